Background: an optimization exercise with open tools, aiming at a short achievable clock period and few clock cycles per item. Do not read the settings as production practice.
In this exercise RTL edits were held to simulation tests only and were not proved equivalent to the original.
Runs are listed by start time; runs that overlapped did not see each other's results, and the first one shown may already differ from the original design.
Some runs may be left out. An edit can pass the tests and still lose a function that they never use.
No activity file was given, so power comes from the tool's default toggle rates.

===== run.sh =====
#!/bin/bash
# synth_recipe.tcl (not shown) runs the flow's synth.tcl, then flattens the netlist and writes it again
# the make line also repeats each setting of config.mk as NAME=value (left out here)
make -C /OpenROAD-flow-scripts/flow DESIGN_CONFIG=/design/flow/config.mk WORK_HOME=/design/flow/orfs CLKGATE_MAP_FILE= SYNTH_SCRIPT=/design/flow/synth_recipe.tcl finish

===== config.mk =====
export PLATFORM = sky130hd
export DESIGN_NAME = isit_top
export DESIGN_NICKNAME = isit_top
export VERILOG_FILES = /design/flow/design.v
export SDC_FILE = /design/flow/constraint.sdc
export NUM_CORES = 4
export LEC_CHECK = 0
export CAP_MARGIN = 20
export CORE_MARGIN = 2
export CORE_UTILIZATION = 40
export SLEW_MARGIN = 20

===== constraint.sdc =====
create_clock -name core_clock -period 6.5 [get_ports {clk}]
set_input_delay 1.3000 -clock core_clock [delete_from_list [all_inputs] [get_ports {clk}]]
set_output_delay 1.3000 -clock core_clock [all_outputs]
set_load 0.01 [all_outputs]

===== design.v =====
package isit_pkg;
  localparam int SLOT_COUNT_DEF = 30;
  localparam logic [7:0] MARK_DELETED   = 8'hFF;
  localparam logic [7:0] MARK_UNDEFINED = 8'hFE;
  typedef enum logic [3:0] {
    MODE_SET        = 4'd0,
    MODE_READ_ORDER = 4'd1,
    MODE_FIND       = 4'd2,
    MODE_NEXT       = 4'd3,
    MODE_SHIFT      = 4'd4,
    MODE_CLOSE      = 4'd5,
    MODE_REBUILD    = 4'd6,
    MODE_FREE       = 4'd7,
    MODE_CLEAR      = 4'd8
  } mode_t;
  typedef struct packed {
    logic [3:0] mode;
    logic [7:0] slot_address;
    logic [7:0] slot_value;
    logic [7:0] query_index;
  } in_req_t;
  typedef struct packed {
    logic [7:0] answer;
    logic       bad_address;
    logic       table_changed;
    logic [7:0] visible_total;
    logic [7:0] sum_out;
    logic [7:0] xor_out;
  } out_res_t;
  typedef enum logic [3:0] {
    ST_IDLE,
    ST_SET_RD,
    ST_SET_WR,
    ST_MAP_RD,
    ST_SCAN_RD,
    ST_SCAN_EV,
    ST_GAP_WR,
    ST_REB_CLR,
    ST_REB_RD,
    ST_REB_EV,
    ST_FILL_CHK,
    ST_FILL_EV,
    ST_DONE
  } state_t;
  typedef enum logic [1:0] {
    RSEL_REQ,
    RSEL_SCAN,
    RSEL_FREE
  } rd_sel_t;
  typedef struct packed {
    logic    load;
    logic    slot_rd;
    rd_sel_t rd_sel;
    logic    set_wr;
    logic    scan_ev;
    logic    gap_wr;
    logic    reb_clr;
    logic    reb_ev;
    logic    fill_skip;
    logic    fill_ev;
    logic    map_rd;
    logic    finish;
  } cmd_t;
  typedef struct packed {
    logic       bad;
    logic       scan_last;
    logic       outer_last;
    logic       fill_done;
    logic       map_j_vld;
    logic [3:0] mode;
  } sts_t;
endpackage
module isit_ctrl (
  input  logic       clk,
  input  logic       rst_n,
  input  logic       start,
  input  logic [3:0] in_mode,
  input  isit_pkg::sts_t       sts,
  output isit_pkg::cmd_t       cmd,
  output logic       busy
);
  isit_pkg::state_t state_r, state_nxt;
  always_ff @(posedge clk) begin
    if (!rst_n) begin
      state_r <= isit_pkg::ST_IDLE;
    end else begin
      state_r <= state_nxt;
    end
  end
  always_comb begin
    state_nxt = state_r;
    case (state_r)
      isit_pkg::ST_IDLE: begin
        if (start) begin
          case (in_mode)
            isit_pkg::MODE_SET:        state_nxt = isit_pkg::ST_SET_RD;
            isit_pkg::MODE_READ_ORDER: state_nxt = isit_pkg::ST_MAP_RD;
            isit_pkg::MODE_FIND,
            isit_pkg::MODE_NEXT,
            isit_pkg::MODE_SHIFT,
            isit_pkg::MODE_CLOSE,
            isit_pkg::MODE_FREE,
            isit_pkg::MODE_CLEAR:      state_nxt = isit_pkg::ST_SCAN_RD;
            isit_pkg::MODE_REBUILD:    state_nxt = isit_pkg::ST_REB_CLR;
            default:         state_nxt = isit_pkg::ST_DONE;
          endcase
        end
      end
      isit_pkg::ST_SET_RD: state_nxt = sts.bad ? isit_pkg::ST_DONE : isit_pkg::ST_SET_WR;
      isit_pkg::ST_SET_WR: state_nxt = isit_pkg::ST_DONE;
      isit_pkg::ST_MAP_RD: state_nxt = isit_pkg::ST_DONE;
      isit_pkg::ST_SCAN_RD: state_nxt = isit_pkg::ST_SCAN_EV;
      isit_pkg::ST_SCAN_EV: begin
        if (!sts.scan_last) begin
          state_nxt = isit_pkg::ST_SCAN_RD;
        end else if (sts.mode == isit_pkg::MODE_CLOSE) begin
          state_nxt = isit_pkg::ST_GAP_WR;
        end else if (sts.mode == isit_pkg::MODE_CLEAR) begin
          state_nxt = isit_pkg::ST_REB_CLR;
        end else begin
          state_nxt = isit_pkg::ST_DONE;
        end
      end
      isit_pkg::ST_GAP_WR: state_nxt = sts.outer_last ? isit_pkg::ST_DONE : isit_pkg::ST_SCAN_RD;
      isit_pkg::ST_REB_CLR: state_nxt = isit_pkg::ST_REB_RD;
      isit_pkg::ST_REB_RD: state_nxt = isit_pkg::ST_REB_EV;
      isit_pkg::ST_REB_EV: state_nxt = sts.scan_last ? isit_pkg::ST_FILL_CHK : isit_pkg::ST_REB_RD;
      isit_pkg::ST_FILL_CHK: begin
        if (sts.fill_done) begin
          state_nxt = isit_pkg::ST_DONE;
        end else if (!sts.map_j_vld) begin
          state_nxt = isit_pkg::ST_FILL_EV;
        end
      end
      isit_pkg::ST_FILL_EV: state_nxt = isit_pkg::ST_FILL_CHK;
      isit_pkg::ST_DONE: state_nxt = isit_pkg::ST_IDLE;
      default: state_nxt = isit_pkg::ST_IDLE;
    endcase
  end
  always_comb begin
    cmd        = '0;
    cmd.rd_sel = isit_pkg::RSEL_REQ;
    case (state_r)
      isit_pkg::ST_IDLE:    cmd.load = start;
      isit_pkg::ST_SET_RD:  cmd.slot_rd = !sts.bad;
      isit_pkg::ST_SET_WR:  cmd.set_wr = 1'b1;
      isit_pkg::ST_MAP_RD:  cmd.map_rd = 1'b1;
      isit_pkg::ST_SCAN_RD: begin
        cmd.slot_rd = 1'b1;
        cmd.rd_sel  = isit_pkg::RSEL_SCAN;
      end
      isit_pkg::ST_SCAN_EV: cmd.scan_ev = 1'b1;
      isit_pkg::ST_GAP_WR:  cmd.gap_wr = 1'b1;
      isit_pkg::ST_REB_CLR: cmd.reb_clr = 1'b1;
      isit_pkg::ST_REB_RD: begin
        cmd.slot_rd = 1'b1;
        cmd.rd_sel  = isit_pkg::RSEL_SCAN;
      end
      isit_pkg::ST_REB_EV:  cmd.reb_ev = 1'b1;
      isit_pkg::ST_FILL_CHK: begin
        if (!sts.fill_done) begin
          if (sts.map_j_vld) begin
            cmd.fill_skip = 1'b1;
          end else begin
            cmd.slot_rd = 1'b1;
            cmd.rd_sel  = isit_pkg::RSEL_FREE;
          end
        end
      end
      isit_pkg::ST_FILL_EV: cmd.fill_ev = 1'b1;
      isit_pkg::ST_DONE:    cmd.finish = 1'b1;
      default:    cmd.finish = 1'b0;
    endcase
  end
  assign busy = (state_r != isit_pkg::ST_IDLE);
endmodule
module isit_dp #(
  parameter int SLOT_COUNT = isit_pkg::SLOT_COUNT_DEF
) (
  input  logic     clk,
  input  logic     rst_n,
  input  isit_pkg::in_req_t  in_req,
  input  isit_pkg::cmd_t     cmd,
  output isit_pkg::sts_t     sts,
  output logic     out_valid,
  output isit_pkg::out_res_t out_res
);
  localparam int AW = (SLOT_COUNT > 1) ? $clog2(SLOT_COUNT) : 1;
  localparam int CW = $clog2(SLOT_COUNT + 1);
  localparam logic [7:0]    N8       = 8'(SLOT_COUNT);
  localparam logic [AW-1:0] LAST_A   = AW'(SLOT_COUNT - 1);
  localparam logic [CW-1:0] NC       = CW'(SLOT_COUNT);
  localparam logic [7:0]    SUM_INIT = 8'((SLOT_COUNT * 255) % 256);
  localparam logic [7:0]    XOR_INIT = (SLOT_COUNT % 2 == 1) ? 8'hFF : 8'h00;
  logic [7:0]            slot_mem [SLOT_COUNT];
  logic [7:0]            map_mem  [SLOT_COUNT];
  logic [SLOT_COUNT-1:0] slot_vld_r;
  logic [SLOT_COUNT-1:0] map_vld_r;
  isit_pkg::in_req_t       req_r;
  logic [AW-1:0] scan_r, outer_r;
  logic [CW-1:0] fill_j_r, fill_k_r, vis_r;
  logic          match_r, best_r, changed_r, bad_r;
  logic [AW-1:0] match_addr_r, best_addr_r;
  logic [7:0]    best_val_r, sum_r, xor_r;
  logic [7:0]    slot_q_r, map_q_r;
  logic          slot_qv_r, map_qv_r;
  isit_pkg::out_res_t      out_r;
  logic          out_valid_r;
  logic [AW-1:0] rd_addr;
  logic [7:0]    slot_val;
  logic [7:0]    key, lo;
  logic          wr_req;
  logic [AW-1:0] wr_addr;
  logic [7:0]    wr_old, wr_new;
  logic          wr_do;
  logic          map_wr;
  logic [AW-1:0] map_wr_addr;
  logic [7:0]    map_wr_val;
  logic [7:0]    answer;
  logic          q_in_range;
  assign slot_val   = slot_qv_r ? slot_q_r : isit_pkg::MARK_DELETED;
  assign q_in_range = (req_r.query_index < N8);
  always_comb begin
    case (cmd.rd_sel)
      isit_pkg::RSEL_REQ:  rd_addr = req_r.slot_address[AW-1:0];
      isit_pkg::RSEL_SCAN: rd_addr = scan_r;
      isit_pkg::RSEL_FREE: rd_addr = fill_k_r[AW-1:0];
      default:   rd_addr = scan_r;
    endcase
  end
  always_comb begin
    key = req_r.query_index;
    lo  = req_r.query_index;
    if (req_r.mode == isit_pkg::MODE_FREE) begin
      key = isit_pkg::MARK_DELETED;
    end
    if (req_r.mode == isit_pkg::MODE_CLOSE) begin
      key = 8'(outer_r);
      lo  = 8'(outer_r);
    end
  end
  always_comb begin
    wr_req  = 1'b0;
    wr_addr = scan_r;
    wr_old  = slot_val;
    wr_new  = slot_val;
    if (cmd.set_wr) begin
      wr_req  = 1'b1;
      wr_addr = req_r.slot_address[AW-1:0];
      wr_new  = req_r.slot_value;
    end else if (cmd.scan_ev && req_r.mode == isit_pkg::MODE_SHIFT) begin
      wr_req = (slot_val > req_r.query_index) && (slot_val < N8);
      wr_new = slot_val - 8'd1;
    end else if (cmd.scan_ev && req_r.mode == isit_pkg::MODE_CLEAR) begin
      wr_req = 1'b1;
      wr_new = isit_pkg::MARK_DELETED;
    end else if (cmd.gap_wr) begin
      wr_req  = !match_r && best_r;
      wr_addr = best_addr_r;
      wr_old  = best_val_r;
      wr_new  = 8'(outer_r);
    end
  end
  assign wr_do = wr_req && (wr_old != wr_new);
  always_comb begin
    map_wr      = 1'b0;
    map_wr_addr = slot_val[AW-1:0];
    map_wr_val  = 8'(scan_r);
    if (cmd.reb_ev && slot_val < N8) begin
      map_wr = 1'b1;
    end else if (cmd.fill_ev && slot_val == isit_pkg::MARK_DELETED) begin
      map_wr      = 1'b1;
      map_wr_addr = fill_j_r[AW-1:0];
      map_wr_val  = 8'(fill_k_r);
    end
  end
  always_ff @(posedge clk) begin
    if (wr_do) begin
      slot_mem[wr_addr] <= wr_new;
    end
    if (cmd.slot_rd) begin
      slot_q_r  <= slot_mem[rd_addr];
      slot_qv_r <= slot_vld_r[rd_addr];
    end
    if (map_wr) begin
      map_mem[map_wr_addr] <= map_wr_val;
    end
    if (cmd.map_rd && q_in_range) begin
      map_q_r  <= map_mem[req_r.query_index[AW-1:0]];
      map_qv_r <= map_vld_r[req_r.query_index[AW-1:0]];
    end
  end
  always_ff @(posedge clk) begin
    if (!rst_n) begin
      slot_vld_r <= '0;
      map_vld_r  <= '0;
      sum_r      <= SUM_INIT;
      xor_r      <= XOR_INIT;
      vis_r      <= '0;
    end else begin
      if (wr_do) begin
        slot_vld_r[wr_addr] <= 1'b1;
        sum_r <= sum_r + wr_new - wr_old;
        xor_r <= xor_r ^ wr_new ^ wr_old;
      end
      if (cmd.reb_clr) begin
        map_vld_r <= '0;
        vis_r     <= '0;
      end else if (map_wr) begin
        map_vld_r[map_wr_addr] <= 1'b1;
        if (cmd.reb_ev) begin
          vis_r <= vis_r + CW'(1);
        end
      end
    end
  end
  always_ff @(posedge clk) begin
    if (cmd.load) begin
      req_r     <= in_req;
      bad_r     <= (in_req.mode == isit_pkg::MODE_SET) && (in_req.slot_address >= N8);
      changed_r <= 1'b0;
      outer_r   <= '0;
    end else if (wr_do) begin
      changed_r <= 1'b1;
    end
    if (cmd.load || cmd.gap_wr || cmd.reb_clr) begin
      scan_r  <= '0;
      match_r <= 1'b0;
      best_r  <= 1'b0;
    end else if (cmd.scan_ev || cmd.reb_ev) begin
      scan_r <= scan_r + AW'(1);
      if (!match_r && slot_val == key) begin
        match_r      <= 1'b1;
        match_addr_r <= scan_r;
      end
      if (slot_val >= lo && slot_val < N8 && (!best_r || slot_val < best_val_r)) begin
        best_r      <= 1'b1;
        best_val_r  <= slot_val;
        best_addr_r <= scan_r;
      end
    end
    if (cmd.gap_wr) begin
      outer_r <= outer_r + AW'(1);
    end
    if (cmd.reb_clr) begin
      fill_j_r <= '0;
      fill_k_r <= '0;
    end else if (cmd.fill_skip) begin
      fill_j_r <= fill_j_r + CW'(1);
    end else if (cmd.fill_ev) begin
      fill_k_r <= fill_k_r + CW'(1);
      if (slot_val == isit_pkg::MARK_DELETED) begin
        fill_j_r <= fill_j_r + CW'(1);
      end
    end
  end
  always_comb begin
    case (req_r.mode)
      isit_pkg::MODE_READ_ORDER: begin
        if (!q_in_range) begin
          answer = N8;
        end else begin
          answer = map_qv_r ? map_q_r : isit_pkg::MARK_UNDEFINED;
        end
      end
      isit_pkg::MODE_FIND,
      isit_pkg::MODE_FREE: answer = match_r ? 8'(match_addr_r) : N8;
      isit_pkg::MODE_NEXT: answer = best_r ? 8'(best_addr_r) : N8;
      default:   answer = 8'd0;
    endcase
  end
  always_ff @(posedge clk) begin
    if (!rst_n) begin
      out_valid_r <= 1'b0;
    end else begin
      out_valid_r <= cmd.finish;
    end
    if (cmd.finish) begin
      out_r.answer        <= answer;
      out_r.bad_address   <= bad_r;
      out_r.table_changed <= changed_r;
      out_r.visible_total <= 8'(vis_r);
      out_r.sum_out       <= sum_r;
      out_r.xor_out       <= xor_r;
    end
  end
  assign out_valid = out_valid_r;
  assign out_res   = out_r;
  assign sts.bad        = bad_r;
  assign sts.scan_last  = (scan_r == LAST_A);
  assign sts.outer_last = (outer_r == LAST_A);
  assign sts.fill_done  = (fill_j_r == NC) || (fill_k_r == NC);
  assign sts.map_j_vld  = map_vld_r[fill_j_r[AW-1:0]];
  assign sts.mode       = req_r.mode;
endmodule
module image_slot_index_table_unit #(
  parameter int SLOT_COUNT = isit_pkg::SLOT_COUNT_DEF
) (
  input  logic     clk,
  input  logic     rst_n,
  input  logic     start,
  output logic     busy,
  input  isit_pkg::in_req_t  in_req,
  output logic     out_valid,
  output isit_pkg::out_res_t out_res
);
  isit_pkg::cmd_t cmd;
  isit_pkg::sts_t sts;
  isit_ctrl u_ctrl (
    .clk     (clk),
    .rst_n   (rst_n),
    .start   (start),
    .in_mode (in_req.mode),
    .sts     (sts),
    .cmd     (cmd),
    .busy    (busy)
  );
  isit_dp #(
    .SLOT_COUNT (SLOT_COUNT)
  ) u_dp (
    .clk       (clk),
    .rst_n     (rst_n),
    .in_req    (in_req),
    .cmd       (cmd),
    .sts       (sts),
    .out_valid (out_valid),
    .out_res   (out_res)
  );
endmodule
module isit_top (
  input  logic       clk,
  input  logic       rst_n,
  input  logic       start,
  output logic       busy,
  input  logic [3:0] in_mode,
  input  logic [7:0] in_slot_address,
  input  logic [7:0] in_slot_value,
  input  logic [7:0] in_query_index,
  output logic       out_valid,
  output logic [7:0] out_answer,
  output logic       out_bad_address,
  output logic       out_table_changed,
  output logic [7:0] out_visible_total,
  output logic [7:0] out_sum,
  output logic [7:0] out_xor
);
  logic [27:0] req;
  logic [33:0] res;
  assign req = {in_mode, in_slot_address, in_slot_value, in_query_index};
  image_slot_index_table_unit u_unit (
    .clk       (clk),
    .rst_n     (rst_n),
    .start     (start),
    .busy      (busy),
    .in_req    (req),
    .out_valid (out_valid),
    .out_res   (res)
  );
  assign {out_answer, out_bad_address, out_table_changed,
          out_visible_total, out_sum, out_xor} = res;
endmodule

==> impl_metrics.csv, run 1 <==
group,metric,value,unit
worst_setup_path,ff2ff_setup_slack,1.54,ns
routing,dr.pass1.iters,5,
routing,vias_per_cell,5.73,
logic_synthesis,synth_edf_count,483,
worst_setup_path,cp_data_arrival_time,5.19,ns
routing,first_iter_violations,1608,
worst_hold_path,hold_path.class,"flop to flop",
clock_tree,clkLatencyLatePin,0.63,ns
routing,drt-total-wl,70.2,mm
global_route,grt_pass1_vias,16700,
worst_setup_path,worstPathRequired,6.72,ns
clock_tree,hold_buffers,0,
cells_and_area,regArea,0.0166,mm^2
sta,slew-limit-headroom,32.4,%
cells_and_area,mostFrequentLayoutCells,"edfxtp_1, nand2_1, nor2_1",
logic_synthesis,synthFlopType,"edfxtp_1",
floorplanning,row_count,94,
placement,gp_congestion,0.907,
floorplanning,ios,67,
sta,period_share,76.3,%
cells_and_area,fill_cells,5823,
worst_setup_path,slowest_delay,0.82,ns
clock_tree,root_buffer,"clkbuf_16",
worst_setup_path,worstSetupPathType,"flop to flop",
floorplanning,chipWidth,261,um
pwr,seqPwrFrac,34.3,%
worst_setup_path,cp-end-kind,"flop",
routing,detail_route.wl_per_cell,23.6,um
worst_hold_path,worstHoldStart,"u_unit.u_dp.xor_r[4]$_SDFFE_PN0P_",
logic_synthesis,ys_warn_count,2,
cells_and_area,mostFrequentLayoutCell,"edfxtp_1",
sta,fin_skew,0.0318,ns
logic_synthesis,synth_area_per_cell,13.3,um^2
cells_and_area,nNetsFinal,2134,
floorplanning,initial_core_util,40.2,%
pwr,power_switching,5.64,mW
cells_and_area,drive_gt1_share,11.4,%
cells_and_area,syn_to_final_growth,14.1,%
sta,setup_viol_count_final,0,
clock_tree,cts_max_level,3,
sta,fmax,202,MHz
logic_synthesis,syn_inst,1985,
clock_tree,cts_setup_buffers,0,
global_route,track_usage,20.7,%
sta,rsz0062_at_grt,"no",
worst_setup_path,crit_top_cell,"buf_4",
logic_synthesis,syn_area,0.0263,mm^2
routing,vias,17000,
clock_tree,cts_buffer_depth,3,
cells_and_area,diodes,0,
global_route,grt-ovfl-total,0,
floorplanning,dieHeight,261,um
sta,hold_slack,0.441,ns
logic_synthesis,yosysUniqueCellTypes,88,
pwr,ir_drop,0.391,mV
clock_tree,cts_buffers,67,
logic_synthesis,seq_area_frac_synth,63.0,%
pwr,cellLeakagePower,10.2,nW
logic_synthesis,ys_ff_latch,587,
routing,detail-route-antenna-nets,0,
pwr,clock_power_share,25.7,%
worst_setup_path,crit_chain,"nor4b_4 -> a31oi_1 -> buf_4 -> a221oi_4 -> buf_4 -> xnor2_1 -> nand2_1 -> nor4_1 -> nand4_1 -> and3_1 -> nand3_1 -> nor2_1",
floorplanning,core_area,0.0654,mm^2
sta,min_period,4.96,ns
clock_tree,cts_tree,"built",
clock_tree,cts_resized,0,
worst_setup_path,reg2reg_from,"u_unit.u_ctrl.state_r[1]$_SDFFE_PN0P_",
sta,worstMarginPinSlew,1.01,ns
pwr,power_density,477,mW/mm^2
job,max-cap-violations,0,
global_route,grt_max_degree,53,
floorplanning,dieArea,0.0679,mm^2
worst_setup_path,start_kind,"flop",
worst_setup_path,path_max_fanout,32,
pwr,internal_power,8.69,mW
sta,final-max-slew-violation-count,0,
cells_and_area,multi_input_area,0.00899,mm^2
placement,detailed_place_hpwl,48.0,mm
pwr,combPwrFrac,40.0,%
global_route,grt_pass1_wl,106,mm
routing,post-route-drc-count,0,
sta,hold_viol_final,0,
clock_tree,clock-sinks,587,
status,outcome,"timing/DRC/antenna clean",
placement,io_buffer_count,63,
worst_setup_path,startpoint,"u_unit.u_ctrl.state_r[1]$_SDFFE_PN0P_",
sta,fin_setup_tns,0,ns
logic_synthesis,async_reset_ff_share,0,%
worst_setup_path,cp_slowest_cell,"nor2_1",
clock_tree,clk_pin_slew,0.05,ns
pwr,swShare,39.4,%
global_route,antenna_found_initial,1,
[registers in the layout, summed over array words and instances, names as in the netlist, 25 cells and up]
register and cells:
u_unit.u_dp.slot_mem 240, u_unit.u_dp.out_r 29, u_unit.u_dp.req_r 25, u_unit.u_dp.map_mem 150
u_unit.u_dp.map_vld_r 30, u_unit.u_dp.slot_vld_r 30
[cell families after synthesis]
logic type               share of synthesized area, %
flip-flops                                       63.0
AND/OR/NAND/NOR                                  10.3
AO/OA/AOI/OAI                                    9.77
buffers and inverters                            3.24
multiplexers                                     9.23
XOR/XNOR                                         1.90
adder cells (fa/ha/maj)                          2.58
other                                          0.0142
[worst max-delay path: cells and delay by family, from the launching register on]
| kind | cells | cell delay, ns |
|---|---|---|
| flip-flops | 1 | 0.72 |
| AND/OR/NAND/NOR | 7 | 2.63 |
| AO/OA/AOI/OAI | 2 | 0.34 |
| buffers and inverters | 2 | 0.65 |
| XOR/XNOR | 1 | 0.21 |
[layout make-up]
cell class,instances,area share [%]
Tap cell,864,3.60
Inverter,70,0.875
Sequential cell,587,55.2
Timing Repair Buffer,102,3.17
Clock inverter,33,1.26
Multi-Input combinational cell,1225,29.9
Clock buffer,89,5.93
[cell usage after synthesis, types with 10 or more instances]
cell type | instances | area share, %
clkbuf_1 | 52 | 0.74
a211oi_1 | 44 | 1.3
edfxtp_1 | 483 | 55
nor2b_1 | 10 | 0.24
and3_1 | 26 | 0.62
o21ai_0 | 56 | 1.1
nor2_1 | 176 | 2.5
o21a_1 | 14 | 0.40
nand2b_1 | 16 | 0.38
o21ai_1 | 12 | 0.23
dfxtp_1 | 104 | 7.9
a31oi_1 | 20 | 0.48
a221oi_1 | 14 | 0.47
inv_1 | 67 | 0.96
mux2_2 | 17 | 0.73
nand2_1 | 180 | 2.6
nor3_1 | 29 | 0.55
nor4_1 | 12 | 0.29
a21boi_0 | 11 | 0.31
xor2_1 | 23 | 0.77
nand4_1 | 15 | 0.36
a21oi_1 | 72 | 1.4
buf_2 | 23 | 0.44
mux4_2 | 55 | 4.7
a21o_1 | 11 | 0.31
nand3_1 | 55 | 1.0
mux2i_1 | 93 | 3.5
a311oi_1 | 20 | 0.67
ha_1 | 43 | 2.0
buf_6 | 12 | 0.51
a22o_1 | 20 | 0.67
xnor2_1 | 34 | 1.1
[final timing paths]
path	depth (start not counted)	to
max reg2reg	12	u_unit.u_dp.slot_mem[11][6]$_DFFE_PP_
min	0	u_unit.u_dp.out_r[4]$_DFFE_PP_
min reg2reg	0	u_unit.u_dp.out_r[4]$_DFFE_PP_
max	12	u_unit.u_dp.slot_mem[11][6]$_DFFE_PP_
[power groups by stage]
stage	sequential (mW)	combinational, mW	clock, mW
after floorplan	4.79	4.07	0
after global placement	4.98	5.60	0
after detailed placement	4.98	5.67	0
after CTS	4.91	5.68	3.74
after global routing	4.93	6.18	3.90
final	4.91	5.74	3.68
[routing by layer]
layer	GRT usage, %	routed length [um]
met1	28.8	30700
met2	33.5	33300
met3	3.48	4510
met4	6.00	1720
met5	0	8
[through the flow]
step	utilization, %	cells	total power [mW]	instance area [um^2]	setup WS [ns]
after detailed placement	42.6	2847	10.6	27900	1.59
after global routing	45.9	2970	15.0	30000	1.21
after CTS	45.9	2969	14.3	30000	1.56
final	45.9	2970	14.3	30000	1.54
after global placement	42.6	2847	10.6	27900	1.57
after floorplan	-	1987	8.86	26300	1.29
Testbench counts, summed over its fixed seeds: cycles 426,490, items 4,000.
--- run 2: outline of the changes from run 1 ---
design.v: 461 -> 4328 lines; modules unchanged: 0
  isit_close: new, 3884 lines, shown in part
  isit_post: new, 274 lines
  image_slot_index_table_unit: edited, 34 -> 121 lines
  isit_top: edited, 32 -> 35 lines
  removed: isit_ctrl, isit_dp
  code outside the modules changed too, not shown
==> module isit_close as of run 2, first 49 of 3884 lines <==
module isit_close (
  input  logic         clk,
  input  logic [239:0] tbl,
  output logic [239:0] cres
);
  logic [29:0] vis;
  assign vis[0] = (tbl[7:0] < 8'd30);
  assign vis[1] = (tbl[15:8] < 8'd30);
  assign vis[2] = (tbl[23:16] < 8'd30);
  assign vis[3] = (tbl[31:24] < 8'd30);
  assign vis[4] = (tbl[39:32] < 8'd30);
  assign vis[5] = (tbl[47:40] < 8'd30);
  assign vis[6] = (tbl[55:48] < 8'd30);
  assign vis[7] = (tbl[63:56] < 8'd30);
  assign vis[8] = (tbl[71:64] < 8'd30);
  assign vis[9] = (tbl[79:72] < 8'd30);
  assign vis[10] = (tbl[87:80] < 8'd30);
  assign vis[11] = (tbl[95:88] < 8'd30);
  assign vis[12] = (tbl[103:96] < 8'd30);
  assign vis[13] = (tbl[111:104] < 8'd30);
  assign vis[14] = (tbl[119:112] < 8'd30);
  assign vis[15] = (tbl[127:120] < 8'd30);
  assign vis[16] = (tbl[135:128] < 8'd30);
  assign vis[17] = (tbl[143:136] < 8'd30);
  assign vis[18] = (tbl[151:144] < 8'd30);
  assign vis[19] = (tbl[159:152] < 8'd30);
  assign vis[20] = (tbl[167:160] < 8'd30);
  assign vis[21] = (tbl[175:168] < 8'd30);
  assign vis[22] = (tbl[183:176] < 8'd30);
  assign vis[23] = (tbl[191:184] < 8'd30);
  assign vis[24] = (tbl[199:192] < 8'd30);
  assign vis[25] = (tbl[207:200] < 8'd30);
  assign vis[26] = (tbl[215:208] < 8'd30);
  assign vis[27] = (tbl[223:216] < 8'd30);
  assign vis[28] = (tbl[231:224] < 8'd30);
  assign vis[29] = (tbl[239:232] < 8'd30);
  wire [4:0] w_0 = tbl[4:0];
  wire [4:0] w_1 = tbl[12:8];
  wire [4:0] w_2 = tbl[20:16];
  wire [4:0] w_3 = tbl[28:24];
  wire [4:0] w_4 = tbl[36:32];
  wire [4:0] w_5 = tbl[44:40];
  wire [4:0] w_6 = tbl[52:48];
  wire [4:0] w_7 = tbl[60:56];
  wire [4:0] w_8 = tbl[68:64];
  wire [4:0] w_9 = tbl[76:72];
  wire [4:0] w_10 = tbl[84:80];
  wire [4:0] w_11 = tbl[92:88];
  wire [4:0] w_12 = tbl[100:96];
==> module isit_post as of run 2 <==
module isit_post (
  input  logic         clk,
  input  logic         rst_n,
  input  logic         in_v,
  input  logic [3:0]   in_mode,
  input  logic         in_bad,
  input  logic [7:0]   in_q,
  input  logic [239:0] tbl,
  input  logic [239:0] tbl_prev,
  output logic         out_valid,
  output logic [7:0]   out_answer,
  output logic         out_bad_address,
  output logic         out_table_changed,
  output logic [7:0]   out_visible_total,
  output logic [7:0]   out_sum,
  output logic [7:0]   out_xor
);
  localparam int N = isit_pkg::SLOT_COUNT_DEF;
  localparam logic [29:0] ENC0 = 30'h2aaaaaaa;
  localparam logic [29:0] ENC1 = 30'h0ccccccc;
  localparam logic [29:0] ENC2 = 30'h30f0f0f0;
  localparam logic [29:0] ENC3 = 30'h3f00ff00;
  localparam logic [29:0] ENC4 = 30'h3fff0000;
  function automatic logic [4:0] encode(input logic [N-1:0] oh);
    encode = {|(oh & ENC4), |(oh & ENC3), |(oh & ENC2), |(oh & ENC1), |(oh & ENC0)};
  endfunction
  function automatic logic [N-1:0] lowest(input logic [N-1:0] x);
    for (int i = 0; i < N; i++) begin
      lowest[i] = x[i] && !(|(x & ((30'd1 << i) - 30'd1)));
    end
  endfunction
  function automatic logic [N-1:0] highest(input logic [N-1:0] x);
    for (int i = 0; i < N; i++) begin
      highest[i] = x[i] && !(|(x & ~((30'd2 << i) - 30'd1)));
    end
  endfunction
  function automatic logic [4:0] first_set(input logic [N-1:0] x);
    first_set = (x == '0) ? 5'(N) : encode(lowest(x));
  endfunction
  function automatic logic [3:0] pc10(input logic [9:0] x);
    logic [1:0] a0, a1, a2, a3, a4;
    a0 = 2'(x[0]) + 2'(x[1]);
    a1 = 2'(x[2]) + 2'(x[3]);
    a2 = 2'(x[4]) + 2'(x[5]);
    a3 = 2'(x[6]) + 2'(x[7]);
    a4 = 2'(x[8]) + 2'(x[9]);
    pc10 = (4'(a0) + 4'(a1)) + (4'(a2) + 4'(a3)) + 4'(a4);
  endfunction
  logic       v1, v2, v3, v4;
  logic [3:0] m1, m2, m3, m4;
  logic       b1, b2, b3, b4;
  logic [7:0] q1, q2, q3, q4;
  always_ff @(posedge clk) begin
    if (!rst_n) begin
      v1 <= 1'b0;
      v2 <= 1'b0;
      v3 <= 1'b0;
      v4 <= 1'b0;
    end else begin
      v1 <= in_v;
      v2 <= v1;
      v3 <= v2;
      v4 <= v3;
    end
    m1 <= in_mode;
    m2 <= m1;
    m3 <= m2;
    m4 <= m3;
    b1 <= in_bad;
    b2 <= b1;
    b3 <= b2;
    b4 <= b3;
    q1 <= in_q;
    q2 <= q1;
    q3 <= q2;
    q4 <= q3;
  end
  logic [N-1:0] vis, ff, eqq, pres;
  logic [4:0]   w [N];
  logic [4:0]   last [N];
  logic [7:0]   xsum;
  always_comb begin
    for (int s = 0; s < N; s++) begin
      vis[s] = (tbl[8*s +: 8] < 8'(N));
      w[s]   = tbl[8*s +: 5];
      ff[s]  = (tbl[8*s +: 8] == 8'hFF);
      eqq[s] = (tbl[8*s +: 8] == q1);
    end
    for (int v = 0; v < N; v++) begin
      logic [N-1:0] ev;
      for (int s = 0; s < N; s++) begin
        ev[s] = vis[s] && w[s] == 5'(v);
      end
      pres[v] = |ev;
      last[v] = encode(highest(ev));
    end
    xsum = '0;
    for (int s = 0; s < N; s++) begin
      xsum = xsum ^ tbl[8*s +: 8];
    end
  end
  logic [N-1:0] s2_match, s2_presge, s2_pres, s2_ff, s2_vis;
  logic [4:0]   s2_w [N];
  logic [4:0]   s2_last [N];
  logic [7:0]   s2_ps [6];
  logic [7:0]   s2_xor;
  logic         s2_chg;
  logic [3:0]   s2_vc0, s2_vc1, s2_vc2;
  always_ff @(posedge clk) begin
    for (int v = 0; v < N; v++) begin
      s2_presge[v] <= pres[v] && (q1 <= 8'(v));
    end
    s2_match <= (m1 == isit_pkg::MODE_FREE) ? ff : eqq;
    s2_pres  <= pres;
    s2_ff    <= ff;
    s2_vis   <= vis;
    for (int s = 0; s < N; s++) begin
      s2_w[s]    <= w[s];
      s2_last[s] <= last[s];
    end
    for (int g = 0; g < 6; g++) begin
      s2_ps[g] <= (tbl[40*g +: 8] + tbl[40*g + 8 +: 8]) + (tbl[40*g + 16 +: 8]
                + tbl[40*g + 24 +: 8]) + tbl[40*g + 32 +: 8];
    end
    s2_vc0 <= pc10(vis[9:0]);
    s2_vc1 <= pc10(vis[19:10]);
    s2_vc2 <= pc10(vis[29:20]);
    s2_xor <= xsum;
    s2_chg <= (tbl != tbl_prev);
  end
  logic [N-1:0] vmin, miss;
  always_comb begin
    vmin = lowest(s2_presge);
    miss = ~s2_pres;
  end
  logic [4:0]   s3_ansf;
  logic [N-1:0] s3_sel, s3_pres, s3_ff;
  logic [4:0]   s3_last [N];
  logic [2:0]   s3_inbm [N];
  logic [2:0]   s3_inbf [N];
  logic [2:0]   s3_totm [5];
  logic [2:0]   s3_totf [5];
  logic [4:0]   s3_vcnt;
  logic [7:0]   s3_sum, s3_xor;
  logic         s3_chg;
  always_ff @(posedge clk) begin
    s3_ansf <= first_set(s2_match);
    for (int s = 0; s < N; s++) begin
      s3_sel[s] <= s2_vis[s] && vmin[s2_w[s]];
    end
    s3_vcnt <= 5'(s2_vc0) + 5'(s2_vc1) + 5'(s2_vc2);
    for (int b = 0; b < 5; b++) begin
      logic [2:0] cm, cf;
      cm = '0;
      cf = '0;
      for (int i = 0; i < 6; i++) begin
        s3_inbm[6*b + i] <= cm;
        s3_inbf[6*b + i] <= cf;
        cm = cm + 3'(miss[6*b + i]);
        cf = cf + 3'(s2_ff[6*b + i]);
      end
      s3_totm[b] <= cm;
      s3_totf[b] <= cf;
    end
    s3_pres <= s2_pres;
    s3_ff   <= s2_ff;
    for (int s = 0; s < N; s++) begin
      s3_last[s] <= s2_last[s];
    end
    s3_sum <= (s2_ps[0] + s2_ps[1]) + (s2_ps[2] + s2_ps[3]) + (s2_ps[4] + s2_ps[5]);
    s3_xor <= s2_xor;
    s3_chg <= s2_chg;
  end
  logic [4:0]   s4_ansf, s4_ansn, s4_vcnt;
  logic [N-1:0] s4_pres, s4_ff;
  logic [4:0]   s4_last [N];
  logic [4:0]   s4_km [N];
  logic [4:0]   s4_rf [N];
  logic [7:0]   s4_sum, s4_xor;
  logic         s4_chg;
  always_ff @(posedge clk) begin
    s4_ansn <= first_set(s3_sel);
    for (int j = 0; j < N; j++) begin
      logic [4:0] km, rf;
      km = 5'(s3_inbm[j]);
      rf = 5'(s3_inbf[j]);
      for (int b = 0; b < 5; b++) begin
        if (b < j / 6) begin
          km = km + 5'(s3_totm[b]);
          rf = rf + 5'(s3_totf[b]);
        end
      end
      s4_km[j] <= km;
      s4_rf[j] <= rf;
      s4_last[j] <= s3_last[j];
    end
    s4_ansf <= s3_ansf;
    s4_vcnt <= s3_vcnt;
    s4_pres <= s3_pres;
    s4_ff   <= s3_ff;
    s4_sum  <= s3_sum;
    s4_xor  <= s3_xor;
    s4_chg  <= s3_chg;
  end
  logic [4:0]   map_q [N];
  logic [N-1:0] map_ok;
  logic [4:0]   vis_r;
  logic [4:0]   map_new [N];
  logic [N-1:0] map_new_ok;
  logic         reb;
  logic [7:0]   answer;
  assign reb = (m4 == isit_pkg::MODE_REBUILD) || (m4 == isit_pkg::MODE_CLEAR);
  always_comb begin
    for (int j = 0; j < N; j++) begin
      logic [N-1:0] hitv;
      logic [4:0]   idx;
      logic         hit;
      for (int s = 0; s < N; s++) begin
        hitv[s] = s4_ff[s] && s4_rf[s] == s4_km[j];
      end
      idx = encode(hitv);
      hit = |hitv;
      if (s4_pres[j]) begin
        map_new[j]    = s4_last[j];
        map_new_ok[j] = 1'b1;
      end else begin
        map_new[j]    = idx;
        map_new_ok[j] = hit;
      end
    end
  end
  always_comb begin
    case (m4)
      isit_pkg::MODE_READ_ORDER: begin
        if (q4 >= 8'(N)) begin
          answer = 8'(N);
        end else begin
          answer = map_ok[q4[4:0]] ? 8'(map_q[q4[4:0]]) : isit_pkg::MARK_UNDEFINED;
        end
      end
      isit_pkg::MODE_FIND,
      isit_pkg::MODE_FREE: answer = 8'(s4_ansf);
      isit_pkg::MODE_NEXT: answer = 8'(s4_ansn);
      default:             answer = 8'd0;
    endcase
  end
  always_ff @(posedge clk) begin
    if (!rst_n) begin
      map_ok <= '0;
      vis_r  <= '0;
    end else if (v4 && reb) begin
      map_ok <= map_new_ok;
      vis_r  <= s4_vcnt;
    end
    if (v4 && reb) begin
      for (int j = 0; j < N; j++) begin
        map_q[j] <= map_new[j];
      end
    end
  end
  always_ff @(posedge clk) begin
    if (!rst_n) begin
      out_valid <= 1'b0;
    end else begin
      out_valid <= v4;
    end
    out_answer        <= answer;
    out_bad_address   <= b4;
    out_table_changed <= s4_chg;
    out_visible_total <= reb ? 8'(s4_vcnt) : 8'(vis_r);
    out_sum           <= s4_sum;
    out_xor           <= s4_xor;
  end
endmodule
==> module image_slot_index_table_unit as of run 2 <==
module image_slot_index_table_unit (
  input  logic       clk,
  input  logic       rst_n,
  input  logic       start,
  output logic       busy,
  input  logic [3:0] in_mode,
  input  logic [7:0] in_slot_address,
  input  logic [7:0] in_slot_value,
  input  logic [7:0] in_query_index,
  output logic       out_valid,
  output logic [7:0] out_answer,
  output logic       out_bad_address,
  output logic       out_table_changed,
  output logic [7:0] out_visible_total,
  output logic [7:0] out_sum,
  output logic [7:0] out_xor
);
  localparam int N = isit_pkg::SLOT_COUNT_DEF;
  logic         busy_r;
  logic         acc;
  logic         x_v;
  logic [3:0]   x_mode;
  logic [7:0]   x_val, x_q;
  logic [N-1:0] x_aoh;
  logic         x_bad, x_set, x_shift, x_clear, x_close;
  logic         cs1, cs2, cs3, cs4;
  logic [8*N-1:0] tbl, tbl_prev, tbl_nxt, cres;
  assign acc  = rst_n && start && !busy_r;
  assign busy = busy_r;
  always_ff @(posedge clk) begin
    x_mode  <= in_mode;
    x_val   <= in_slot_value;
    x_q     <= in_query_index;
    x_bad   <= (in_mode == isit_pkg::MODE_SET) && (in_slot_address >= 8'(N));
    x_set   <= (in_mode == isit_pkg::MODE_SET);
    x_shift <= (in_mode == isit_pkg::MODE_SHIFT);
    x_clear <= (in_mode == isit_pkg::MODE_CLEAR);
    x_close <= (in_mode == isit_pkg::MODE_CLOSE);
    for (int s = 0; s < N; s++) begin
      x_aoh[s] <= (in_slot_address == 8'(s));
    end
  end
  logic       tbl_chg, close_acc;
  logic [1:0] stab_r;
  logic [2:0] done_st;     
  assign tbl_chg   = cs4 || (x_v && ((x_set && !x_bad) || x_shift || x_clear));
  assign close_acc = acc && in_mode == isit_pkg::MODE_CLOSE;
  assign done_st   = tbl_chg ? 3'd0 : 3'(stab_r) + 3'd1;
  always_ff @(posedge clk) begin
    if (!rst_n) begin
      x_v    <= 1'b0;
      busy_r <= 1'b0;
      cs1    <= 1'b0;
      cs2    <= 1'b0;
      cs3    <= 1'b0;
      cs4    <= 1'b0;
      stab_r <= 2'd0;
    end else begin
      x_v    <= acc;
      busy_r <= (close_acc && done_st < 3'd3) || cs1 || cs2;
      cs1    <= close_acc && done_st == 3'd0;
      cs2    <= cs1 || (close_acc && done_st == 3'd1);
      cs3    <= cs2 || (close_acc && done_st == 3'd2);
      cs4    <= cs3 || (close_acc && done_st >= 3'd3);
      stab_r <= tbl_chg ? 2'd0 : (stab_r == 2'd3 ? 2'd3 : stab_r + 2'd1);
    end
  end
  always_comb begin
    for (int s = 0; s < N; s++) begin
      logic [7:0] v;
      v = tbl[8*s +: 8];
      if (cs4) begin
        tbl_nxt[8*s +: 8] = cres[8*s +: 8];
      end else if (x_v && x_set && x_aoh[s]) begin
        tbl_nxt[8*s +: 8] = x_val;
      end else if (x_v && x_shift && v < 8'(N) && v > x_q) begin
        tbl_nxt[8*s +: 8] = v - 8'd1;
      end else if (x_v && x_clear) begin
        tbl_nxt[8*s +: 8] = 8'hFF;
      end else begin
        tbl_nxt[8*s +: 8] = v;
      end
    end
  end
  always_ff @(posedge clk) begin
    if (!rst_n) begin
      tbl <= '1;
    end else begin
      tbl <= tbl_nxt;
    end
    tbl_prev <= tbl;
  end
  isit_close u_close (
    .clk  (clk),
    .tbl  (tbl),
    .cres (cres)
  );
  logic       p_v;
  logic [3:0] p_mode;
  logic       p_bad;
  assign p_v    = (x_v && !x_close) || cs4;
  assign p_mode = cs4 ? isit_pkg::MODE_CLOSE : x_mode;
  assign p_bad  = x_bad && !cs4;
  isit_post u_post (
    .clk               (clk),
    .rst_n             (rst_n),
    .in_v              (p_v),
    .in_mode           (p_mode),
    .in_bad            (p_bad),
    .in_q              (x_q),
    .tbl               (tbl),
    .tbl_prev          (tbl_prev),
    .out_valid         (out_valid),
    .out_answer        (out_answer),
    .out_bad_address   (out_bad_address),
    .out_table_changed (out_table_changed),
    .out_visible_total (out_visible_total),
    .out_sum           (out_sum),
    .out_xor           (out_xor)
  );
endmodule
==> module isit_top as of run 2 <==
module isit_top (
  input  logic       clk,
  input  logic       rst_n,
  input  logic       start,
  output logic       busy,
  input  logic [3:0] in_mode,
  input  logic [7:0] in_slot_address,
  input  logic [7:0] in_slot_value,
  input  logic [7:0] in_query_index,
  output logic       out_valid,
  output logic [7:0] out_answer,
  output logic       out_bad_address,
  output logic       out_table_changed,
  output logic [7:0] out_visible_total,
  output logic [7:0] out_sum,
  output logic [7:0] out_xor
);
  image_slot_index_table_unit u_unit (
    .clk               (clk),
    .rst_n             (rst_n),
    .start             (start),
    .busy              (busy),
    .in_mode           (in_mode),
    .in_slot_address   (in_slot_address),
    .in_slot_value     (in_slot_value),
    .in_query_index    (in_query_index),
    .out_valid         (out_valid),
    .out_answer        (out_answer),
    .out_bad_address   (out_bad_address),
    .out_table_changed (out_table_changed),
    .out_visible_total (out_visible_total),
    .out_sum           (out_sum),
    .out_xor           (out_xor)
  );
endmodule
--- a/config.mk
+++ b/config.mk
@@ -9,3 +9,5 @@
 export CORE_MARGIN = 2
 export CORE_UTILIZATION = 40
+export SETUP_SLACK_MARGIN = 3.4
 export SLEW_MARGIN = 20
+export TNS_END_PERCENT = 5
==> impl_metrics.csv, run 2 <==
group,metric,value,unit
status,outcome,"stopped before the end",
status,haltStage,"5_1_grt",
status,toolErrorMsg,"[ERROR GRT-0116] Global routing finished with congestion. Check the congestion regions in the DRC Viewer.",
logic_synthesis,yosysUniqueCellTypes,106,
clock_tree,cts_max_level,6,
global_route,grt_max_degree,110,
logic_synthesis,yosys-top-cells-area,"dfxtp_1, xor2_1, fa_1",
floorplanning,dieHeight,953,um
placement,gp_congestion,1.30,
logic_synthesis,ys_warn_count,26,
logic_synthesis,syn_area,0.360,mm^2
floorplanning,ios,67,
logic_synthesis,ys_ff_latch,4951,
logic_synthesis,synth_edf_count,150,
logic_synthesis,yosysTopAreaCellShare,26.7,%
logic_synthesis,synthMostInstantiatedCell,"dfxtp_1",
floorplanning,chipWidth,953,um
logic_synthesis,synth_common_cells,"dfxtp_1, xor2_1, clkbuf_1",
floorplanning,initial_core_util,40.1,%
clock_tree,cts_buffers,606,
logic_synthesis,synth_area_per_cell,8.56,um^2
logic_synthesis,yosys.area.top_type,"dfxtp_1",
logic_synthesis,syn_inst,42100,
clock_tree,clock-sinks,4951,
clock_tree,cts_buffer_depth,5,
logic_synthesis,seq_area_frac_synth,27.9,%
logic_synthesis,async_reset_ff_share,0,%
clock_tree,hold_buffers,0,
placement,io_buffer_count,63,
floorplanning,row_count,348,
placement,detailed_place_hpwl,2420,mm
clock_tree,root_buffer,"clkbuf_16",
logic_synthesis,synthFlopType,"dfxtp_1",
run 2: repair_timing:
item,in CTS
resized for setup,1354
setup buffers,640
pin swaps,400
cloned,43
endpoints found under the setup margin,2032
run 2: worst max-delay path by stage:
stage                                       start                            endpoint  slack (ns)  cells after the start
4_1_cts        u_unit.u_close.c2_th[2][9]$_DFF_P_  u_unit.u_close.c3_d[24][4]$_DFF_P_        1.98                     15
3_5_place_dp    u_unit.u_close.c2_c[1][4]$_DFF_P_  u_unit.u_close.c3_d[20][4]$_DFF_P_        0.97                     17
3_3_place_gp   u_unit.u_close.c2_th[1][7]$_DFF_P_  u_unit.u_close.c3_d[28][4]$_DFF_P_        0.45                     14
2_1_floorplan  u_unit.u_close.c2_th[1][2]$_DFF_P_  u_unit.u_close.c3_d[29][4]$_DFF_P_        2.32                     14
run 2: per-stage QoR:
stage | instance area (um^2) | power (mW) | hold WS [ns] | worst slack, ns | cells
after detailed placement | 385000 | 67.6 | 0.312 | 0.968 | 52300
after floorplan | 361000 | 51.8 | 0.310 | 2.32 | 42100
after global placement | 384000 | 66.9 | 0.310 | 0.451 | 52300
after CTS | 418000 | 104 | 0.263 | 1.98 | 54100
run 2: logic make-up after synthesis:
logic type | after synthesis | share of synthesized area [%]
AOI/OAI and AO/OA | 9089 | 18.0
xor gates and xnor gates | 6529 | 15.9
adders and majority gates | 3043 | 13.5
buffers and inverters | 6470 | 6.77
DFF | 4951 | 27.9
muxes | 423 | 1.37
other | 1 | 0.00104
and+or+nand+nor | 11600 | 16.5
run 2: power groups by stage:
stage / Sequential, mW / Combinational (mW) / Clock (mW)
2_1_floorplan: 33.0 / 18.8 / 0
3_5_place_dp: 37.4 / 30.2 / 0
4_1_cts: 36.7 / 30.6 / 36.5
3_3_place_gp: 37.4 / 29.5 / 0
Testbench counts for the RTL of run 2, summed over its fixed seeds: cycles 4,343, items 4,000.
## Run 3: large edit since run 2, in outline
design.v: 4328 -> 4452 lines; modules unchanged: 1
  isit_close: edited, 3884 -> 4000 lines, shown in part
  isit_post: edited, 274 -> 276 lines
  image_slot_index_table_unit: edited, 121 -> 127 lines
==> module isit_close, changes in run 3, first 10 of 597 lines <==
@@ -123,183 +123,299 @@
   wire [27:0] eqrow_28 = {vis[27] & (w_27 == w_28), vis[26] & (w_26 == w_28), vis[25] & (w_25 == w_28), vis[24] & (w_24 == w_28), vis[23] & (w_23 == w_28), vis[22] & (w_22 == w_28), vis[21] & (w_21 == w_28), vis[20] & (w_20 == w_28), vis[19] & (w_19 == w_28), vis[18] & (w_18 == w_28), vis[17] & (w_17 == w_28), vis[16] & (w_16 == w_28), vis[15] & (w_15 == w_28), vis[14] & (w_14 == w_28), vis[13] & (w_13 == w_28), vis[12] & (w_12 == w_28), vis[11] & (w_11 == w_28), vis[10] & (w_10 == w_28), vis[9] & (w_9 == w_28), vis[8] & (w_8 == w_28), vis[7] & (w_7 == w_28), vis[6] & (w_6 == w_28), vis[5] & (w_5 == w_28), vis[4] & (w_4 == w_28), vis[3] & (w_3 == w_28), vis[2] & (w_2 == w_28), vis[1] & (w_1 == w_28), vis[0] & (w_0 == w_28)};
   wire [28:0] eqrow_29 = {vis[28] & (w_28 == w_29), vis[27] & (w_27 == w_29), vis[26] & (w_26 == w_29), vis[25] & (w_25 == w_29), vis[24] & (w_24 == w_29), vis[23] & (w_23 == w_29), vis[22] & (w_22 == w_29), vis[21] & (w_21 == w_29), vis[20] & (w_20 == w_29), vis[19] & (w_19 == w_29), vis[18] & (w_18 == w_29), vis[17] & (w_17 == w_29), vis[16] & (w_16 == w_29), vis[15] & (w_15 == w_29), vis[14] & (w_14 == w_29), vis[13] & (w_13 == w_29), vis[12] & (w_12 == w_29), vis[11] & (w_11 == w_29), vis[10] & (w_10 == w_29), vis[9] & (w_9 == w_29), vis[8] & (w_8 == w_29), vis[7] & (w_7 == w_29), vis[6] & (w_6 == w_29), vis[5] & (w_5 == w_29), vis[4] & (w_4 == w_29), vis[3] & (w_3 == w_29), vis[2] & (w_2 == w_29), vis[1] & (w_1 == w_29), vis[0] & (w_0 == w_29)};
-  logic [3:0] c1_cp [1:29][3];
-  logic [3:0] c1_tp [1:29][3];
+  logic [2:0] c1_cp [1:29][5];
+  logic [2:0] c1_tp [1:29][5];
   logic [149:0] c1_w;
   logic [29:0] c1_vis;
   always_ff @(posedge clk) begin
==> module isit_post, changes in run 3 <==
@@ -103,5 +103,5 @@
   logic [4:0]   s2_w [N];
   logic [4:0]   s2_last [N];
-  logic [7:0]   s2_ps [6];
+  logic [7:0]   s2_ps [15];
   logic [7:0]   s2_xor;
   logic         s2_chg;
@@ -119,7 +119,6 @@
       s2_last[s] <= last[s];
     end
-    for (int g = 0; g < 6; g++) begin
-      s2_ps[g] <= (tbl[40*g +: 8] + tbl[40*g + 8 +: 8]) + (tbl[40*g + 16 +: 8]
-                + tbl[40*g + 24 +: 8]) + tbl[40*g + 32 +: 8];
+    for (int g = 0; g < 15; g++) begin
+      s2_ps[g] <= tbl[16*g +: 8] + tbl[16*g + 8 +: 8];
     end
     s2_vc0 <= pc10(vis[9:0]);
@@ -142,5 +141,6 @@
   logic [2:0]   s3_totf [5];
   logic [4:0]   s3_vcnt;
-  logic [7:0]   s3_sum, s3_xor;
+  logic [7:0]   s3_ps [5];
+  logic [7:0]   s3_xor;
   logic         s3_chg;
   always_ff @(posedge clk) begin
@@ -168,5 +168,7 @@
       s3_last[s] <= s2_last[s];
     end
-    s3_sum <= (s2_ps[0] + s2_ps[1]) + (s2_ps[2] + s2_ps[3]) + (s2_ps[4] + s2_ps[5]);
+    for (int g = 0; g < 5; g++) begin
+      s3_ps[g] <= s2_ps[3*g] + s2_ps[3*g + 1] + s2_ps[3*g + 2];
+    end
     s3_xor <= s2_xor;
     s3_chg <= s2_chg;
@@ -199,5 +201,5 @@
     s4_pres <= s3_pres;
     s4_ff   <= s3_ff;
-    s4_sum  <= s3_sum;
+    s4_sum  <= (s3_ps[0] + s3_ps[1]) + (s3_ps[2] + s3_ps[3]) + s3_ps[4];
     s4_xor  <= s3_xor;
     s4_chg  <= s3_chg;
==> module image_slot_index_table_unit, changes in run 3 <==
@@ -22,6 +22,7 @@
   logic [3:0]   x_mode;
   logic [7:0]   x_val, x_q;
-  logic [N-1:0] x_aoh;
   logic         x_bad, x_set, x_shift, x_clear, x_close;
+  logic [N-1:0] x_we;            
+  logic         x_sh, x_cl;      
   logic         cs1, cs2, cs3, cs4;
   logic [8*N-1:0] tbl, tbl_prev, tbl_nxt, cres;
@@ -37,7 +38,4 @@
     x_clear <= (in_mode == isit_pkg::MODE_CLEAR);
     x_close <= (in_mode == isit_pkg::MODE_CLOSE);
-    for (int s = 0; s < N; s++) begin
-      x_aoh[s] <= (in_slot_address == 8'(s));
-    end
   end
   logic       tbl_chg, close_acc;
@@ -50,4 +48,7 @@
     if (!rst_n) begin
       x_v    <= 1'b0;
+      x_sh   <= 1'b0;
+      x_cl   <= 1'b0;
+      x_we   <= '0;
       busy_r <= 1'b0;
       cs1    <= 1'b0;
@@ -58,4 +59,9 @@
     end else begin
       x_v    <= acc;
+      x_sh   <= acc && in_mode == isit_pkg::MODE_SHIFT;
+      x_cl   <= acc && in_mode == isit_pkg::MODE_CLEAR;
+      for (int i = 0; i < N; i++) begin
+        x_we[i] <= acc && in_mode == isit_pkg::MODE_SET && in_slot_address == 8'(i);
+      end
       busy_r <= (close_acc && done_st < 3'd3) || cs1 || cs2;
       cs1    <= close_acc && done_st == 3'd0;
@@ -72,9 +78,9 @@
       if (cs4) begin
         tbl_nxt[8*s +: 8] = cres[8*s +: 8];
-      end else if (x_v && x_set && x_aoh[s]) begin
+      end else if (x_we[s]) begin
         tbl_nxt[8*s +: 8] = x_val;
-      end else if (x_v && x_shift && v < 8'(N) && v > x_q) begin
-        tbl_nxt[8*s +: 8] = v - 8'd1;
-      end else if (x_v && x_clear) begin
+      end else if (x_sh && v < 8'(N) && v > x_q) begin
+        tbl_nxt[8*s +: 8] = {3'b000, v[4:0] - 5'd1};
+      end else if (x_cl) begin
         tbl_nxt[8*s +: 8] = 8'hFF;
       end else begin
==> impl_metrics.csv, run 3 <==
group,metric,value,unit
status,outcome,"stopped before the end",
status,haltStage,"5_1_grt",
status,toolErrorMsg,"[ERROR GRT-0116] Global routing finished with congestion. Check the congestion regions in the DRC Viewer.",
logic_synthesis,yosysTopAreaCellShare,27.8,%
logic_synthesis,synthMostInstantiatedCell,"dfxtp_1",
logic_synthesis,synth_edf_count,150,
floorplanning,chipWidth,955,um
logic_synthesis,synth_area_per_cell,8.74,um^2
clock_tree,hold_buffers,0,
logic_synthesis,syn_inst,41400,
placement,io_buffer_count,63,
logic_synthesis,ys_ff_latch,5177,
placement,placed_cell_area,0.389,mm^2
placement,gp_congestion,1.38,
floorplanning,initial_core_util,40.1,%
clock_tree,cts_max_level,6,
clock_tree,cts_buffer_depth,5,
logic_synthesis,yosysUniqueCellTypes,98,
logic_synthesis,yosys.area.top_type,"dfxtp_1",
logic_synthesis,ys_warn_count,27,
logic_synthesis,async_reset_ff_share,0,%
clock_tree,clock-sinks,5177,
placement,place_ws,0.985,ns
logic_synthesis,syn_area,0.362,mm^2
placement,detailed_place_hpwl,2630,mm
floorplanning,ios,67,
floorplanning,row_count,349,
clock_tree,cts_buffers,621,
clock_tree,root_buffer,"clkbuf_16",
logic_synthesis,yosys-top-cells-area,"dfxtp_1, xor2_1, fa_1",
logic_synthesis,synth_common_cells,"dfxtp_1, xor2_1, clkbuf_1",
placement,placedCellCount,52100,
global_route,grt_max_degree,114,
floorplanning,dieHeight,955,um
logic_synthesis,seq_area_frac_synth,29.1,%
logic_synthesis,synthFlopType,"dfxtp_1",
-- run 3: cell families after synthesis --
logic type | share of synthesized area, %
compound gates | 17.8
xor+xnor | 15.5
fa+ha+maj | 13.6
buf+inv | 6.29
flops | 29.1
mux | 1.57
other cells | 0.00104
simple gates | 16.2
-- run 3: worst min path at each step --
stage | start | endpoint | slack, ns | depth (start not counted)
CTS | u_unit.u_post.s3_last[18][1]$_DFF_P_ | u_unit.u_post.s4_last[18][1]$_DFF_P_ | 0.25 | 0
detailed placement | u_unit.u_post.s3_inbf[5][1]$_DFF_P_ | u_unit.u_post.s4_rf[5][1]$_DFF_P_ | 0.31 | 0
floorplan | u_unit.u_close.c1_tp[0][0]$_DFF_P_ | u_unit.u_close.c2_t[1][0]$_DFF_P_ | 0.31 | 0
global placement | u_unit.u_close.c2_vis[1]$_DFF_P_ | u_unit.u_close.c3_vis[1]$_DFF_P_ | 0.31 | 0
-- run 3: timing repair --
| action | CTS |
|---|---|
| setup endpoints to repair | 2356 |
| pin swaps | 316 |
| cloned | 4 |
| gates resized for setup | 1185 |
| setup buffers | 486 |
-- run 3: power groups by stage --
stage | logic (mW) | clock network [mW] | registers [mW]
after CTS | 30.8 | 37.7 | 37.4
after floorplan | 19.4 | 0 | 34.6
after global placement | 29.9 | 0 | 38.1
after detailed placement | 30.4 | 0 | 38.1
Testbench counts for the RTL of run 3, summed over its fixed seeds: cycles 4,343, items 4,000.
==> run 4: changes to the inputs <==
==> design.v (replaced) <==
package isit_pkg;
  localparam int SLOT_COUNT_DEF = 30;
  localparam logic [7:0] MARK_DELETED   = 8'hFF;
  localparam logic [7:0] MARK_UNDEFINED = 8'hFE;
  localparam logic [3:0] MODE_SET        = 4'd0;
  localparam logic [3:0] MODE_READ_ORDER = 4'd1;
  localparam logic [3:0] MODE_FIND       = 4'd2;
  localparam logic [3:0] MODE_NEXT       = 4'd3;
  localparam logic [3:0] MODE_SHIFT      = 4'd4;
  localparam logic [3:0] MODE_CLOSE      = 4'd5;
  localparam logic [3:0] MODE_REBUILD    = 4'd6;
  localparam logic [3:0] MODE_FREE       = 4'd7;
  localparam logic [3:0] MODE_CLEAR      = 4'd8;
endpackage
module isit_close (
  input  logic         clk,
  input  logic         run,
  input  logic [239:0] tbl,
  output logic         last,
  output logic [239:0] cres
);
  localparam int N = 30;
  function automatic logic [2:0] pc6(input logic [5:0] x);
    pc6 = (3'(x[0]) + 3'(x[1]) + 3'(x[2])) + (3'(x[3]) + 3'(x[4]) + 3'(x[5]));
  endfunction
  logic [5:0]   cnt;
  logic [N-1:0] vis;
  logic [4:0]   w [N];
  always_comb begin
    for (int s = 0; s < N; s++) begin
      vis[s] = (tbl[8*s +: 8] < 8'(N));
      w[s]   = tbl[8*s +: 5];
    end
  end
  always_ff @(posedge clk) begin
    if (!run) begin
      cnt <= '0;
    end else begin
      cnt <= cnt + 6'd1;
    end
  end
  assign last = run && (cnt == 6'd32);
  logic [N-1:0] a_m;
  logic [4:0]   a_v;
  always_ff @(posedge clk) begin
    for (int s = 0; s < N; s++) begin
      a_m[s] <= run && vis[s] && (w[s] == cnt[4:0]) && (cnt < 6'd30);
    end
    a_v <= cnt[4:0];
  end
  logic [N-1:0] b_m;
  logic [4:0]   b_v;
  logic [2:0]   b_inb [N];
  logic [2:0]   b_tot [5];
  always_ff @(posedge clk) begin
    for (int b = 0; b < 5; b++) begin
      for (int i = 0; i < 6; i++) begin
        b_inb[6*b + i] <= pc6(a_m[6*b +: 6] & ((6'd1 << i) - 6'd1));
      end
      b_tot[b] <= pc6(a_m[6*b +: 6]);
    end
    b_m <= a_m;
    b_v <= a_v;
  end
  logic [4:0] pre [6];
  assign pre[0] = '0;
  assign pre[1] = 5'(b_tot[0]);
  assign pre[2] = 5'(b_tot[0]) + 5'(b_tot[1]);
  assign pre[3] = (5'(b_tot[0]) + 5'(b_tot[1])) + 5'(b_tot[2]);
  assign pre[4] = (5'(b_tot[0]) + 5'(b_tot[1])) + (5'(b_tot[2]) + 5'(b_tot[3]));
  assign pre[5] = (5'(b_tot[0]) + 5'(b_tot[1])) + (5'(b_tot[2]) + 5'(b_tot[3]))
                + 5'(b_tot[4]);
  logic [N-1:0] c_m;
  logic [4:0]   c_v;
  logic [4:0]   c_r [N];
  logic [4:0]   c_c;
  always_ff @(posedge clk) begin
    for (int s = 0; s < N; s++) begin
      c_r[s] <= 5'(b_inb[s]) + pre[s / 6];
    end
    c_c <= pre[5];
    c_m <= b_m;
    c_v <= b_v;
  end
  logic [5:0] g;
  logic [4:0] res [N];
  always_ff @(posedge clk) begin
    if (cnt == 6'd0) begin
      g <= '0;
    end else if (cnt >= 6'd3) begin
      g <= (g + 6'(c_c) < 6'(c_v) + 6'd1) ? g + 6'(c_c) : 6'(c_v) + 6'd1;
    end
    for (int s = 0; s < N; s++) begin
      if (c_m[s]) begin
        res[s] <= (g + 6'(c_r[s]) < 6'(c_v)) ? 5'(g + 6'(c_r[s])) : c_v;
      end
    end
  end
  always_comb begin
    for (int s = 0; s < N; s++) begin
      cres[8*s +: 8] = vis[s] ? {3'b000, res[s]} : tbl[8*s +: 8];
    end
  end
endmodule
module isit_post (
  input  logic         clk,
  input  logic         rst_n,
  input  logic         in_v,
  input  logic [3:0]   in_mode,
  input  logic         in_bad,
  input  logic [7:0]   in_q,
  input  logic [239:0] tbl,
  input  logic [239:0] tbl_prev,
  output logic         out_valid,
  output logic [7:0]   out_answer,
  output logic         out_bad_address,
  output logic         out_table_changed,
  output logic [7:0]   out_visible_total,
  output logic [7:0]   out_sum,
  output logic [7:0]   out_xor
);
  localparam int N = isit_pkg::SLOT_COUNT_DEF;
  localparam logic [29:0] ENC0 = 30'h2aaaaaaa;
  localparam logic [29:0] ENC1 = 30'h0ccccccc;
  localparam logic [29:0] ENC2 = 30'h30f0f0f0;
  localparam logic [29:0] ENC3 = 30'h3f00ff00;
  localparam logic [29:0] ENC4 = 30'h3fff0000;
  function automatic logic [4:0] encode(input logic [N-1:0] oh);
    encode = {|(oh & ENC4), |(oh & ENC3), |(oh & ENC2), |(oh & ENC1), |(oh & ENC0)};
  endfunction
  function automatic logic [N-1:0] lowest(input logic [N-1:0] x);
    for (int i = 0; i < N; i++) begin
      lowest[i] = x[i] && !(|(x & ((30'd1 << i) - 30'd1)));
    end
  endfunction
  function automatic logic [N-1:0] highest(input logic [N-1:0] x);
    for (int i = 0; i < N; i++) begin
      highest[i] = x[i] && !(|(x & ~((30'd2 << i) - 30'd1)));
    end
  endfunction
  function automatic logic [4:0] first_set(input logic [N-1:0] x);
    first_set = (x == '0) ? 5'(N) : encode(lowest(x));
  endfunction
  function automatic logic [2:0] pc6(input logic [5:0] x);
    pc6 = (3'(x[0]) + 3'(x[1]) + 3'(x[2])) + (3'(x[3]) + 3'(x[4]) + 3'(x[5]));
  endfunction
  logic       v0, v1, v2, v3, v4;
  logic [3:0] m0, m1, m2, m3, m4;
  logic       b0, b1, b2, b3, b4;
  logic [7:0] q0, q1, q2, q3;
  logic       qin3;                
  logic [N-1:0] qoh4;              
  always_ff @(posedge clk) begin
    if (!rst_n) begin
      v0 <= 1'b0;
      v1 <= 1'b0;
      v2 <= 1'b0;
      v3 <= 1'b0;
      v4 <= 1'b0;
    end else begin
      v0 <= in_v;
      v1 <= v0;
      v2 <= v1;
      v3 <= v2;
      v4 <= v3;
    end
    m0 <= in_mode;
    m1 <= m0;
    m2 <= m1;
    m3 <= m2;
    m4 <= m3;
    b0 <= in_bad;
    b1 <= b0;
    b2 <= b1;
    b3 <= b2;
    b4 <= b3;
    q0 <= in_q;
    q1 <= q0;
    q2 <= q1;
    q3 <= q2;
    qin3 <= (q2 < 8'(N));
    for (int j = 0; j < N; j++) begin
      qoh4[j] <= (q3 == 8'(j));
    end
  end
  logic [N-1:0] s1_vis, s1_ff, s1_eqq, s1_ne;
  logic [4:0]   s1_w [N];
  logic [7:0]   s1_ps [15];
  logic [7:0]   s1_x [10];
  always_ff @(posedge clk) begin
    for (int s = 0; s < N; s++) begin
      s1_vis[s] <= (tbl[8*s +: 8] < 8'(N));
      s1_ff[s]  <= (tbl[8*s +: 8] == 8'hFF);
      s1_eqq[s] <= (tbl[8*s +: 8] == q0);
      s1_ne[s]  <= (tbl[8*s +: 8] != tbl_prev[8*s +: 8]);
      s1_w[s]   <= tbl[8*s +: 5];
    end
    for (int g = 0; g < 15; g++) begin
      s1_ps[g] <= tbl[16*g +: 8] + tbl[16*g + 8 +: 8];
    end
    for (int g = 0; g < 10; g++) begin
      s1_x[g] <= tbl[24*g +: 8] ^ tbl[24*g + 8 +: 8] ^ tbl[24*g + 16 +: 8];
    end
  end
  logic [N-1:0] pres;
  logic [4:0]   last [N];
  always_comb begin
    for (int v = 0; v < N; v++) begin
      logic [N-1:0] ev;
      for (int s = 0; s < N; s++) begin
        ev[s] = s1_vis[s] && s1_w[s] == 5'(v);
      end
      pres[v] = |ev;
      last[v] = encode(highest(ev));
    end
  end
  logic [N-1:0] s2_presge, s2_pres, s2_ff, s2_vis;
  logic [4:0]   s2_w [N];
  logic [4:0]   s2_last [N];
  logic [4:0]   s2_ansf;
  logic [7:0]   s2_ps [5];
  logic [7:0]   s2_xor;
  logic         s2_chg;
  logic [2:0]   s2_vc [5];
  always_ff @(posedge clk) begin
    for (int v = 0; v < N; v++) begin
      s2_presge[v] <= pres[v] && (q1 <= 8'(v));
    end
    s2_ansf <= first_set((m1 == isit_pkg::MODE_FREE) ? s1_ff : s1_eqq);
    s2_pres <= pres;
    s2_ff   <= s1_ff;
    s2_vis  <= s1_vis;
    for (int s = 0; s < N; s++) begin
      s2_w[s]    <= s1_w[s];
      s2_last[s] <= last[s];
    end
    for (int g = 0; g < 5; g++) begin
      s2_ps[g] <= s1_ps[3*g] + s1_ps[3*g + 1] + s1_ps[3*g + 2];
      s2_vc[g] <= pc6(s1_vis[6*g +: 6]);
    end
    s2_xor <= (s1_x[0] ^ s1_x[1] ^ s1_x[2]) ^ (s1_x[3] ^ s1_x[4] ^ s1_x[5])
            ^ (s1_x[6] ^ s1_x[7] ^ s1_x[8]) ^ s1_x[9];
    s2_chg <= |s1_ne;
  end
  logic [N-1:0] vmin, miss;
  assign vmin = lowest(s2_presge);
  assign miss = ~s2_pres;
  logic [4:0]   s3_ansf;
  logic [N-1:0] s3_sel, s3_pres, s3_ff;
  logic [4:0]   s3_last [N];
  logic [2:0]   s3_inbm [N];
  logic [2:0]   s3_inbf [N];
  logic [2:0]   s3_totm [5];
  logic [2:0]   s3_totf [5];
  logic [4:0]   s3_vcnt;
  logic [7:0]   s3_sum, s3_xor;
  logic         s3_chg;
  always_ff @(posedge clk) begin
    s3_ansf <= s2_ansf;
    for (int s = 0; s < N; s++) begin
      s3_sel[s] <= s2_vis[s] && vmin[s2_w[s]];
    end
    s3_vcnt <= (5'(s2_vc[0]) + 5'(s2_vc[1])) + (5'(s2_vc[2]) + 5'(s2_vc[3])) + 5'(s2_vc[4]);
    for (int b = 0; b < 5; b++) begin
      for (int i = 0; i < 6; i++) begin
        s3_inbm[6*b + i] <= pc6(miss[6*b +: 6] & ((6'd1 << i) - 6'd1));
        s3_inbf[6*b + i] <= pc6(s2_ff[6*b +: 6] & ((6'd1 << i) - 6'd1));
      end
      s3_totm[b] <= pc6(miss[6*b +: 6]);
      s3_totf[b] <= pc6(s2_ff[6*b +: 6]);
    end
    s3_pres <= s2_pres;
    s3_ff   <= s2_ff;
    for (int s = 0; s < N; s++) begin
      s3_last[s] <= s2_last[s];
    end
    s3_sum <= (s2_ps[0] + s2_ps[1]) + (s2_ps[2] + s2_ps[3]) + s2_ps[4];
    s3_xor <= s2_xor;
    s3_chg <= s2_chg;
  end
  logic [4:0]   s4_ansf, s4_ansn, s4_vcnt;
  logic [N-1:0] s4_pres, s4_ff;
  logic [4:0]   s4_last [N];
  logic [4:0]   s4_km [N];
  logic [4:0]   s4_rf [N];
  logic [7:0]   s4_sum, s4_xor;
  logic         s4_chg, s4_qin;
  logic [4:0] pm [5];
  logic [4:0] pf [5];
  assign pm[0] = '0;
  assign pm[1] = 5'(s3_totm[0]);
  assign pm[2] = 5'(s3_totm[0]) + 5'(s3_totm[1]);
  assign pm[3] = (5'(s3_totm[0]) + 5'(s3_totm[1])) + 5'(s3_totm[2]);
  assign pm[4] = (5'(s3_totm[0]) + 5'(s3_totm[1])) + (5'(s3_totm[2]) + 5'(s3_totm[3]));
  assign pf[0] = '0;
  assign pf[1] = 5'(s3_totf[0]);
  assign pf[2] = 5'(s3_totf[0]) + 5'(s3_totf[1]);
  assign pf[3] = (5'(s3_totf[0]) + 5'(s3_totf[1])) + 5'(s3_totf[2]);
  assign pf[4] = (5'(s3_totf[0]) + 5'(s3_totf[1])) + (5'(s3_totf[2]) + 5'(s3_totf[3]));
  always_ff @(posedge clk) begin
    s4_ansn <= first_set(s3_sel);
    for (int j = 0; j < N; j++) begin
      s4_km[j]   <= 5'(s3_inbm[j]) + pm[j / 6];
      s4_rf[j]   <= 5'(s3_inbf[j]) + pf[j / 6];
      s4_last[j] <= s3_last[j];
    end
    s4_ansf <= s3_ansf;
    s4_vcnt <= s3_vcnt;
    s4_pres <= s3_pres;
    s4_ff   <= s3_ff;
    s4_sum  <= s3_sum;
    s4_xor  <= s3_xor;
    s4_chg  <= s3_chg;
    s4_qin  <= qin3;
  end
  logic [4:0]   map_q [N];
  logic [N-1:0] map_ok;
  logic [4:0]   vis_r;
  logic [4:0]   map_new [N];
  logic [N-1:0] map_new_ok;
  logic         reb;
  logic [N-1:0] rd_b [5];
  logic [4:0]   rd_q;
  logic         rd_ok;
  assign reb = (m4 == isit_pkg::MODE_REBUILD) || (m4 == isit_pkg::MODE_CLEAR);
  always_comb begin
    for (int j = 0; j < N; j++) begin
      logic [N-1:0] hitv;
      for (int s = 0; s < N; s++) begin
        hitv[s] = s4_ff[s] && s4_rf[s] == s4_km[j];
      end
      if (s4_pres[j]) begin
        map_new[j]    = s4_last[j];
        map_new_ok[j] = 1'b1;
      end else begin
        map_new[j]    = encode(hitv);
        map_new_ok[j] = |hitv;
      end
    end
    for (int b = 0; b < 5; b++) begin
      for (int j = 0; j < N; j++) begin
        rd_b[b][j] = map_q[j][b];
      end
      rd_q[b] = |(rd_b[b] & qoh4);
    end
    rd_ok = |(map_ok & qoh4);
  end
  always_ff @(posedge clk) begin
    if (!rst_n) begin
      map_ok <= '0;
      vis_r  <= '0;
    end else if (v4 && reb) begin
      map_ok <= map_new_ok;
      vis_r  <= s4_vcnt;
    end
    if (v4 && reb) begin
      for (int j = 0; j < N; j++) begin
        map_q[j] <= map_new[j];
      end
    end
  end
  logic [7:0] answer;
  always_comb begin
    case (m4)
      isit_pkg::MODE_READ_ORDER: begin
        if (!s4_qin) begin
          answer = 8'(N);
        end else begin
          answer = rd_ok ? 8'(rd_q) : isit_pkg::MARK_UNDEFINED;
        end
      end
      isit_pkg::MODE_FIND,
      isit_pkg::MODE_FREE: answer = 8'(s4_ansf);
      isit_pkg::MODE_NEXT: answer = 8'(s4_ansn);
      default:             answer = 8'd0;
    endcase
  end
  always_ff @(posedge clk) begin
    if (!rst_n) begin
      out_valid <= 1'b0;
    end else begin
      out_valid <= v4;
    end
    out_answer        <= answer;
    out_bad_address   <= b4;
    out_table_changed <= s4_chg;
    out_visible_total <= reb ? 8'(s4_vcnt) : 8'(vis_r);
    out_sum           <= s4_sum;
    out_xor           <= s4_xor;
  end
endmodule
module image_slot_index_table_unit (
  input  logic       clk,
  input  logic       rst_n,
  input  logic       start,
  output logic       busy,
  input  logic [3:0] in_mode,
  input  logic [7:0] in_slot_address,
  input  logic [7:0] in_slot_value,
  input  logic [7:0] in_query_index,
  output logic       out_valid,
  output logic [7:0] out_answer,
  output logic       out_bad_address,
  output logic       out_table_changed,
  output logic [7:0] out_visible_total,
  output logic [7:0] out_sum,
  output logic [7:0] out_xor
);
  localparam int N = isit_pkg::SLOT_COUNT_DEF;
  logic         busy_r;
  logic         acc;
  logic         x_v;
  logic [3:0]   x_mode;
  logic [7:0]   x_val, x_q;
  logic         x_bad, x_set, x_shift, x_clear, x_close;
  logic [N-1:0] x_we;            
  logic         x_sh, x_cl;      
  logic         cs1, cs4, close_last;
  logic [8*N-1:0] tbl, tbl_prev, tbl_nxt, cres;
  assign acc  = rst_n && start && !busy_r;
  assign busy = busy_r;
  always_ff @(posedge clk) begin
    x_mode  <= in_mode;
    x_val   <= in_slot_value;
    x_q     <= in_query_index;
    x_bad   <= (in_mode == isit_pkg::MODE_SET) && (in_slot_address >= 8'(N));
    x_set   <= (in_mode == isit_pkg::MODE_SET);
    x_shift <= (in_mode == isit_pkg::MODE_SHIFT);
    x_clear <= (in_mode == isit_pkg::MODE_CLEAR);
    x_close <= (in_mode == isit_pkg::MODE_CLOSE);
  end
  logic close_acc;
  assign close_acc = acc && in_mode == isit_pkg::MODE_CLOSE;
  always_ff @(posedge clk) begin
    if (!rst_n) begin
      x_v    <= 1'b0;
      x_sh   <= 1'b0;
      x_cl   <= 1'b0;
      x_we   <= '0;
      busy_r <= 1'b0;
      cs1    <= 1'b0;
      cs4    <= 1'b0;
    end else begin
      x_v    <= acc;
      x_sh   <= acc && in_mode == isit_pkg::MODE_SHIFT;
      x_cl   <= acc && in_mode == isit_pkg::MODE_CLEAR;
      for (int i = 0; i < N; i++) begin
        x_we[i] <= acc && in_mode == isit_pkg::MODE_SET && in_slot_address == 8'(i);
      end
      busy_r <= close_acc || (cs1 && !close_last);
      cs1    <= close_acc || (cs1 && !close_last);
      cs4    <= cs1 && close_last;
    end
  end
  always_comb begin
    for (int s = 0; s < N; s++) begin
      logic [7:0] v;
      v = tbl[8*s +: 8];
      if (cs4) begin
        tbl_nxt[8*s +: 8] = cres[8*s +: 8];
      end else if (x_we[s]) begin
        tbl_nxt[8*s +: 8] = x_val;
      end else if (x_sh && v < 8'(N) && v > x_q) begin
        tbl_nxt[8*s +: 8] = {3'b000, v[4:0] - 5'd1};
      end else if (x_cl) begin
        tbl_nxt[8*s +: 8] = 8'hFF;
      end else begin
        tbl_nxt[8*s +: 8] = v;
      end
    end
  end
  always_ff @(posedge clk) begin
    if (!rst_n) begin
      tbl <= '1;
    end else begin
      tbl <= tbl_nxt;
    end
    tbl_prev <= tbl;
  end
  isit_close u_close (
    .clk   (clk),
    .run   (cs1),
    .tbl   (tbl),
    .last  (close_last),
    .cres  (cres)
  );
  logic       p_v;
  logic [3:0] p_mode;
  logic       p_bad;
  assign p_v    = (x_v && !x_close) || cs4;
  assign p_mode = cs4 ? isit_pkg::MODE_CLOSE : x_mode;
  assign p_bad  = x_bad && !cs4;
  isit_post u_post (
    .clk               (clk),
    .rst_n             (rst_n),
    .in_v              (p_v),
    .in_mode           (p_mode),
    .in_bad            (p_bad),
    .in_q              (x_q),
    .tbl               (tbl),
    .tbl_prev          (tbl_prev),
    .out_valid         (out_valid),
    .out_answer        (out_answer),
    .out_bad_address   (out_bad_address),
    .out_table_changed (out_table_changed),
    .out_visible_total (out_visible_total),
    .out_sum           (out_sum),
    .out_xor           (out_xor)
  );
endmodule
module isit_top (
  input  logic       clk,
  input  logic       rst_n,
  input  logic       start,
  output logic       busy,
  input  logic [3:0] in_mode,
  input  logic [7:0] in_slot_address,
  input  logic [7:0] in_slot_value,
  input  logic [7:0] in_query_index,
  output logic       out_valid,
  output logic [7:0] out_answer,
  output logic       out_bad_address,
  output logic       out_table_changed,
  output logic [7:0] out_visible_total,
  output logic [7:0] out_sum,
  output logic [7:0] out_xor
);
  image_slot_index_table_unit u_unit (
    .clk               (clk),
    .rst_n             (rst_n),
    .start             (start),
    .busy              (busy),
    .in_mode           (in_mode),
    .in_slot_address   (in_slot_address),
    .in_slot_value     (in_slot_value),
    .in_query_index    (in_query_index),
    .out_valid         (out_valid),
    .out_answer        (out_answer),
    .out_bad_address   (out_bad_address),
    .out_table_changed (out_table_changed),
    .out_visible_total (out_visible_total),
    .out_sum           (out_sum),
    .out_xor           (out_xor)
  );
endmodule
--- a/config.mk
+++ b/config.mk
@@ -8,6 +8,5 @@
 export CAP_MARGIN = 20
 export CORE_MARGIN = 2
-export CORE_UTILIZATION = 40
-export SETUP_SLACK_MARGIN = 3.4
+export CORE_UTILIZATION = 20
+export PLACE_DENSITY = 0.35
 export SLEW_MARGIN = 20
-export TNS_END_PERCENT = 5
==> impl_metrics.csv, run 4 <==
group,metric,value,unit
logic_synthesis,ys_warn_count,30,
worst_setup_path,cp_data_arrival_time,6.18,ns
routing,detail_route.wl_per_cell,37.0,um
logic_synthesis,yosysUniqueCellTypes,108,
worst_setup_path,slowest_delay,1.13,ns
floorplanning,dieHeight,991,um
pwr,ir_drop,0.389,mV
worst_setup_path,path_max_fanout,15,
worst_setup_path,start_kind,"flop",
worst_setup_path,cp-end-kind,"flop",
global_route,grt_pass1_wl,1660,mm
logic_synthesis,seq_area_frac_synth,32.5,%
worst_setup_path,crit_family,"simple AND/OR/NAND/NOR gates",
floorplanning,dieArea,0.983,mm^2
sta,fmax,188,MHz
floorplanning,chipWidth,991,um
placement,detailed_place_hpwl,984,mm
cells_and_area,drive_gt1_share,10.8,%
worst_setup_path,reg2reg_from,"u_unit.tbl_prev[225]$_DFF_P_",
placement,gp_congestion,1.07,
clock_tree,cts_resized,0,
logic_synthesis,yosys.area.top_type,"dfxtp_1",
logic_synthesis,yosys-top-cells-area,"dfxtp_1, xor2_1, xnor2_1",
cells_and_area,mostFrequentLayoutCell,"dfxtp_1",
logic_synthesis,yosysTopAreaCellShare,27.9,%
cells_and_area,syn_to_final_growth,16.0,%
placement,placed_cell_area,0.212,mm^2
sta,worstMarginPinSlew,1.42,ns
pwr,power,71.9,mW
routing,post-route-drc-count,0,
clock_tree,clock-sinks,3015,
job,max-cap-violations,0,
sta,final-max-slew-violation-count,0,
routing,drt-total-wl,1280,mm
worst_setup_path,worstSetupPathType,"flop to flop",
placement,io_buffer_count,63,
logic_synthesis,async_reset_ff_share,0,%
routing,vias,178000,
worst_setup_path,startpoint,"u_unit.tbl_prev[225]$_DFF_P_",
floorplanning,ios,67,
sta,hold_viol_final,0,
routing,dr.pass1.iters,7,
sta,min_period,5.31,ns
pwr,cellLeakagePower,86.7,nW
cells_and_area,reg_top3,"u_unit.tbl (240), u_unit.tbl_prev (240)",
placement,place_ws,1.71,ns
worst_hold_path,worstHoldStart,"u_unit.u_post.s3_ff[2]$_DFF_P_",
routing,detail-route-antenna-nets,0,
global_route,grt_pass1_vias,169000,
worst_setup_path,worstPathRequired,7.38,ns
logic_synthesis,synth_area_per_cell,9.01,um^2
worst_hold_path,hold_path.class,"flop to flop",
logic_synthesis,synth_common_cells,"dfxtp_1, xor2_1, xnor2_1",
sta,rsz0062_at_grt,"no",
global_route,antenna_found_initial,203,
sta,setup_viol_count_final,0,
clock_tree,cts_buffer_depth,4,
worst_setup_path,cp_num_buf_inv,0,
clock_tree,cts_tree,"built",
pwr,power_density,318,mW/mm^2
status,outcome,"timing/DRC/antenna clean",
clock_tree,clkLatencyLatePin,1.04,ns
floorplanning,initial_core_util,20.1,%
routing,first_iter_violations,21100,
global_route,grt_max_degree,136,
cells_and_area,nNetsFinal,22400,
floorplanning,row_count,362,
global_route,track_usage,24.9,%
logic_synthesis,syn_inst,21600,
cells_and_area,final_area,0.226,mm^2
sta,layout_setup_ws,1.19,ns
worst_setup_path,crit_chain,"nand2b_1 -> o22a_1 -> nor4b_2 -> nand4_1 -> nor4_2 -> nand4_1 -> nor3b_1",
logic_synthesis,synthMostInstantiatedCell,"dfxtp_1",
logic_synthesis,synth_edf_count,300,
sta,period_share,81.6,%
sta,hold_slack,0.304,ns
logic_synthesis,syn_area,0.195,mm^2
clock_tree,hold_buffers,0,
clock_tree,cts_max_level,5,
sta,slew-limit-headroom,5.17,%
sta,fin_skew,0.0860,ns
worst_setup_path,crit_top_cell,"nand4_1",
routing,vias_per_cell,5.14,
logic_synthesis,synthFlopType,"dfxtp_1",
clock_tree,cts_setup_buffers,0,
clock_tree,cts_buffers,374,
floorplanning,core_area,0.972,mm^2
clock_tree,root_buffer,"clkbuf_16",
clock_tree,clk_pin_slew,0.06,ns
worst_setup_path,cp_slowest_cell,"nor4b_2",
cells_and_area,mostFrequentLayoutCells,"dfxtp_1, xor2_1, xnor2_1",
logic_synthesis,ys_ff_latch,3015,
sta,fin_setup_tns,0,ns
global_route,grt-ovfl-total,0,
==> run 4: final cells by class <==
| type | instances | area (um^2) |
|---|---|---|
| clock inverters | 160 | 2130 |
| multi-input cells | 15800 | 121000 |
| repair buffers | 963 | 8020 |
| inverters | 974 | 3660 |
| clock buffers | 526 | 10800 |
| fillers | 106000 | 745000 |
| flip-flops and latches | 3015 | 63700 |
| diodes | 268 | 671 |
| well taps | 12900 | 16200 |
==> run 4: report_power, final <==
group          internal (mW)  total (mW)  switching (mW)  leakage [nW]
Combinational           8.30        26.4            18.1          55.5
Sequential              19.9        23.1            3.24          24.9
Clock                   12.8        22.3            9.51          6.29
Total                   41.0        71.9            30.9          86.7
==> run 4: worst paths after layout <==
| path | to | slack (ns) | cells after the start |
|---|---|---|---|
| setup reg to reg | u_unit.u_post.s2_presge[5]$_DFF_P_ | 1.19 | 7 |
| hold reg to reg | u_unit.u_post.s4_ff[2]$_DFF_P_ | 0.30 | 0 |
| setup / recovery | u_unit.u_post.s2_presge[5]$_DFF_P_ | 1.19 | 7 |
| hold / removal | u_unit.u_post.s4_ff[2]$_DFF_P_ | 0.30 | 0 |
==> run 4: layer usage <==
| metal | routed length [um] | track usage, % | part of all wire (%) | vias up |
|---|---|---|---|---|
| met5 | 414 | 0 | 0.032 | - |
| met4 | 103000 | 16.1 | 8.0 | 60 |
| met3 | 101000 | 5.69 | 7.9 | 3035 |
| met2 | 551000 | 38.3 | 43 | 9675 |
| met1 | 525000 | 31.2 | 41 | 89500 |
| li1 | - | - | - | 75500 |
==> run 4: cells by family (layout without fill, tap and decap cells) <==
kind of cell	count (synthesis)	in the layout	share of synthesized area [%]
flip-flops	3015	3015	32.5
multiplexers	433	433	2.70
other	1	271	0.00192
buffers and inverters	2834	2623	5.71
AND/OR/NAND/NOR	6112	6112	17.2
AO/OA/AOI/OAI	3576	3576	13.0
adder cells (fa/ha/maj)	1256	1256	9.07
XOR/XNOR	4412	4412	19.8
==> run 4: worst reg2reg max path: stages, from the launching register on <==
cell      delay [ns]
dfxtp_1         0.43
nand2b_1        0.72
o22a_1          0.42
nor4b_2         1.13
nand4_1         0.82
nor4_2          0.72
nand4_1         0.57
nor3b_1         0.35
==> run 4: stage by stage <==
stage / utilization [%] / instances
after detailed placement: 21.9 / 33700
final: 23.3 / 34600
after global routing: 23.3 / 34500
after floorplan: - / 21600
after CTS: 23.2 / 34300
after global placement: 21.8 / 33700
Testbench counts for the RTL of run 4, summed over its fixed seeds: cycles 9,006, items 4,000.

static timing again, ports no longer ideal:
The flow's constraints put no driver on any port. The routed layouts listed below were extracted and timed again, unchanged, in two steps.
Step 1: set_driving_cell puts a clkbuf_16 on clk and a buf_2 on each other input, an assumption about the parent block.
Step 2, shift: input delay + t, output delay - t, t = (earliest + latest rising clock arrival at the registers) / 2. This alone moves slack from input paths to output paths.
a / b / c = ideal ports / drivers / drivers and shift; a / b = the first two.
| run | t, ns | setup slack, ns | worst hold slack (ns) | latest minus earliest clock arrival (ns) | cell pins on the clock port's net |
|---|---|---|---|---|---|
| run 1 | 0.673 | 1.539 / 1.539 / 1.539 | 0.441 / 0.441 / 0.441 | 0.036 / 0.037 | 1 |
| run 4 | 1.135 | 1.193 / 1.193 / 1.193 | 0.304 / 0.304 / 0.304 | 0.094 / 0.093 | 1 |
After both steps setup and hold are still met in every run listed.
